Source: an optimization exercise on an open RTL-to-GDS flow (aim: small area and a short achievable clock period). Production flows keep margins and buffers that such runs may drop. RTL that was checked went through simulation tests only; none was proved equivalent to the original. Runs are listed by start time; runs that overlapped did not see each other's results, and the first one shown may already differ from the original design. Some runs may be left out. An edit can pass the tests and still lose a function that they never use. Only the layout flow was run in runs 8, 9 and 12; the RTL was not checked for function there. Power is estimated from default activity; no workload was simulated.

==> flow/design.v <==
module simd_mem_arbiter #(
    parameter int ADDR_WIDTH     = 64,
    parameter int DATA_WIDTH     = 64,
    parameter int VEC_DATA_WIDTH = 512,
    parameter int TIMEOUT_CYCLES = 1024
) (
    input  logic                      CLK,
    input  logic                      RESET,
    input  logic                      S_REQ,
    input  logic                      S_WE,
    input  logic [ADDR_WIDTH-1:0]     S_ADDR,
    input  logic [DATA_WIDTH-1:0]     S_WDATA,
    input  logic [DATA_WIDTH/8-1:0]   S_WMASK,
    output logic [DATA_WIDTH-1:0]     S_RDATA,
    output logic                      S_ACK,
    input  logic                      V_REQ,
    input  logic                      V_WE,
    input  logic [ADDR_WIDTH-1:0]     V_ADDR,
    input  logic [VEC_DATA_WIDTH-1:0] V_WDATA,
    output logic [VEC_DATA_WIDTH-1:0] V_RDATA,
    output logic                      V_ACK,
    output logic                      M_REQ,
    output logic                      M_WE,
    output logic [ADDR_WIDTH-1:0]     M_ADDR,
    output logic [DATA_WIDTH-1:0]     M_WDATA,
    output logic [DATA_WIDTH/8-1:0]   M_WMASK,
    input  logic                      M_ACK,
    input  logic [DATA_WIDTH-1:0]     M_RDATA,
    output logic                      BUSY
);
    localparam int BEATS  = VEC_DATA_WIDTH / DATA_WIDTH;
    localparam int BYTES  = DATA_WIDTH / 8;
    localparam int BEAT_W = $clog2(BEATS);
    localparam int OFF_W  = $clog2(BYTES);
    localparam int AW     = ADDR_WIDTH - OFF_W;
    logic              busy_q, mreq_q, sack_q, vack_q;
    logic              prefer_vec, owner_vec;
    logic [BEAT_W-1:0] beat;
    logic              we_q;
    logic [BYTES-1:0]  wmask_q;
    logic [AW-1:0]     addr_q;
    logic [VEC_DATA_WIDTH-1:0] line_q;
    logic idle, accept, grant_vec, beat_done, last_done;
    assign idle      = !busy_q;
    assign accept    = idle && (S_REQ || V_REQ);
    assign grant_vec = V_REQ && (!S_REQ || prefer_vec);
    assign beat_done = mreq_q && M_ACK;
    assign last_done = beat_done && (!owner_vec || beat == BEAT_W'(BEATS - 1));
    always_ff @(posedge CLK or posedge RESET) begin
        if (RESET) begin
            busy_q     <= 1'b0;
            mreq_q     <= 1'b0;
            sack_q     <= 1'b0;
            vack_q     <= 1'b0;
            prefer_vec <= 1'b0;
        end else begin
            busy_q <= accept || mreq_q;
            mreq_q <= accept || (mreq_q && !last_done);
            sack_q <= last_done && !owner_vec;
            vack_q <= last_done && owner_vec;
            if (accept)
                prefer_vec <= !grant_vec;
        end
    end
    always_ff @(posedge CLK) begin
        if (idle) begin
            owner_vec <= grant_vec;
            beat      <= '0;
            we_q      <= grant_vec ? V_WE : S_WE;
            wmask_q   <= grant_vec ? '1 : S_WMASK;
            addr_q    <= grant_vec ? V_ADDR[ADDR_WIDTH-1:OFF_W] : S_ADDR[ADDR_WIDTH-1:OFF_W];
            line_q    <= {V_WDATA[VEC_DATA_WIDTH-1:DATA_WIDTH],
                          grant_vec ? V_WDATA[DATA_WIDTH-1:0] : S_WDATA};
        end else if (beat_done) begin
            beat   <= beat + BEAT_W'(1);
            addr_q <= addr_q + AW'(1);
            line_q <= {M_RDATA, line_q[VEC_DATA_WIDTH-1:DATA_WIDTH]};
        end
    end
    assign BUSY    = busy_q;
    assign M_REQ   = mreq_q;
    assign S_ACK   = sack_q;
    assign V_ACK   = vack_q;
    assign M_WE    = we_q;
    assign M_WMASK = wmask_q;
    assign M_ADDR  = {addr_q, {OFF_W{1'b0}}};
    assign M_WDATA = line_q[DATA_WIDTH-1:0];
    assign S_RDATA = line_q[VEC_DATA_WIDTH-1 -: DATA_WIDTH];
    assign V_RDATA = line_q;
endmodule
==> flow/config.mk <==
export PLATFORM = sky130hd
export DESIGN_NAME = simd_mem_arbiter
export DESIGN_NICKNAME = simd_mem_arbiter
export VERILOG_FILES = /design/flow/design.v
export SDC_FILE = /design/flow/constraint.sdc
export NUM_CORES = 4
export LEC_CHECK = 0
export CAP_MARGIN = 20
export CORE_AREA = 10 10 750 290
export DIE_AREA = 0 0 760 300
export SLEW_MARGIN = 20
==> flow/run.sh <==
#!/bin/bash
# synth_recipe.tcl (not shown) runs the flow's synth.tcl, then flattens the netlist and writes it again
# the make line also repeats each setting of config.mk as NAME=value (left out here)
make -C /OpenROAD-flow-scripts/flow DESIGN_CONFIG=/design/flow/config.mk WORK_HOME=/design/flow/orfs CLKGATE_MAP_FILE= SYNTH_SCRIPT=/design/flow/synth_recipe.tcl finish
==> flow/constraint.sdc <==
create_clock -name core_clock -period 5.0 [get_ports {CLK}]
set_input_delay 1.0000 -clock core_clock [delete_from_list [all_inputs] [get_ports {CLK}]]
set_output_delay 1.0000 -clock core_clock [all_outputs]
set_load 0.01 [all_outputs]
==> metrics.cfg, run 1 <==
[global_route]
grt_pass1_wl_um = 319000
grt_util_all_layers_pct = 22.1
grt_max_degree = 161
antenna_found_initial = 186
overflow = 0
grt_pass1_vias = 22500

[worst_setup_path]
cp_max_fo = 2
endpoint_kind = primary output
max_stage_delay_ns = 1.25
crit_type = register to primary output
cp.depth = 1
worstPathCellList = clkdlybuf4s50_1
r2r-end = addr_q[58]
cp_num_buf_inv = 1
startpoint_type = register
r2r_slack_ns = 2.10
r2r_cells = 6
cp_top_family = buffers and inverters
reg2reg_from = addr_q[0]
crit_slowest_cell = clkdlybuf4s50_1
crit_start = line_q[386]
crit_arrival_ns = 2.37
critPathCapture = V_RDATA[386]
worstPathRequired_ns = 4.00

[timing]
fin_hold_ws_ns = 0.477
final.setup.tns_ns = 0
tightest_slew_ns = 1.17
maxSlewViolCount = 0
slew_headroom_pct = 21.9
setup_viol = 0
fmax_mhz = 296
finalCritPeriodShare_pct = 67.5
min_period_ns = 3.37
fin_skew_ns = 0.0425
finalHoldViolations = 0
rsz0062_at_grt = false

[clock_tree]
ctsHoldBuffers = 0
cts_resized = 0
cts_tree = done
clkTransAtPathRegs_ns = 0.07
cts_setup_buffers = 0
cts_buffer_depth = 3
cts_max_level = 2
clkLatencyLatePin_ns = 0.75
numClockSinks = 591
cts_buffers = 61
cts_root_buf = clkbuf_16

[layout]
final_common_cell = clkdlybuf4s50_1
drive_above_1_share_pct = 19.2
final_nets = 4028
layout-area-overhead-vs-synth_pct = 70.2
final_cell_mix = clkdlybuf4s50_1, edfxtp_1, mux2_2

[detailed_routing]
drtAntennaViolNets = 0
wl_per_cell_um = 44.1
wl_met3_um = 44500
top_layer = met5
drc = 0
met1_length_um = 122000
drt_pass1_iterations = 5
via_per_inst = 4.04
wl_met2_um = 97000
drtIter0Drc = 3453
vias = 24600
drt_wl_total_um = 268000

[floorplan]
initial_utilization_pct = 13.7
rows = 102
dieHeight_um = 300
die_area_mm2 = 0.228
die_x_um = 760
core_mm2 = 0.205
pin_count = 1500

[placed_design]
portBuffers = 1490
dpl.hpwl_um = 235000
gp_congestion = 1.10

[run_status]
run_status = timing/DRC/antenna clean

[logic_synthesis]
avgSynthCellArea_um2 = 14.9
synth_seq_area_share_pct = 63.1
post_synth_inst_count = 1880
synth_warnings = 1
synth_cell_type_count = 37
synth_area_mm2 = 0.0280
ys_ff_latch = 591

[pwr]
power_density_mw_per_mm2 = 750
p_leak_nw = 16.3
peakVddDrop_v = 0.000374

[job]
maxCapViolations = 0

[min_path]
hold_class = register to register

## through the flow
step | instance area (um2) | instances | total power, W | setup slack [ns] | utilization (%)
final | 47700 | 6074 | 0.0358 | 1.63 | 23.2
after global routing | 47600 | 6048 | 0.0367 | 1.48 | 23.2
after CTS | 47600 | 6045 | 0.0358 | 1.53 | 23.2
after detailed placement | 45600 | 5935 | 0.0304 | 1.49 | 22.2
after global placement | 45600 | 5935 | 0.0304 | 1.50 | 22.2
after floorplan | 28100 | 1882 | 0.0176 | 0.866 | -
## layer usage
layer | track usage, % | vias to the layer above
met3 | 15.6 | 338
met4 | 2.05 | 188
li1 | - | 9793
met5 | 0 | -
met1 | 31.2 | 12600
met2 | 27.5 | 1664
## state kept, by name, summed over array words and instances (netlist names)
register,flops
owner_vec,1
wmask_q,8
mreq_q,1
beat,3
vack_q,1
busy_q,1
prefer_vec,1
addr_q,61
line_q,512
we_q,1
sack_q,1
## cell families after synthesis
family / count (synthesis) / share of synthesized area [%]
adders and majority gates: 3 / 0.134
xor gates and xnor gates: 39 / 1.22
other: 1 / 0.0134
muxes: 574 / 22.7
AOI/OAI and AO/OA: 155 / 2.94
and+or+nand+nor: 282 / 4.91
DFF: 591 / 63.1
buffers and inverters: 235 / 4.93
## worst min path at each step
stage	startpoint	end	slack, ns	depth (start not counted)
floorplan	owner_vec	sack_q	0.43	1
global placement	beat[2]	beat[2]	0.45	2
detailed placement	beat[1]	beat[1]	0.47	2
CTS	RESET	prefer_vec	0.43	2
global route	RESET	prefer_vec	0.43	2
finish	beat[1]	beat[1]	0.48	2
## synthesized netlist by cell type
| cell | count | area share, % |
|---|---|---|
| o21ai_0 | 117 | 2.1 |
| dfxtp_1 | 3 | 0.21 |
| clkbuf_1 | 82 | 1.1 |
| nand3_1 | 26 | 0.46 |
| nand4_1 | 21 | 0.47 |
| o21bai_1 | 1 | 0.027 |
| and4_1 | 8 | 0.25 |
| or3_1 | 17 | 0.38 |
| nor2_1 | 34 | 0.46 |
| nor4_1 | 10 | 0.22 |
| or4_1 | 8 | 0.21 |
| nor4_2 | 1 | 0.045 |
| ha_1 | 3 | 0.13 |
| o31ai_1 | 6 | 0.16 |
| xnor2_1 | 23 | 0.72 |
| or4_4 | 1 | 0.040 |
| buf_1 | 15 | 0.20 |
| nand2b_1 | 9 | 0.20 |
| nand2_1 | 125 | 1.7 |
| buf_2 | 1 | 0.018 |
| buf_6 | 1 | 0.040 |
| a31oi_1 | 21 | 0.47 |
| dfrtp_1 | 5 | 0.45 |
| conb_1 | 1 | 0.013 |
| nand4_2 | 1 | 0.045 |
| o32ai_1 | 1 | 0.031 |
| xor2_1 | 16 | 0.50 |
| nor3_1 | 5 | 0.089 |
| mux2i_1 | 74 | 2.6 |
| nand4b_1 | 1 | 0.031 |
| buf_4 | 131 | 3.5 |
| a21oi_1 | 9 | 0.16 |
| edfxtp_1 | 583 | 62 |
| and3_1 | 13 | 0.29 |
| and2_1 | 2 | 0.045 |
| inv_1 | 5 | 0.067 |
| mux2_2 | 500 | 20 |
## power by group
part           internal [W]  leakage (nW)  switching, W
Clock               0.00272         0.991       0.00248
Combinational       0.00790          9.49       0.00926
Sequential          0.00947          5.81       0.00396
Total                0.0201          16.3        0.0157
## cell type report
cell class	count	area, um2
Fill cell	21800	158000
Clock buffer	68	1550
Clock inverter	42	519
Tap cell	2756	3450
Antenna cell	29	72.6
Timing Repair Buffer	1527	15400
Sequential cell	591	17700
Inverter	5	18.8
Multi-Input combinational cell	1056	8990
==> run 2: changes to the inputs <==
--- a/flow/config.mk
+++ b/flow/config.mk
@@ -6,6 +6,7 @@
 export NUM_CORES = 4
 export LEC_CHECK = 0
 export CAP_MARGIN = 20
-export CORE_AREA = 10 10 750 290
-export DIE_AREA = 0 0 760 300
+export CORE_AREA = 5 5 265 265
+export DIE_AREA = 0 0 270 270
+export PLACE_DENSITY = 0.75
 export SLEW_MARGIN = 20
==> run 2 against run 1 <==
The flow now stops in 3_2_place_iop; area after synthesis unchanged; synthesized cell count unchanged.
==> metrics.cfg, run 2 <==
[logic_synthesis]
synth_warnings = 1  ; unchanged
synth_top_area_share_pct = 62.5  ; unchanged
async_flop_share_pct = 0.846  ; unchanged
post_synth_inst_count = 1880  ; unchanged
synth_area_leaders = edfxtp_1, mux2_2, buf_4
synth_edf_count = 583  ; unchanged
synth_top_cells_by_count = edfxtp_1, mux2_2, buf_4
ys_ff_latch = 591  ; unchanged
yosysMostFrequentCell = edfxtp_1
yosysTopAreaCell = edfxtp_1
synth_area_mm2 = 0.0280  ; unchanged
avgSynthCellArea_um2 = 14.9  ; unchanged
synth_cell_type_count = 37  ; unchanged
synth_seq_area_share_pct = 63.1  ; unchanged
ys.flop_type = edfxtp_1

[run_status]
tool.error = [ERROR PPL-0024] Number of IO pins (1500) exceeds maximum number of available positions (974). Increase the die perimeter from 1080.00um to 2040.00um.
run_status = stopped before the end
haltStage = 3_2_place_iop

[floorplan]
die_x_um = 270  ; -64%
rows = 95  ; -6.9%
initial_utilization_pct = 41.7  ; +28 points
dieHeight_um = 270  ; -10%

==> run 2: cell counts after synthesis <==
No cell type changed its count.
==> run 2: kinds of logic after synthesis <==
| group | share of synthesized area, % |
|---|---|
| buf+inv | 4.93 |
| other cells | 0.0134 |
| xor+xnor | 1.22 |
| fa+ha+maj | 0.134 |
| mux | 22.7 |
| flops | 63.1 |
| simple gates | 4.91 |
| compound gates | 2.94 |
==> run 3: changes to the inputs <==
--- a/flow/config.mk
+++ b/flow/config.mk
@@ -6,7 +6,8 @@
 export NUM_CORES = 4
 export LEC_CHECK = 0
 export CAP_MARGIN = 20
-export CORE_AREA = 5 5 265 265
-export DIE_AREA = 0 0 270 270
-export PLACE_DENSITY = 0.75
+export CORE_AREA = 5 5 295 295
+export DIE_AREA = 0 0 300 300
+export PLACE_DENSITY = 0.7
+export SETUP_SLACK_MARGIN = 2.5
 export SLEW_MARGIN = 20
==> run 3 against run 2 <==
The flow again stops in 3_2_place_iop; area after synthesis unchanged; synthesized cell count unchanged.
==> metrics.cfg, run 3 <==
[run_status]
haltStage = 3_2_place_iop
run_status = stopped before the end
tool.error = [ERROR PPL-0024] Number of IO pins (1500) exceeds maximum number of available positions (1082). Increase the die perimeter from 1200.00um to 2040.00um.

[logic_synthesis]
async_flop_share_pct = 0.846  ; unchanged
synth_xor_area_share_pct = 1.22  ; unchanged
yosysTopAreaCell = edfxtp_1
synth_edf_count = 583  ; unchanged
synth_comb_area_leader = multiplexers
post_synth_inst_count = 1880  ; unchanged
synth_top_area_share_pct = 62.5  ; unchanged
synth_top_cells_by_count = edfxtp_1, mux2_2, buf_4
ys.flop_type = edfxtp_1
avgSynthCellArea_um2 = 14.9  ; unchanged
synthSimpleGateAreaFrac_pct = 4.91  ; unchanged
muxShareOfSynthArea_pct = 22.7  ; unchanged
synth_cell_type_count = 37  ; unchanged
synth_compound_area_share_pct = 2.94  ; unchanged
synthAdderAreaFrac_pct = 0.134  ; unchanged
synth_warnings = 1  ; unchanged
synth_area_leaders = edfxtp_1, mux2_2, buf_4
synth_area_mm2 = 0.0280  ; unchanged
ys_ff_latch = 591  ; unchanged
synth_seq_area_share_pct = 63.1  ; unchanged
yosysMostFrequentCell = edfxtp_1

[floorplan]
dieHeight_um = 300  ; +11%
rows = 106  ; +12%
initial_utilization_pct = 33.5  ; -8.2 points
die_x_um = 300  ; +11%

run 3: cell families after synthesis:
family,Yosys count
compound gates,155
xor+xnor,39
fa+ha+maj,3
buf+inv,235
flops,591
mux,574
other cells,1
simple gates,282
==> run 4: changes to the inputs <==
--- a/flow/design.v
+++ b/flow/design.v
@@ -69,14 +69,21 @@
             we_q      <= grant_vec ? V_WE : S_WE;
             wmask_q   <= grant_vec ? '1 : S_WMASK;
             addr_q    <= grant_vec ? V_ADDR[ADDR_WIDTH-1:OFF_W] : S_ADDR[ADDR_WIDTH-1:OFF_W];
-            line_q    <= {V_WDATA[VEC_DATA_WIDTH-1:DATA_WIDTH],
-                          grant_vec ? V_WDATA[DATA_WIDTH-1:0] : S_WDATA};
         end else if (beat_done) begin
             beat   <= beat + BEAT_W'(1);
             addr_q <= addr_q + AW'(1);
-            line_q <= {M_RDATA, line_q[VEC_DATA_WIDTH-1:DATA_WIDTH]};
         end
     end
+    logic [VEC_DATA_WIDTH-1:0] line_load, line_shift;
+    logic                      line_hold;
+    assign line_load  = {V_WDATA[VEC_DATA_WIDTH-1:DATA_WIDTH],
+                         grant_vec ? V_WDATA[DATA_WIDTH-1:0] : S_WDATA};
+    assign line_shift = {M_RDATA, line_q[VEC_DATA_WIDTH-1:DATA_WIDTH]};
+    assign line_hold  = !idle && !beat_done;
+    always_ff @(posedge CLK)
+        line_q <= ({VEC_DATA_WIDTH{idle}} & line_load)
+                | ({VEC_DATA_WIDTH{beat_done}} & line_shift)
+                | ({VEC_DATA_WIDTH{line_hold}} & line_q);
     assign BUSY    = busy_q;
     assign M_REQ   = mreq_q;
     assign S_ACK   = sack_q;
--- a/flow/config.mk
+++ b/flow/config.mk
@@ -6,8 +6,7 @@
 export NUM_CORES = 4
 export LEC_CHECK = 0
 export CAP_MARGIN = 20
-export CORE_AREA = 5 5 295 295
-export DIE_AREA = 0 0 300 300
-export PLACE_DENSITY = 0.7
-export SETUP_SLACK_MARGIN = 2.5
+export CORE_AREA = 10 10 750 290
+export DIE_AREA = 0 0 760 300
+export SETUP_SLACK_MARGIN = 2.0
 export SLEW_MARGIN = 20
==> run 4 against run 3 <==
The run now finishes clean; synthesized cell count increased by 30%; area after synthesis shrank 7.8%.
==> metrics.cfg, run 4 <==
[logic_synthesis]
synth_seq_area_share_pct = 48.6  ; -14 points
synthAdderAreaFrac_pct = 0.145  ; +0.011 points
ys.flop_type = dfxtp_1
synth_top_area_share_pct = 39.9  ; -23 points
synth_top_cells_by_count = dfxtp_1, nor2b_1, a221o_1
muxShareOfSynthArea_pct = 5.15  ; -18 points
avgSynthCellArea_um2 = 10.6  ; -29%
synth_comb_area_leader = compound AO/OA/AOI/OAI gates
synth_cell_type_count = 45  ; +22%
synth_xor_area_share_pct = 1.25  ; +0.036 points
ys_ff_latch = 591  ; unchanged
synth_area_leaders = dfxtp_1, a221o_1, nor2b_1
post_synth_inst_count = 2435  ; +30%
synth_compound_area_share_pct = 22.5  ; +20 points
synth_warnings = 1  ; unchanged
synthSimpleGateAreaFrac_pct = 15.3  ; +10 points
async_flop_share_pct = 0.846  ; unchanged
synth_area_mm2 = 0.0258  ; -7.8%
yosysTopAreaCell = dfxtp_1
synth_edf_count = 71  ; -88%
yosysMostFrequentCell = dfxtp_1

[timing]
maxSlewViolCount = 0
setup_viol = 0
finalHoldViolations = 0
finalCritPeriodShare_pct = 60.1
min_period_ns = 3.01
final.setup.tns_ns = 0
fmax_mhz = 333
rsz0062_at_grt = true
fin_hold_ws_ns = 0.465
tightest_slew_ns = 1.27
fin_skew_ns = 0.0347
slew_headroom_pct = 14.9

[detailed_routing]
drtAntennaViolNets = 0
drt_pass1_iterations = 6
drc = 0
drt_wl_total_um = 281000
wl_per_cell_um = 43.1
drtIter0Drc = 3236
via_per_inst = 4.22
vias = 27500

[pwr]
peakVddDrop_v = 0.000662
p_leak_nw = 16.4
power.total_w = 0.0359
power_density_mw_per_mm2 = 794

[floorplan]
pin_count = 1500
dieHeight_um = 300  ; unchanged
core_mm2 = 0.205
initial_utilization_pct = 12.6  ; -21 points
rows = 102  ; -3.8%
die_x_um = 760  ; +150%
die_area_mm2 = 0.228

[worst_setup_path]
crit_slowest_cell = clkdlybuf4s15_1
cp_top_family = buffers and inverters
startpoint_type = register
worstPathRequired_ns = 4.00
worstPathCellList = clkdlybuf4s15_1
cp_max_fo = 3
crit_type = register to primary output
r2r_slack_ns = 2.14
endpoint_kind = primary output
crit_arrival_ns = 2.01
cp_num_buf_inv = 1
max_stage_delay_ns = 0.83

[placed_design]
place_inst = 6376
dpl.hpwl_um = 241000
dpl_cell_area_mm2 = 0.0428
portBuffers = 1490
gp_congestion = 1.05

[clock_tree]
ctsHoldBuffers = 0
cts_max_level = 3
cts_buffers = 67
cts_buffer_depth = 3
clkTransAtPathRegs_ns = 0.07
numClockSinks = 591
clkLatencyLatePin_ns = 0.68
cts_root_buf = clkbuf_16
cts_tree = done

[job]
maxCapViolations = 0

[layout]
largest_register_ff_count = 512
final_cell_mix = clkdlybuf4s50_1, nor2b_1, a221o_1
top_regs = line_q (512), addr_q (61), wmask_q (8)
stdcell_count = 6526
design_area_mm2 = 0.0452
final_nets = 4478
layout-area-overhead-vs-synth_pct = 75.1
drive_above_1_share_pct = 7.90
top_register = line_q
multi_input_comb_area_mm2 = 0.0115
final_common_cell = clkdlybuf4s50_1
layout.area.seq_mm2 = 0.0127
fillers = 22300

[min_path]
hold_class = register to register

[global_route]
overflow = 0
antenna_found_initial = 111
grt_pass1_wl_um = 341000
grt_max_degree = 170
grt_util_all_layers_pct = 23.3
grt_pass1_vias = 25700

[run_status]
run_status = timing/DRC/antenna clean

[run 4: changes by cell type after synthesis, moves of 12 or more]
| cell | before | now |
|---|---|---|
| a221o_1 | 0 | 448 |
| clkbuf_1 | 82 | 192 |
| a22oi_1 | 0 | 64 |
| dfxtp_1 | 3 | 515 |
| nand2_1 | 125 | 64 |
| edfxtp_1 | 583 | 71 |
| or4_1 | 8 | 20 |
| mux2_2 | 500 | 55 |
| o21ai_0 | 117 | 105 |
| nor2b_1 | 0 | 449 |
[run 4: layer usage]
layer  share of wire [%]  track usage, %  routed length [um]
met4                 1.4            2.78                4050
met2                  37            30.2              104000
met3                 8.6            7.68               24200
met1                  53            36.6              148000
met5                0.12               0                 341
[run 4: timing repair]
action / CTS / global route
setup buffers: 3 / 0
endpoints found under the hold margin: 0 / 0
pin swaps: 0 / 0
endpoints found under the setup margin: 221 / 28
gates resized for setup: 201 / 18
[run 4: per-stage QoR]
step / utilization, % / setup slack [ns]
2_1_floorplan: - / 2.00
3_3_place_gp: 20.9 / 1.42
3_5_place_dp: 20.9 / 1.37
4_1_cts: 22.0 / 1.99
5_1_grt: 22.0 / 1.98
6_report: 22.0 / 1.99
[run 4: cell families (layout without fill, tap and decap cells)]
group	after synthesis	after routing
compound gates	666	666
xor+xnor	37	37
fa+ha+maj	3	3
buf+inv	349	1657
flops	591	591
mux	126	126
other cells	1	28
simple gates	662	662
[run 4: cell type report]
class	instances	area share (%)
diodes	25	0.138
clock buffers	92	4.23
clock inverters	30	0.896
inverters	11	0.0995
multi-input cells	1497	25.4
flip-flops and latches	591	28.0
well taps	2756	7.62
repair buffers	1524	33.6
[run 4: report_power, final]
group / internal [W] / switching [W] / total, W / leakage (nW)
Combinational: 0.00772 / 0.0103 / 0.0180 / 10.1
Clock: 0.00305 / 0.00267 / 0.00572 / 1.13
Sequential: 0.00763 / 0.00460 / 0.0122 / 5.09
[run 4: worst paths after layout]
kind	startpoint	endpoint	depth (start not counted)
worst max-delay path	line_q[341]	V_RDATA[341]	1
worst min-delay path	beat[1]	beat[1]	2
worst max register to register	busy_q	line_q[461]	5
worst min register to register	beat[1]	beat[1]	2
max in group asynchronous	RESET	busy_q	2
min in group asynchronous	RESET	prefer_vec	2
==> run 5: changes to the inputs <==
--- a/flow/config.mk
+++ b/flow/config.mk
@@ -6,7 +6,6 @@
 export NUM_CORES = 4
 export LEC_CHECK = 0
 export CAP_MARGIN = 20
-export CORE_AREA = 10 10 750 290
-export DIE_AREA = 0 0 760 300
-export SETUP_SLACK_MARGIN = 2.0
+export CORE_AREA = 5 5 895 135
+export DIE_AREA = 0 0 900 140
 export SLEW_MARGIN = 20
==> run 5 against run 4 <==
Power is 8.5% lower; largest power group unchanged; combinational power is 8% lower; clock power is 22% lower; via count is 2.6% higher.
==> metrics.cfg, run 5 <==
[placed_design]
place_inst = 5186  ; -19%
gp_congestion = 1.17  ; +11%
portBuffers = 1490  ; unchanged
dpl.hpwl_um = 192000  ; -20%

[floorplan]
initial_utilization_pct = 22.7  ; +10 points
pin_count = 1500  ; unchanged
rows = 47  ; -54%
die_area_mm2 = 0.126  ; -45%
die_x_um = 900  ; +18%
core_mm2 = 0.114  ; -45%
dieHeight_um = 140  ; -53%

[detailed_routing]
wl_met3_um = 38200  ; +58%
drt_pass1_iterations = 5  ; -1
drc = 0  ; unchanged
drtIter0Drc = 4240  ; +31%
via_per_inst = 5.34  ; +26%
wl_met2_um = 78400  ; -25%
top_layer = met5
wl_per_cell_um = 43.0  ; -0.20%
drtAntennaViolNets = 0  ; unchanged
drt_wl_total_um = 228000  ; -19%
vias = 28300  ; +2.6%
met1_length_um = 109000  ; -27%

[min_path]
holdPathEnd = sack_q
worstHoldStart = owner_vec
hold_class = register to register
whs_path_depth = 1  ; -1

[logic_synthesis]
synth_seq_area_share_pct = 48.6  ; unchanged
ys.flop_type = dfxtp_1
synth_area_mm2 = 0.0258  ; unchanged
avgSynthCellArea_um2 = 10.6  ; unchanged
synth_cell_type_count = 45  ; unchanged
synth_top_cells_by_count = dfxtp_1, nor2b_1, a221o_1
synth_edf_count = 71  ; unchanged
ys_ff_latch = 591  ; unchanged
post_synth_inst_count = 2435  ; unchanged
async_flop_share_pct = 0.846  ; unchanged
synth_area_leaders = dfxtp_1, a221o_1, nor2b_1
synth_top_area_share_pct = 39.9  ; unchanged
yosysTopAreaCell = dfxtp_1
synth_warnings = 1  ; unchanged
yosysMostFrequentCell = dfxtp_1

[clock_tree]
cts_buffers = 46  ; -31%
clkTransAtPathRegs_ns = 0.09  ; +0.02 ns
numClockSinks = 591  ; unchanged
cts_root_buf = clkbuf_16
cts_max_level = 2  ; -1
cts_buffer_depth = 3  ; unchanged
cts_setup_buffers = 0  ; -3
cts_tree = done
clkLatencyLatePin_ns = 0.69  ; about the same
ctsHoldBuffers = 0  ; unchanged
cts_resized = 0  ; -100%

[layout]
top_regs = line_q (512), addr_q (61), wmask_q (8)
final_cell_mix = clkdlybuf4s50_1, dfxtp_1, nor2b_1
top_register = line_q
layout-area-overhead-vs-synth_pct = 66.5
fillers = 11300  ; -49%
final_nets = 4452  ; -0.58%
largest_register_ff_count = 512  ; unchanged
drive_above_1_share_pct = 4.91  ; -3.0 points
final_common_cell = clkdlybuf4s50_1
stdcell_count = 5296  ; -19%

[global_route]
grt_pass1_wl_um = 282000  ; -18%
grt_util_all_layers_pct = 34.1  ; +11 points
overflow = 0  ; unchanged
grt_pass1_vias = 24500  ; -4.6%
antenna_found_initial = 104  ; -6.3%
grt_max_degree = 182  ; +7.1%

[worst_setup_path]
max_stage_delay_ns = 0.74  ; -0.09 ns
worstPathCellList = ha_1 > nand4_1 > nor4_2 > nand3_1 > or4_1 > a31oi_1
r2r_cells = 6  ; +1
startpoint_type = register
cp_max_fo = 19  ; +16
endpoint_kind = register
worstPathRequired_ns = 5.51  ; +1.51 ns
r2r-end = addr_q[60]
crit_slowest_cell = or4_1
reg2reg_from = addr_q[1]
r2r_slack_ns = 1.44  ; -0.70 ns
crit_type = register to register
crit_arrival_ns = 4.07  ; +2.06 ns

[job]
maxCapViolations = 0  ; unchanged

[timing]
final.setup.tns_ns = 0  ; unchanged
slew_headroom_pct = 16.4  ; +1.5 points
fin_hold_ws_ns = 0.449  ; -0.0159 ns
maxSlewViolCount = 0  ; unchanged
fmax_mhz = 281  ; -16%
setup_viol = 0  ; unchanged
min_period_ns = 3.56  ; +0.553 ns
rsz0062_at_grt = false
finalHoldViolations = 0  ; unchanged
tightest_slew_ns = 1.25  ; -0.0223 ns
fin_skew_ns = 0.0302  ; -0.00451 ns
finalCritPeriodShare_pct = 71.2  ; +11 points

[run_status]
run_status = timing/DRC/antenna clean

[pwr]
power_density_mw_per_mm2 = 764  ; -3.8%
p_leak_nw = 15.7  ; -3.9%
peakVddDrop_v = 0.000458  ; -31%

-- run 5: cell counts after synthesis --
No cell type changed its count.
-- run 5: routing by layer --
metal,vias to the layer above,global-route usage [%]
met2,1721,39.5
met3,254,23.6
met5,-,0
met1,14600,50.7
li1,11600,-
met4,120,2.41
-- run 5: metrics by stage --
step                setup WS, ns  instance area, um2  power [W]  utilization [%]
floorplan                   1.61               25800     0.0165                -
global placement            1.53               41300     0.0277             36.4
detailed placement          1.51               41300     0.0277             36.4
CTS                         1.67               43000     0.0321             37.8
global route                1.27               43000     0.0335             37.8
finish                      1.44               43000     0.0329             37.8
-- run 5: worst max-delay path by stage --
stage / start / endpoint / slack [ns]
floorplan: M_ACK / addr_q[0] / 1.61
CTS: addr_q[1] / addr_q[60] / 1.67
detailed placement: S_REQ / addr_q[55] / 1.51
global placement: S_REQ / addr_q[55] / 1.53
global route: addr_q[1] / addr_q[60] / 1.27
finish: addr_q[1] / addr_q[60] / 1.44
-- run 5: critical path, delay by kind of cell (launching register included) --
family | cells | cell delay [ns]
compound gates | 1 | 0.17
flops | 1 | 0.44
simple gates | 4 | 2.52
fa+ha+maj | 1 | 0.24
-- run 5: area by class of cell --
cell class              count  area, um2  area share (%)
well taps                1568       1960            4.56
clock inverters            28        327           0.759
repair buffers           1519      15300            35.5
inverters                  11       41.3          0.0960
multi-input cells        1497      11500            26.7
clock buffers              58       1290            3.00
flip-flops and latches    591      12600            29.2
diodes                     24       60.1           0.140
-- run 5: cell families after synthesis --
| family | count (synthesis) | share of synthesized area [%] |
|---|---|---|
| AOI/OAI and AO/OA | 666 | 22.5 |
| xor gates and xnor gates | 37 | 1.25 |
| adders and majority gates | 3 | 0.145 |
| buffers and inverters | 349 | 6.99 |
| DFF | 591 | 48.6 |
| muxes | 126 | 5.15 |
| other | 1 | 0.0145 |
| and+or+nand+nor | 662 | 15.3 |
-- run 5: report_power, final --
| part | switching (W) | total [W] | internal [W] |
|---|---|---|---|
| logic | 0.00861 | 0.0166 | 0.00803 |
| clock network | 0.00228 | 0.00445 | 0.00217 |
| registers | 0.00425 | 0.0118 | 0.00754 |
| total | 0.0151 | 0.0329 | 0.0177 |
==> run 6: changes to the inputs <==
==> flow/flow/run.sh (new file) <==
#!/bin/bash
# Standard ORFS layout, with these changes: ports are buffered with buf_1 instead of the delay
# buffer buffer_ports picks by default; pins may sit one routing track apart so that a compact
# die has room for all 1500 of them; the clock pin is placed first, with a clear band around it.
set -euo pipefail
bash standard.sh \
  'BUFFER_PORTS_ARGS=-buffer_cell sky130_fd_sc_hd__buf_1' \
  "PRE_IO_PLACEMENT_TCL=$PWD/flow/pre_io.tcl" \
  'PLACE_PINS_ARGS=-min_distance 1 -min_distance_in_tracks -corner_avoidance 5 -exclude left:128-142' \
  finish > standard.log 2>&1
==> flow/flow/pre_io.tcl (new file) <==
# Put the clock pin in the middle of the left edge and keep other pins 7 um clear of it,
# so its wider clock wiring has room.
place_pin -pin_name CLK -layer met3 -location {0 135} -force_to_die_boundary
==> flow/standard.sh (new file) <==
#!/bin/bash
# synth_recipe.tcl (not shown) runs the flow's synth.tcl, then flattens the netlist and writes it again
# the make line also repeats each setting of config.mk as NAME=value (left out here)
make -C /OpenROAD-flow-scripts/flow DESIGN_CONFIG=/design/flow/config.mk WORK_HOME=/design/flow/orfs CLKGATE_MAP_FILE= SYNTH_SCRIPT=/design/flow/synth_recipe.tcl "${@:-finish}"
--- a/flow/config.mk
+++ b/flow/config.mk
@@ -6,6 +6,8 @@
 export NUM_CORES = 4
 export LEC_CHECK = 0
 export CAP_MARGIN = 20
-export CORE_AREA = 5 5 895 135
-export DIE_AREA = 0 0 900 140
+export CORE_AREA = 5 5 265 265
+export DIE_AREA = 0 0 270 270
+export PLACE_DENSITY = 0.7
+export SETUP_SLACK_MARGIN = 3.0
 export SLEW_MARGIN = 20
removed: flow/run.sh
==> run 6 against run 5 <==
Sequential share of layout area increased by 0.52 points; clock skew down 0.0037 ns; via count increased by 15%; cell area grew 6.7%; setup slack gained 1.1 ns; register-to-register slack improved by 1.1 ns; combinational power up 27%; clock power grew 14%; wire length decreased by 24%; area after synthesis stayed put; largest cell class unchanged; first-iteration DRC count decreased by 3.0%; die area fell by 42%.
==> metrics.cfg, run 6 <==
[floorplan]
pin_count = 1500  ; unchanged
die_area_mm2 = 0.0729  ; -42%
rows = 95  ; +100%
core_mm2 = 0.0672  ; -41%
dieHeight_um = 270  ; +93%
initial_utilization_pct = 38.5  ; +16 points
die_x_um = 270  ; -70%

[worst_setup_path]
endpoint_kind = register
startpoint_type = register
crit_type = register to register
r2r-end = addr_q[44]
reg2reg_from = addr_q[1]
r2r_slack_ns = 2.52  ; +1.08 ns
crit_arrival_ns = 2.91  ; -1.16 ns
worstPathRequired_ns = 5.43  ; -0.08 ns
cp_max_fo = 5  ; -14
r2r_cells = 8  ; +2

[detailed_routing]
drc = 0  ; unchanged
wl_per_cell_um = 32.3  ; -25%
drt_pass1_iterations = 6  ; +1
drtAntennaViolNets = 0  ; unchanged
via_per_inst = 6.06  ; +14%
drt_wl_total_um = 173000  ; -24%
drtIter0Drc = 4114  ; -3.0%
vias = 32500  ; +15%

[min_path]
hold_class = input pin to asynchronous set/reset pin

[logic_synthesis]
synth_top_area_share_pct = 39.9  ; unchanged
synth_cell_type_count = 45  ; unchanged
yosysMostFrequentCell = dfxtp_1
synth_edf_count = 71  ; unchanged
synth_area_leaders = dfxtp_1, a221o_1, nor2b_1
ys.flop_type = dfxtp_1
yosysTopAreaCell = dfxtp_1
synth_area_mm2 = 0.0258  ; unchanged
synth_seq_area_share_pct = 48.6  ; unchanged
ys_ff_latch = 591  ; unchanged
synth_warnings = 1  ; unchanged
synth_top_cells_by_count = dfxtp_1, nor2b_1, a221o_1
avgSynthCellArea_um2 = 10.6  ; unchanged
async_flop_share_pct = 0.846  ; unchanged
post_synth_inst_count = 2435  ; unchanged

[layout]
final_cell_mix = buf_1, buf_6, buf_4
final_common_cell = buf_1
layout.area.seq_mm2 = 0.0137  ; +8.6%
layout-area-overhead-vs-synth_pct = 77.7
drive_above_1_share_pct = 48.5  ; +44 points
design_area_mm2 = 0.0459  ; +6.7%
largest_register_ff_count = 512  ; unchanged
top_register = line_q
final_nets = 5112  ; +15%
fin_util_pct = 68.4  ; +31 points
fillers = 4883  ; -57%
multi_input_comb_area_mm2 = 0.0122  ; +6.5%
top_regs = line_q (512), addr_q (61), wmask_q (8)

[global_route]
antenna_found_initial = 144  ; +38%
grt_util_all_layers_pct = 43.1  ; +9.0 points
overflow = 0  ; unchanged
grt_max_degree = 105  ; -42%
grt_pass1_vias = 31100  ; +27%
grt_pass1_wl_um = 231000  ; -18%

[timing]
final.setup.tns_ns = 0  ; unchanged
setup_viol = 0  ; unchanged
slew_headroom_pct = 53.0  ; +37 points
min_period_ns = 2.48  ; -1.08 ns
finalHoldViolations = 0  ; unchanged
rsz0062_at_grt = true
finalCritPeriodShare_pct = 49.5  ; -22 points
maxSlewViolCount = 0  ; unchanged
fmax_mhz = 404  ; +44%
fin_skew_ns = 0.0265  ; -0.00366 ns
tightest_slew_ns = 0.705  ; -0.547 ns
setup_slack_ns = 2.52  ; +1.08 ns

[clock_tree]
numClockSinks = 591  ; unchanged
clkTransAtPathRegs_ns = 0.06  ; -0.03 ns
cts_max_level = 3  ; +1
cts_buffer_depth = 3  ; unchanged
cts_tree = done
clkLatencyLatePin_ns = 0.61  ; -0.08 ns
cts_root_buf = clkbuf_16
cts_buffers = 67  ; +46%

[placed_design]
portBuffers = 1490  ; unchanged
dpl_cell_area_mm2 = 0.0312  ; -25%
gp_congestion = 1.08  ; -7.2%
dpl.hpwl_um = 111000  ; -42%
pre_cts_ws_ns = 1.64  ; +0.129 ns

[pwr]
p_leak_nw = 19.3  ; +23%
peakVddDrop_v = 0.000514  ; +12%
power.total_w = 0.0373  ; +13%
power_density_mw_per_mm2 = 812  ; +6.2%

[run_status]
run_status = timing/DRC/antenna clean

[job]
maxCapViolations = 0  ; unchanged

[run 6: cell counts after synthesis]
No cell type changed its count.
[run 6: per-layer routing]
metal	vias to the layer above	global-route usage, %	part of all wire, %	wire length (um)
met4	58	39.5	11	19400
li1	13100	-	-	-
met2	2932	63.8	42	73500
met3	963	20.5	14	23800
met5	-	2.17	0.29	505
met1	15500	45.0	32	56000
[run 6: kinds of logic (layout without fill, tap and decap cells)]
logic type,count (synthesis),in the layout,share of synthesized area [%]
adders and majority gates,3,3,0.145
other,1,120,0.0145
DFF,591,591,48.6
xor gates and xnor gates,37,37,1.25
AOI/OAI and AO/OA,666,666,22.5
and+or+nand+nor,662,668,15.3
buffers and inverters,349,2280,6.99
muxes,126,126,5.15
[run 6: repair_timing]
action	4_1_cts	5_1_grt
hold buffers	0	0
hold endpoints to repair	0	0
pin swaps	44	50
setup buffers	565	65
gates resized for setup	2361	164
setup endpoints to repair	1325	872
gates cloned	19	2
[run 6: worst max-delay path by stage]
stage	startpoint	endpoint	slack [ns]	cells after the start
3_5_place_dp	M_ACK	line_q[38]	1.64	7
2_1_floorplan	M_ACK	addr_q[0]	2.00	6
3_3_place_gp	M_ACK	line_q[476]	1.71	6
6_report	addr_q[1]	addr_q[44]	2.52	8
4_1_cts	busy_q	BUSY	2.61	2
5_1_grt	addr_q[1]	addr_q[42]	2.48	8
[run 6: where the power goes]
group,switching (W),internal [W]
sequential,0.00284,0.00833
combinational,0.00976,0.0113
clock,0.00210,0.00297
total,0.0147,0.0226
[run 6: worst max-delay path, stage by stage, from the launching register on]
cell and delay (ns):
edfxtp_1 0.43, ha_2 0.22, nand4_1 0.11, buf_6 0.16, nor4_4 0.40, nand3_4 0.20
buf_12 0.19, or4_1 0.41, a31oi_1 0.20
[run 6: final cells by class]
class / instances / area share, %
inverter: 11 / 0.0981
clock buffer: 105 / 4.47
sequential: 591 / 29.7
tap: 873 / 2.38
antenna: 117 / 0.638
clock inverter: 12 / 0.308
timing repair inverter: 3 / 0.0490
multi-input combinational: 1503 / 26.7
timing repair buffer: 2149 / 35.7
[run 6: stage by stage]
stage / hold WS, ns / cells
2_1_floorplan: 0.412 / 2437
3_3_place_gp: 0.432 / 4479
3_5_place_dp: 0.434 / 4479
4_1_cts: 0.252 / 5180
5_1_grt: 0.288 / 5342
6_report: 0.281 / 5364
==> run 7: changes to the inputs <==
--- a/flow/config.mk
+++ b/flow/config.mk
@@ -9,5 +9,5 @@
 export CORE_AREA = 5 5 265 265
 export DIE_AREA = 0 0 270 270
 export PLACE_DENSITY = 0.7
-export SETUP_SLACK_MARGIN = 3.0
+export SETUP_SLACK_MARGIN = 2.5
 export SLEW_MARGIN = 20
==> run 7 against run 6 <==
Clock power increased by 1%; still clean; largest cell class is now flip-flops and latches; cell area decreased by 26%; wire length decreased by 12%; setup slack got worse by 0.065 ns; critical path depth unchanged.
==> metrics.cfg, run 7 <==
[run_status]
run_status = timing/DRC/antenna clean

[placed_design]
portBuffers = 1490  ; unchanged
gp_congestion = 1.11  ; +2.0%
dpl.hpwl_um = 118000  ; +6.4%
pre_cts_ws_ns = 1.47  ; -0.175 ns

[detailed_routing]
vias = 28100  ; -13%
drtAntennaViolNets = 0  ; unchanged
via_per_inst = 5.90  ; -2.7%
drc = 0  ; unchanged
drtIter0Drc = 3950  ; -4.0%
drt_wl_total_um = 152000  ; -12%
wl_per_cell_um = 31.9  ; -1.0%
drt_pass1_iterations = 6  ; unchanged

[logic_synthesis]
synth_top_cells_by_count = dfxtp_1, nor2b_1, a221o_1
synth_warnings = 1  ; unchanged
synth_top_area_share_pct = 39.9  ; unchanged
synth_area_leaders = dfxtp_1, a221o_1, nor2b_1
ys.flop_type = dfxtp_1
synth_seq_area_share_pct = 48.6  ; unchanged
synth_cell_type_count = 45  ; unchanged
avgSynthCellArea_um2 = 10.6  ; unchanged
yosysMostFrequentCell = dfxtp_1
synth_edf_count = 71  ; unchanged
yosysTopAreaCell = dfxtp_1
async_flop_share_pct = 0.846  ; unchanged
post_synth_inst_count = 2435  ; unchanged
ys_ff_latch = 591  ; unchanged
synth_area_mm2 = 0.0258  ; unchanged

[pwr]
p_switching_w = 0.0123  ; -16%
p_leak_nw = 12.2  ; -37%
p_seq_share_pct = 39.2  ; +9.2 points
switching_share_pct = 45.3  ; +5.9 points
power.total_w = 0.0271  ; -27%
intPower_w = 0.0148  ; -34%
peakVddDrop_v = 0.000421  ; -18%
p_clk_share_pct = 19.0  ; +5.4 points
power_density_mw_per_mm2 = 795  ; -2.0%
comb_power_share_pct = 41.8  ; -15 points

[worst_setup_path]
worstPathRequired_ns = 5.44  ; about the same
endpoint_kind = register
cp_num_buf_inv = 2  ; unchanged
r2r_slack_ns = 2.46  ; -0.07 ns
startpoint_type = register
r2r_cells = 8  ; unchanged
crit_arrival_ns = 2.98  ; +0.07 ns
worstPathCellList = ha_2 > nand4_1 > buf_6 > nor4_4 > nand3_4 > buf_12 > or4_1 > a31oi_1
r2r-end = addr_q[60]
cp_top_family = simple AND/OR/NAND/NOR gates
reg2reg_from = addr_q[0]
cp_max_fo = 9  ; +4
max_stage_delay_ns = 0.48  ; +0.05 ns
crit_type = register to register
crit_slowest_cell = edfxtp_1

[timing]
finalHoldViolations = 0  ; unchanged
setup_viol = 0  ; unchanged
finalCritPeriodShare_pct = 50.8  ; +1.3 points
min_period_ns = 2.54  ; +0.0651 ns
slew_headroom_pct = 19.1  ; -34 points
setup_slack_ns = 2.46  ; -0.0651 ns
maxSlewViolCount = 0  ; unchanged
final.setup.tns_ns = 0  ; unchanged
rsz0062_at_grt = true
fmax_mhz = 394  ; -2.6%
tightest_slew_ns = 1.21  ; +0.509 ns
fin_skew_ns = 0.0223  ; -0.00421 ns

[clock_tree]
ctsHoldBuffers = 0  ; unchanged
cts_root_buf = clkbuf_16
cts_max_level = 3  ; unchanged
clkTransAtPathRegs_ns = 0.06  ; about the same
cts_tree = done
cts_buffers = 68  ; +1.5%
cts_buffer_depth = 3  ; unchanged
numClockSinks = 591  ; unchanged
clkLatencyLatePin_ns = 0.60  ; about the same

[job]
maxCapViolations = 0  ; unchanged

[global_route]
grt_pass1_vias = 26200  ; -16%
grt_max_degree = 219  ; +110%
overflow = 0  ; unchanged
antenna_found_initial = 162  ; +13%
grt_pass1_wl_um = 206000  ; -11%
grt_util_all_layers_pct = 38.9  ; -4.2 points

[layout]
layout.area.seq_mm2 = 0.0126  ; -7.9%
fillers = 6541  ; +34%
final_nets = 4488  ; -12%
drive_above_1_share_pct = 5.97  ; -43 points
layout-area-overhead-vs-synth_pct = 31.9
largest_register_ff_count = 512  ; unchanged
top_regs = line_q (512), addr_q (61), wmask_q (8)
final_cell_mix = buf_1, dfxtp_1, nor2b_1
multi_input_comb_area_mm2 = 0.0116  ; -5.6%
final_common_cell = buf_1
top_register = line_q

[floorplan]
initial_utilization_pct = 38.5  ; unchanged
pin_count = 1500  ; unchanged
rows = 95  ; unchanged
die_x_um = 270  ; unchanged
die_area_mm2 = 0.0729  ; unchanged
dieHeight_um = 270  ; unchanged
core_mm2 = 0.0672  ; unchanged

[min_path]
hold_class = input pin to asynchronous set/reset pin

[run 7: cell count changes in the layout (fill, tap and decap cells not counted), moves of 27 or more]
cell     before   now
o21ai_0      78   105
diode_2     117   145
mux2_4       38     0
dfxtp_4     177     0
dfxtp_2     335     0
buf_4       595    24
dfxtp_1       3   515
buf_1       778  1488
mux2_2       17    55
buf_6       714     2
[run 7: logic make-up (layout without fill, tap and decap cells)]
| family | Yosys count | count (layout) | synth area share, % |
|---|---|---|---|
| compound gates | 666 | 666 | 22.5 |
| xor+xnor | 37 | 37 | 1.25 |
| fa+ha+maj | 3 | 3 | 0.145 |
| buf+inv | 349 | 1666 | 6.99 |
| flops | 591 | 591 | 48.6 |
| mux | 126 | 126 | 5.15 |
| other cells | 1 | 148 | 0.0145 |
| simple gates | 662 | 662 | 15.3 |
[run 7: routing by layer]
layer	vias up	part of all wire, %	GRT usage [%]
met1	13200	35	43.5
li1	11800	-	-
met4	64	10	34.8
met5	-	0.32	4.80
met3	742	14	19.3
met2	2320	41	53.5
[run 7: worst max-delay path by stage]
stage                   start         end  slack (ns)  cells past startpoint
floorplan               M_ACK   addr_q[0]        2.00                      6
global placement        M_ACK  addr_q[10]        1.48                      5
detailed placement      M_ACK   addr_q[8]        1.47                      5
CTS                 addr_q[0]  addr_q[60]        2.49                      6
global route        addr_q[0]  addr_q[52]        2.43                      8
finish              addr_q[0]  addr_q[60]        2.46                      8
[run 7: worst register-to-register path: cells and delay by family (launching register included)]
| family | cells | cell delay, ns |
|---|---|---|
| AO/OA/AOI/OAI | 1 | 0.18 |
| flip-flops | 1 | 0.48 |
| adder cells (fa/ha/maj) | 1 | 0.26 |
| AND/OR/NAND/NOR | 4 | 1.12 |
| buffers and inverters | 2 | 0.34 |
[run 7: cell type report]
cell class              count  area share (%)
diodes                    145            1.07
multi-input cells        1497            33.9
clock buffers             106            6.01
inverters                  11           0.132
well taps                 873            3.21
flip-flops and latches    591            36.9
repair inverters            1          0.0220
repair buffers           1532            18.1
clock inverters            16           0.628
[run 7: through the flow]
step,hold WS [ns],std cells,instance area [um2],util [%]
CTS,0.260,4617,33600,50.0
detailed placement,0.454,4481,31000,46.2
global route,0.292,4724,33900,50.5
floorplan,0.412,2437,25900,-
finish,0.302,4772,34100,50.7
global placement,0.431,4481,31000,46.2
[run 7: what timing repair did]
action                                 4_1_cts  5_1_grt
setup endpoints to repair                  343       32
gates resized for setup                      9       10
gates cloned                                 3        0
pin swaps                                    2        7
setup buffers                               11        9
endpoints found under the hold margin        0        0
[run 7: power by group through the flow]
stage	registers, W	clock network, W	logic (W)
after floorplan	0.0106	0	0.00596
after global placement	0.0104	0	0.0107
after detailed placement	0.0105	0	0.0107
after CTS	0.0104	0.00518	0.0110
after global routing	0.0108	0.00538	0.0119
final	0.0106	0.00514	0.0113
==> run 8: changes to the inputs <==
--- a/flow/design.v
+++ b/flow/design.v
@@ -34,14 +34,15 @@
     localparam int OFF_W  = $clog2(BYTES);
     localparam int AW     = ADDR_WIDTH - OFF_W;
     logic              busy_q, mreq_q, sack_q, vack_q;
+    logic              idle_q;
     logic              prefer_vec, owner_vec;
     logic [BEAT_W-1:0] beat;
     logic              we_q;
     logic [BYTES-1:0]  wmask_q;
     logic [AW-1:0]     addr_q;
     logic [VEC_DATA_WIDTH-1:0] line_q;
-    logic idle, accept, grant_vec, beat_done, last_done;
-    assign idle      = !busy_q;
+    logic idle, accept, grant_vec, beat_done, last_done, line_hold;
+    assign idle      = idle_q;
     assign accept    = idle && (S_REQ || V_REQ);
     assign grant_vec = V_REQ && (!S_REQ || prefer_vec);
     assign beat_done = mreq_q && M_ACK;
@@ -49,12 +50,14 @@
     always_ff @(posedge CLK or posedge RESET) begin
         if (RESET) begin
             busy_q     <= 1'b0;
+            idle_q     <= 1'b1;
             mreq_q     <= 1'b0;
             sack_q     <= 1'b0;
             vack_q     <= 1'b0;
             prefer_vec <= 1'b0;
         end else begin
             busy_q <= accept || mreq_q;
+            idle_q <= !(accept || mreq_q);
             mreq_q <= accept || (mreq_q && !last_done);
             sack_q <= last_done && !owner_vec;
             vack_q <= last_done && owner_vec;
@@ -65,25 +68,76 @@
     always_ff @(posedge CLK) begin
         if (idle) begin
             owner_vec <= grant_vec;
-            beat      <= '0;
             we_q      <= grant_vec ? V_WE : S_WE;
             wmask_q   <= grant_vec ? '1 : S_WMASK;
-            addr_q    <= grant_vec ? V_ADDR[ADDR_WIDTH-1:OFF_W] : S_ADDR[ADDR_WIDTH-1:OFF_W];
-        end else if (beat_done) begin
-            beat   <= beat + BEAT_W'(1);
-            addr_q <= addr_q + AW'(1);
         end
     end
-    logic [VEC_DATA_WIDTH-1:0] line_load, line_shift;
-    logic                      line_hold;
-    assign line_load  = {V_WDATA[VEC_DATA_WIDTH-1:DATA_WIDTH],
-                         grant_vec ? V_WDATA[DATA_WIDTH-1:0] : S_WDATA};
-    assign line_shift = {M_RDATA, line_q[VEC_DATA_WIDTH-1:DATA_WIDTH]};
-    assign line_hold  = !idle && !beat_done;
+    always_ff @(posedge CLK) begin
+        beat   <= idle ? '0 : beat + BEAT_W'(beat_done);
+    end
+    logic [AW-1:0] addr_load, addr_inc;
+    assign addr_load = grant_vec ? V_ADDR[ADDR_WIDTH-1:OFF_W] : S_ADDR[ADDR_WIDTH-1:OFF_W];
+    localparam int HW = AW - BEAT_W;
+    localparam int HB = 8;
+    localparam int NB = (HW + HB - 1) / HB;
+    logic [NB-1:0] below_ones_q, below_ones_d;
+    logic [HW-1:0] hi_load, hi_q, hi_inc;
+    logic          mid_wrap;
+    assign hi_load  = addr_load[AW-1:BEAT_W];
+    assign hi_q     = addr_q[AW-1:BEAT_W];
+    assign mid_wrap = &addr_q[BEAT_W-1:0];
+    always_comb begin
+        below_ones_d[0] = 1'b1;
+        for (int b = 1; b < NB; b++)
+            below_ones_d[b] = below_ones_d[b-1] && (&hi_load[(b-1)*HB +: HB]);
+    end
     always_ff @(posedge CLK)
-        line_q <= ({VEC_DATA_WIDTH{idle}} & line_load)
-                | ({VEC_DATA_WIDTH{beat_done}} & line_shift)
-                | ({VEC_DATA_WIDTH{line_hold}} & line_q);
+        if (idle)
+            below_ones_q <= below_ones_d;
+    always_comb begin
+        for (int i = 0; i < HW; i++) begin
+            logic run;
+            run = mid_wrap && below_ones_q[i / HB];
+            for (int j = (i / HB) * HB; j < i; j++)
+                run = run && hi_q[j];
+            hi_inc[i] = hi_q[i] ^ run;
+        end
+    end
+    assign addr_inc = {hi_inc, addr_q[BEAT_W-1:0] + BEAT_W'(1)};
+    assign line_hold = !idle && !beat_done;
+    always_ff @(posedge CLK)
+        addr_q <= ({AW{idle}} & addr_load)
+                | ({AW{beat_done}} & addr_inc)
+                | ({AW{line_hold}} & addr_q);
+    localparam int W = DATA_WIDTH;
+    logic                      shift_q;
+    logic [VEC_DATA_WIDTH-1:0] line_load;
+    logic [W-1:0]              slot0_next;
+    logic                      wr_step, rd_cap, s0_hold, mid_hold, s7_hold;
+    always_ff @(posedge CLK or posedge RESET)
+        if (RESET)
+            shift_q <= 1'b0;
+        else
+            shift_q <= beat_done;
+    assign line_load  = {V_WDATA[VEC_DATA_WIDTH-1:W], grant_vec ? V_WDATA[W-1:0] : S_WDATA};
+    assign slot0_next = shift_q ? line_q[3*W-1:2*W] : line_q[2*W-1:W];
+    assign wr_step    = beat_done && we_q;
+    assign rd_cap     = beat_done && !we_q;
+    assign s0_hold    = !idle && !wr_step && !(shift_q && !we_q);
+    assign mid_hold   = !idle && !shift_q;
+    assign s7_hold    = !idle && !rd_cap;
+    always_ff @(posedge CLK) begin
+        line_q[W-1:0] <= ({W{idle}} & line_load[W-1:0])
+                       | ({W{wr_step}} & slot0_next)
+                       | ({W{shift_q && !we_q}} & line_q[2*W-1:W])
+                       | ({W{s0_hold}} & line_q[W-1:0]);
+        line_q[7*W-1:W] <= ({6*W{idle}} & line_load[7*W-1:W])
+                         | ({6*W{shift_q}} & line_q[8*W-1:2*W])
+                         | ({6*W{mid_hold}} & line_q[7*W-1:W]);
+        line_q[8*W-1:7*W] <= ({W{idle}} & line_load[8*W-1:7*W])
+                           | ({W{rd_cap}} & M_RDATA)
+                           | ({W{s7_hold}} & line_q[8*W-1:7*W]);
+    end
     assign BUSY    = busy_q;
     assign M_REQ   = mreq_q;
     assign S_ACK   = sack_q;
==> run 8 against run 7 <==
Setup slack better by 0.058 ns; via count up 6.5%; final cell count up 8.5%; synthesized cell count up 19%; global-route usage up 0.62 points; power up 3.2%; sequential share of layout area down 0.67 points; first-iteration DRC count up 13%; register-to-register slack better by 0.06 ns; maximum frequency up 2.3%; worst hold slack better by 0.0079 ns; highest routed layer unchanged.
==> metrics.cfg, run 8 <==
[run_status]
run_status = timing/DRC/antenna clean

[logic_synthesis]
synthSimpleGateAreaFrac_pct = 17.1  ; +1.8 points
avgSynthCellArea_um2 = 8.74  ; -18%
synth_area_mm2 = 0.0254  ; -1.8%
synth_seq_area_share_pct = 48.2  ; -0.47 points
synth_edf_count = 17  ; -76%
synthAdderAreaFrac_pct = 2.66  ; +2.5 points
synth_top_area_share_pct = 45.5  ; +5.6 points
synth_compound_area_share_pct = 21.1  ; -1.4 points
muxShareOfSynthArea_pct = 2.89  ; -2.3 points
synth_xor_area_share_pct = 0.0345  ; -1.2 points
ys_ff_latch = 600  ; +1.5%
synth_area_leaders = dfxtp_1, nand2_1, a22oi_1
synth_top_cells_by_count = nand2_1, dfxtp_1, a22oi_1
synth_cell_type_count = 48  ; +6.7%
yosysMostFrequentCell = nand2_1
synth_warnings = 1  ; unchanged
ys.flop_type = dfxtp_1
post_synth_inst_count = 2902  ; +19%
async_flop_share_pct = 1.17  ; +0.32 points
yosysTopAreaCell = dfxtp_1
synth_comb_area_leader = compound AO/OA/AOI/OAI gates

[worst_setup_path]
cp_max_fo = 4  ; -5
worstPathRequired_ns = 4.00  ; -1.44 ns
max_stage_delay_ns = 0.45  ; -0.03 ns
crit_arrival_ns = 1.48  ; -1.50 ns
r2r_cells = 11  ; +3
crit_type = register to primary output
crit_slowest_cell = dfxtp_1
cp_num_buf_inv = 1  ; -1
cp.depth = 1  ; -7
cp_top_family = flip-flops
worstPathCellList = buf_1
startpoint_type = register
endpoint_kind = primary output

[placed_design]
dpl.hpwl_um = 122000  ; +2.8%
place_inst = 4944  ; +10%
gp_congestion = 1.16  ; +5.0%
portBuffers = 1490  ; unchanged

[floorplan]
dieHeight_um = 270  ; unchanged
die_area_mm2 = 0.0729  ; unchanged
initial_utilization_pct = 37.8  ; -0.71 points
rows = 95  ; unchanged
pin_count = 1500  ; unchanged
die_x_um = 270  ; unchanged
core_mm2 = 0.0672  ; unchanged

[global_route]
grt_util_all_layers_pct = 39.5  ; +0.62 points
use_met3_pct = 15.6  ; -3.6 points
grt_util_met1_pct = 45.5  ; +2.0 points
grt_pass1_wl_um = 209000  ; +1.5%
grt_busiest_layer = met2
antenna_found_initial = 117  ; -28%
grt_max_degree = 164  ; -25%
grt_pass1_vias = 27200  ; +4.1%
use_met2_pct = 55.3  ; +1.8 points
overflow = 0  ; unchanged

[layout]
drive_above_1_share_pct = 5.47  ; -0.49 points
final_nets = 4984  ; +11%
stdcell_count = 5176  ; +8.5%
final_common_cell = buf_1
layout-area-overhead-vs-synth_pct = 33.1
top_regs = line_q (512), addr_q (61), wmask_q (8)
top_register = line_q
largest_register_ff_count = 512  ; unchanged
final_cell_mix = buf_1, nand2_1, dfxtp_1

[pwr]
power_density_mw_per_mm2 = 828  ; +4.1%
p_leak_nw = 14.0  ; +15%
peakVddDrop_v = 0.000490  ; +17%

[timing]
setup_viol = 0  ; unchanged
tightest_slew_ns = 1.04  ; -0.171 ns
min_period_ns = 2.48  ; -0.0582 ns
maxSlewViolCount = 0  ; unchanged
rsz0062_at_grt = true
finalCritPeriodShare_pct = 49.7  ; -1.2 points
fmax_mhz = 403  ; +2.3%
slew_headroom_pct = 30.5  ; +11 points
final.setup.tns_ns = 0  ; unchanged
finalHoldViolations = 0  ; unchanged
fin_skew_ns = 0.0296  ; +0.00729 ns

[detailed_routing]
drt_pass1_iterations = 7  ; +1
drtAntennaViolNets = 0  ; unchanged
drtIter0Drc = 4459  ; +13%
drt_wl_total_um = 156000  ; +2.1%
via_per_inst = 5.79  ; -1.8%
wl_per_cell_um = 30.1  ; -5.9%
drc = 0  ; unchanged
vias = 30000  ; +6.5%

[clock_tree]
clkLatencyLatePin_ns = 0.60  ; about the same
cts_buffer_depth = 3  ; unchanged
cts_max_level = 3  ; unchanged
cts_root_buf = clkbuf_16
cts_buffers = 69  ; +1.5%
cts_tree = done
ctsHoldBuffers = 0  ; unchanged
clkTransAtPathRegs_ns = 0.06  ; about the same
numClockSinks = 600  ; +1.5%

[min_path]
hold_class = input pin to asynchronous set/reset pin

[job]
maxCapViolations = 0  ; unchanged

## run 8: changes by cell type in the layout (fill, tap and decap cells not counted), moves of 52 or more
cell      before   now
edfxtp_1      71    17
dfxtp_1      515   572
o21ai_1        3    61
o21ai_0      105    12
a22oi_1       64   448
a21oi_1        5    57
nand2_1       62  1019
a222oi_1       0    64
nor2b_1      449     3
a221o_1      448    52
mux2_2        55     0
## run 8: per-stage QoR
step / setup slack (ns) / cell area [um2] / power (W) / utilization (%) / hold slack, ns
after floorplan: 2.51 / 25400 / 0.0165 / - / 0.429
after global placement: 1.65 / 30400 / 0.0215 / 45.3 / 0.440
after detailed placement: 1.59 / 30400 / 0.0217 / 45.3 / 0.446
after CTS: 2.43 / 33300 / 0.0274 / 49.6 / 0.271
after global routing: 2.47 / 33700 / 0.0291 / 50.2 / 0.313
final: 2.52 / 33800 / 0.0280 / 50.3 / 0.310
## run 8: cell type report
cell class | count | area [um2]
diodes | 100 | 250
well taps | 873 | 1090
clock buffers | 99 | 2100
inverters | 7 | 28.8
repair buffers | 1520 | 5950
clock inverters | 28 | 377
fillers | 6847 | 33400
flip-flops and latches | 600 | 12200
multi-input cells | 1949 | 11700
## run 8: power by group
part	switching, W	internal [W]
clock network	0.00219	0.00335
registers	0.00320	0.00742
logic	0.00805	0.00375
## run 8: layer usage
| metal | up-vias | routed length, um |
|---|---|---|
| met3 | 692 | 20100 |
| met2 | 2555 | 63600 |
| li1 | 12800 | - |
| met5 | - | 183 |
| met4 | 30 | 17000 |
| met1 | 13900 | 54700 |
## run 8: kinds of logic (layout without fill, tap and decap cells)
logic type | Yosys count | in the layout
DFF | 600 | 600
and+or+nand+nor | 1104 | 1105
buffers and inverters | 356 | 1654
muxes | 73 | 73
other | 1 | 103
adders and majority gates | 54 | 54
xor gates and xnor gates | 1 | 1
AOI/OAI and AO/OA | 713 | 713
## run 8: repair_timing
| item | in CTS | in global routing |
|---|---|---|
| cloned | 0 | 1 |
| setup buffers | 4 | 0 |
| gates resized for setup | 61 | 33 |
| pin swaps | 7 | 10 |
| setup endpoints to repair | 137 | 51 |
## run 8: final timing paths
kind,from,endpoint,slack (ns)
min in group core_clock,line_q[322],line_q[322],0.46
max in group asynchronous,RESET,idle_q,4.42
setup / recovery,line_q[477],V_RDATA[477],2.52
setup reg to reg,addr_q[0],addr_q[25],2.52
hold reg to reg,line_q[322],line_q[322],0.46
hold / removal,RESET,prefer_vec,0.31
==> run 9: changes to the inputs <==
--- a/flow/config.mk
+++ b/flow/config.mk
@@ -9,5 +9,5 @@
 export CORE_AREA = 5 5 265 265
 export DIE_AREA = 0 0 270 270
 export PLACE_DENSITY = 0.7
-export SETUP_SLACK_MARGIN = 2.5
+export SETUP_SLACK_MARGIN = 2.7
 export SLEW_MARGIN = 20
==> run 9 against run 8 <==
Critical path type is now register to register; global-route usage up 0.31 points; setup slack better by 0.040 ns; cell area up 1.0%; final cell count up 0.44%; area after synthesis unchanged; still clean; clock skew up 0.0027 ns; die area unchanged.
==> metrics.cfg, run 9 <==
[timing]
maxSlewViolCount = 0  ; unchanged
finalHoldViolations = 0  ; unchanged
slew_headroom_pct = 11.7  ; -19 points
tightest_slew_ns = 1.32  ; +0.281 ns
fin_hold_ws_ns = 0.342  ; +0.0321 ns
min_period_ns = 2.44  ; -0.0402 ns
final.setup.tns_ns = 0  ; unchanged
finalCritPeriodShare_pct = 48.9  ; -0.80 points
rsz0062_at_grt = true
fmax_mhz = 409  ; +1.6%
setup_viol = 0  ; unchanged
fin_skew_ns = 0.0323  ; +0.00268 ns

[pwr]
intPower_w = 0.0144  ; -0.82%
comb_power_share_pct = 43.4  ; +1.2 points
p_seq_share_pct = 38.2  ; +0.2 points
power.total_w = 0.0280  ; about the same
p_switching_w = 0.0135  ; +0.80%
power_density_mw_per_mm2 = 820  ; -1.0%
peakVddDrop_v = 0.000505  ; +3.1%
switching_share_pct = 48.5  ; +0.40 points
p_clk_share_pct = 18.4  ; -1.4 points
p_leak_nw = 14.2  ; +1.6%

[logic_synthesis]
async_flop_share_pct = 1.17  ; unchanged
synth_area_mm2 = 0.0254  ; unchanged
synth_seq_area_share_pct = 48.2  ; unchanged
synth_cell_type_count = 48  ; unchanged
synth_top_area_share_pct = 45.5  ; unchanged
synthAdderAreaFrac_pct = 2.66  ; unchanged
synth_warnings = 1  ; unchanged
synth_top_cells_by_count = nand2_1, dfxtp_1, a22oi_1
synth_compound_area_share_pct = 21.1  ; unchanged
synth_xor_area_share_pct = 0.0345  ; unchanged
synth_comb_area_leader = compound AO/OA/AOI/OAI gates
ys.flop_type = dfxtp_1
synth_edf_count = 17  ; unchanged
post_synth_inst_count = 2902  ; unchanged
yosysMostFrequentCell = nand2_1
synth_area_leaders = dfxtp_1, nand2_1, a22oi_1
ys_ff_latch = 600  ; unchanged
muxShareOfSynthArea_pct = 2.89  ; unchanged
synthSimpleGateAreaFrac_pct = 17.1  ; unchanged
yosysTopAreaCell = dfxtp_1
avgSynthCellArea_um2 = 8.74  ; unchanged

[layout]
layout.area.seq_mm2 = 0.0123  ; +0.64%
final_cell_mix = buf_1, nand2_1, dfxtp_1
largest_register_ff_count = 512  ; unchanged
design_area_mm2 = 0.0341  ; +1.0%
final_common_cell = buf_1
multi_input_comb_area_mm2 = 0.0119  ; +1.4%
top_regs = line_q (512), addr_q (61), wmask_q (8)
fillers = 6799  ; -0.70%
layout-area-overhead-vs-synth_pct = 34.5
drive_above_1_share_pct = 9.13  ; +3.7 points
top_register = line_q
final_nets = 4991  ; +0.14%

[worst_setup_path]
startpoint_type = register
reg2reg_from = addr_q[1]
crit_start = addr_q[1]
r2r_cells = 11  ; unchanged
crit_arrival_ns = 2.93  ; +1.45 ns
r2r-end = addr_q[57]
r2r_slack_ns = 2.56  ; +0.04 ns
max_stage_delay_ns = 0.34  ; -0.11 ns
endpoint_kind = register
critPathCapture = addr_q[57]
worstPathRequired_ns = 5.49  ; +1.49 ns
crit_slowest_cell = dfxtp_2
cp_max_fo = 8  ; +4
path_common_cell = ha_4
crit_type = register to register
worstPathCellList = ha_4 > ha_4 > and2_4 > ha_4 > ha_4 > ha_4 > ha_4 > ha_4 > ha_4 > ha_4 > a221o_1
cp_num_buf_inv = 0  ; -1
cp_top_family = adder cells
cp.depth = 11  ; +10

[clock_tree]
cts_buffers = 69  ; unchanged
cts_root_buf = clkbuf_16
cts_max_level = 3  ; unchanged
clkTransAtPathRegs_ns = 0.06  ; about the same
cts_tree = done
numClockSinks = 600  ; unchanged
clkLatencyLatePin_ns = 0.61  ; about the same
cts_buffer_depth = 3  ; unchanged

[placed_design]
dpl.hpwl_um = 122000  ; +0.59%
gp_congestion = 1.14  ; -2.0%
portBuffers = 1490  ; unchanged
dpl_cell_area_mm2 = 0.0310  ; +1.8%

[detailed_routing]
via_per_inst = 5.79  ; about the same
vias = 30100  ; +0.53%
drt_pass1_iterations = 9  ; +2
wl_per_cell_um = 30.4  ; +1.2%
drt_wl_total_um = 158000  ; +1.7%
drc = 0  ; unchanged
drtAntennaViolNets = 0  ; unchanged
drtIter0Drc = 4317  ; -3.2%

[global_route]
grt_pass1_wl_um = 211000  ; +0.75%
overflow = 0  ; unchanged
grt_pass1_vias = 27800  ; +2.1%
grt_max_degree = 215  ; +31%
antenna_found_initial = 128  ; +9.4%
grt_util_all_layers_pct = 39.8  ; +0.31 points

[job]
maxCapViolations = 0  ; unchanged

[floorplan]
rows = 95  ; unchanged
die_x_um = 270  ; unchanged
dieHeight_um = 270  ; unchanged
die_area_mm2 = 0.0729  ; unchanged
initial_utilization_pct = 37.8  ; unchanged
pin_count = 1500  ; unchanged
core_mm2 = 0.0672  ; unchanged

[run_status]
run_status = timing/DRC/antenna clean

[min_path]
hold_class = input pin to asynchronous set/reset pin

## run 9: power by group through the flow
stage	clock network (W)	registers [W]	logic [W]
after floorplan	0	0.0104	0.00619
after global placement	0	0.0104	0.0113
after detailed placement	0	0.0105	0.0114
after CTS	0.00519	0.0105	0.0116
after global routing	0.00539	0.0108	0.0129
final	0.00515	0.0107	0.0121
## run 9: worst min-delay path by stage
stage,startpoint,end,cells past startpoint
after floorplan,owner_vec,sack_q,1
after global placement,owner_vec,sack_q,1
after detailed placement,owner_vec,sack_q,1
after CTS,RESET,vack_q,2
after global routing,RESET,sack_q,2
final,RESET,mreq_q,2
## run 9: routing by layer
metal | part of all wire (%) | up-vias | routed length, um | GRT usage [%]
li1 | - | 12900 | - | -
met1 | 35 | 14000 | 55300 | 44.7
met2 | 41 | 2539 | 65300 | 56.0
met3 | 13 | 711 | 20000 | 16.9
met4 | 11 | 28 | 17500 | 37.9
met5 | 0.13 | - | 210 | 0.921
## run 9: per-stage QoR
step           setup slack [ns]  util [%]  cells
2_1_floorplan              2.63         -   2904
3_3_place_gp               1.66      46.1   4947
3_5_place_dp               1.60      46.1   4947
4_1_cts                    2.54      50.0   5072
5_1_grt                    2.53      50.7   5164
6_report                   2.56      50.8   5199
## run 9: final cells by class
cell class	count	share of cell area [%]
inverters	7	0.114
clock inverters	19	0.536
clock buffers	102	6.11
diodes	122	0.895
repair buffers	1526	18.1
multi-input cells	1950	34.9
well taps	873	3.20
flip-flops and latches	600	36.1
## run 9: repair_timing
| action | 4_1_cts | 5_1_grt |
|---|---|---|
| pin swaps | 15 | 10 |
| setup endpoints to repair | 327 | 152 |
| hold buffers | 0 | 0 |
| cloned | 0 | 2 |
| resized for setup | 158 | 49 |
| setup buffers | 4 | 3 |
## run 9: worst reg2reg max path: stages, from the launching register on
cell	delay, ns
dfxtp_2	0.34
ha_4	0.16
ha_4	0.21
and2_4	0.18
ha_4	0.16
ha_4	0.16
ha_4	0.16
ha_4	0.15
ha_4	0.16
ha_4	0.16
ha_4	0.20
a221o_1	0.30
## run 9: kinds of logic after synthesis
logic type               after synthesis
AND/OR/NAND/NOR                     1104
AO/OA/AOI/OAI                        713
flip-flops                           600
buffers and inverters                356
multiplexers                          73
adder cells (fa/ha/maj)               54
other                                  1
XOR/XNOR                               1
==> run 10: changes to the inputs <==
--- a/flow/design.v
+++ b/flow/design.v
@@ -94,13 +94,14 @@
     always_ff @(posedge CLK)
         if (idle)
             below_ones_q <= below_ones_d;
+    logic [NB*HB-1:0] hi_pad;
+    assign hi_pad = (NB*HB)'(hi_q);
     always_comb begin
         for (int i = 0; i < HW; i++) begin
-            logic run;
-            run = mid_wrap && below_ones_q[i / HB];
-            for (int j = (i / HB) * HB; j < i; j++)
-                run = run && hi_q[j];
-            hi_inc[i] = hi_q[i] ^ run;
+            logic [HB-1:0] below_in_blk;
+            below_in_blk = HB'((1 << (i % HB)) - 1);
+            hi_inc[i] = hi_q[i] ^ (mid_wrap && below_ones_q[i / HB]
+                                   && (&(hi_pad[(i / HB) * HB +: HB] | ~below_in_blk)));
         end
     end
     assign addr_inc = {hi_inc, addr_q[BEAT_W-1:0] + BEAT_W'(1)};
--- a/flow/config.mk
+++ b/flow/config.mk
@@ -7,6 +7,8 @@
 export LEC_CHECK = 0
 export CAP_MARGIN = 20
 export CORE_AREA = 5 5 265 265
+export CTS_CLUSTER_DIAMETER = 60
+export CTS_CLUSTER_SIZE = 20
 export DIE_AREA = 0 0 270 270
 export PLACE_DENSITY = 0.7
 export SETUP_SLACK_MARGIN = 2.7
==> run 10 against run 9 <==
Sequential cell count did not move; setup slack improved by 0.13 ns; non-clock buffer count rose by 14; largest cell class unchanged; maximum frequency rose by 5.6%; worst hold slack got worse by 0.059 ns; die area did not move; wire length rose by 15%; largest power group unchanged; sequential power barely moved; via count rose by 3.4%; area after synthesis fell by 0.38%; cell area fell by 2.6%.
==> metrics.cfg, run 10 <==
[logic_synthesis]
synth_seq_area_share_pct = 48.4  ; +0.19 points
ys.flop_type = dfxtp_1
yosysMostFrequentCell = nand2_1
yosysTopAreaCell = dfxtp_1
synth_edf_count = 17  ; unchanged
synth_warnings = 1  ; unchanged
synth_area_mm2 = 0.0253  ; -0.38%
synth_cell_type_count = 56  ; +17%
async_flop_share_pct = 1.17  ; unchanged
avgSynthCellArea_um2 = 8.61  ; -1.5%
synth_area_leaders = dfxtp_1, nand2_1, a22oi_1
post_synth_inst_count = 2935  ; +1.1%
synth_top_cells_by_count = nand2_1, dfxtp_1, a22oi_1
ys_ff_latch = 600  ; unchanged
synth_top_area_share_pct = 45.6  ; +0.18 points

[timing]
fmax_mhz = 432  ; +5.6%
tightest_slew_ns = 1.06  ; -0.268 ns
min_period_ns = 2.31  ; -0.128 ns
fin_skew_ns = 0.0344  ; +0.00216 ns
setup_viol = 0  ; unchanged
finalHoldViolations = 0  ; unchanged
final.setup.tns_ns = 0  ; unchanged
maxSlewViolCount = 0  ; unchanged
fin_hold_ws_ns = 0.283  ; -0.0592 ns
slew_headroom_pct = 29.6  ; +18 points
rsz0062_at_grt = true
finalCritPeriodShare_pct = 46.3  ; -2.6 points

[worst_setup_path]
max_stage_delay_ns = 0.45  ; +0.11 ns
crit_slowest_cell = dfxtp_1
r2r-end = line_q[352]
startpoint_type = register
crit_arrival_ns = 1.31  ; -1.62 ns
cp_num_buf_inv = 1  ; +1
cp_max_fo = 3  ; -5
worstPathRequired_ns = 4.00  ; -1.49 ns
worstPathCellList = buf_1
cp_top_family = flip-flops
r2r_slack_ns = 2.78  ; +0.22 ns
endpoint_kind = primary output
crit_type = register to primary output
reg2reg_from = shift_q
r2r_cells = 3  ; -8

[layout]
final_common_cell = buf_1
top_regs = line_q (512), addr_q (61), wmask_q (8)
largest_register_ff_count = 512  ; unchanged
top_register = line_q
final_nets = 4977  ; -0.28%
drive_above_1_share_pct = 10.9  ; +1.7 points
design_area_mm2 = 0.0332  ; -2.6%
stdcell_count = 5224  ; +0.48%
layout-area-overhead-vs-synth_pct = 31.5
final_cell_mix = buf_1, nand2_1, dfxtp_1

[clock_tree]
cts_root_buf = clkbuf_16
clkTransAtPathRegs_ns = 0.09  ; +0.03 ns
clkLatencyLatePin_ns = 0.64  ; +0.03 ns
cts_tree = done
numClockSinks = 600  ; unchanged
ctsHoldBuffers = 0  ; unchanged
cts_buffer_depth = 3  ; unchanged
cts_buffers = 49  ; -29%
cts_max_level = 2  ; -1

[run_status]
run_status = timing/DRC/antenna clean

[detailed_routing]
via_per_inst = 5.96  ; +2.9%
drtAntennaViolNets = 0  ; unchanged
wl_per_cell_um = 34.7  ; +14%
drt_pass1_iterations = 10  ; +1
vias = 31100  ; +3.4%
drt_wl_total_um = 181000  ; +15%
drc = 0  ; unchanged
drtIter0Drc = 5065  ; +17%

[pwr]
power_density_mw_per_mm2 = 839  ; +2.3%
p_leak_nw = 14.1  ; -0.76%
peakVddDrop_v = 0.000559  ; +11%

[global_route]
grt_util_all_layers_pct = 46.8  ; +7.1 points
overflow = 0  ; unchanged
grt_pass1_wl_um = 241000  ; +14%
antenna_found_initial = 160  ; +25%
grt_pass1_vias = 28100  ; +0.96%
grt_max_degree = 184  ; -14%

[floorplan]
initial_utilization_pct = 37.6  ; -0.15 points
rows = 95  ; unchanged
die_area_mm2 = 0.0729  ; unchanged
core_mm2 = 0.0672  ; unchanged
dieHeight_um = 270  ; unchanged
pin_count = 1500  ; unchanged
die_x_um = 270  ; unchanged

[placed_design]
dpl_cell_area_mm2 = 0.0305  ; -1.7%
gp_congestion = 1.12  ; -2.0%
portBuffers = 1490  ; unchanged
place_inst = 4981  ; +0.69%
dpl.hpwl_um = 142000  ; +16%

[min_path]
hold_class = input pin to asynchronous set/reset pin

[job]
maxCapViolations = 0  ; unchanged

==> run 10: cell types whose count changed after synthesis, moves of 9 or more <==
| cell | before | now |
|---|---|---|
| buf_6 | 13 | 0 |
| mux2i_1 | 71 | 100 |
| a221o_1 | 52 | 15 |
| nor2_1 | 20 | 29 |
| ha_1 | 54 | 12 |
| o221ai_1 | 8 | 22 |
| clkbuf_1 | 107 | 172 |
| o21ai_0 | 13 | 45 |
| buf_2 | 67 | 24 |
| nand2_1 | 1019 | 976 |
| buf_1 | 26 | 16 |
| nand3_1 | 7 | 21 |
| a21oi_1 | 57 | 33 |
==> run 10: metrics by stage <==
| step | setup WS (ns) | total power, W | utilization, % |
|---|---|---|---|
| 2_1_floorplan | 2.71 | 0.0164 | - |
| 3_3_place_gp | 1.68 | 0.0222 | 45.4 |
| 3_5_place_dp | 1.63 | 0.0223 | 45.4 |
| 4_1_cts | 2.70 | 0.0270 | 48.7 |
| 5_1_grt | 2.67 | 0.0289 | 49.3 |
| 6_report | 2.69 | 0.0279 | 49.5 |
==> run 10: final cells by class <==
cell class | instances | area (um2)
Antenna cell | 132 | 330
Clock buffer | 53 | 1240
Multi-Input combinational cell | 1979 | 11300
Inverter | 12 | 52.6
Tap cell | 873 | 1090
Fill cell | 6877 | 33900
Sequential cell | 600 | 12400
Clock inverter | 35 | 399
Timing Repair Buffer | 1540 | 6450
==> run 10: worst max path at each step <==
stage,start,endpoint,cells past startpoint
floorplan,M_ACK,beat[1],7
global placement,M_ACK,line_q[51],8
detailed placement,M_ACK,line_q[51],8
CTS,line_q[378],V_RDATA[378],1
global route,line_q[298],V_RDATA[298],1
finish,line_q[107],V_RDATA[107],1
==> run 10: kinds of logic (layout without fill, tap and decap cells) <==
| kind of cell | after synthesis | count (layout) | share of synthesized area, % |
|---|---|---|---|
| mux | 108 | 108 | 4.32 |
| fa+ha+maj | 12 | 12 | 0.594 |
| other cells | 1 | 135 | 0.0148 |
| xor+xnor | 2 | 2 | 0.0694 |
| buf+inv | 360 | 1640 | 7.49 |
| compound gates | 733 | 734 | 21.3 |
| simple gates | 1119 | 1120 | 17.8 |
| flops | 600 | 600 | 48.4 |
==> run 10: per-layer routing <==
metal / routed length (um) / GRT usage [%] / vias up
met2: 73800 / 65.2 / 2752
met3: 24000 / 22.1 / 828
met5: 431 / 1.71 / -
met1: 61000 / 51.3 / 14500
met4: 22100 / 45.7 / 58
li1: - / - / 13000
==> run 10: timing repair <==
action	CTS	global route
pin swaps	3	2
setup buffers	10	10
endpoints found under the setup margin	483	268
gates resized for setup	275	78
cloned	3	0
==> run 10: where the power goes <==
part | internal, W | total, W | switching, W
sequential | 0.00754 | 0.0109 | 0.00334
clock | 0.00201 | 0.00420 | 0.00218
combinational | 0.00407 | 0.0128 | 0.00872
==> run 11: changes to the inputs <==
--- a/flow/flow/run.sh
+++ b/flow/flow/run.sh
@@ -6,5 +6,5 @@
 bash standard.sh \
   'BUFFER_PORTS_ARGS=-buffer_cell sky130_fd_sc_hd__buf_1' \
   "PRE_IO_PLACEMENT_TCL=$PWD/flow/pre_io.tcl" \
-  'PLACE_PINS_ARGS=-min_distance 1 -min_distance_in_tracks -corner_avoidance 5 -exclude left:128-142' \
+  'PLACE_PINS_ARGS=-min_distance 1 -min_distance_in_tracks -corner_avoidance 5 -exclude left:123-137' \
   finish > standard.log 2>&1
==> flow/flow/pre_io.tcl (replaced) <==
# Put the clock pin in the middle of the left edge and keep other pins 7 um clear of it,
# so its wider clock wiring has room.
place_pin -pin_name CLK -layer met3 -location {0 130} -force_to_die_boundary
--- a/flow/config.mk
+++ b/flow/config.mk
@@ -6,10 +6,10 @@
 export NUM_CORES = 4
 export LEC_CHECK = 0
 export CAP_MARGIN = 20
-export CORE_AREA = 5 5 265 265
+export CORE_AREA = 5 5 255 255
 export CTS_CLUSTER_DIAMETER = 60
 export CTS_CLUSTER_SIZE = 20
-export DIE_AREA = 0 0 270 270
+export DIE_AREA = 0 0 260 260
 export PLACE_DENSITY = 0.7
 export SETUP_SLACK_MARGIN = 2.7
 export SLEW_MARGIN = 20
==> run 11 against run 10 <==
Via count is 0.51% higher; setup slack worse by 0.013 ns; synthesized cell count stayed put; register-to-register slack worse by 0.08 ns; sequential cell count stayed put; final cell count is 0.77% lower; critical path depth stayed put; die area is 7.3% lower; critical path type unchanged; critical endpoint is now V_RDATA[389]; largest power group unchanged; highest routed layer unchanged.
==> metrics.cfg, run 11 <==
[timing]
fmax_mhz = 430  ; -0.56%
final.setup.tns_ns = 0  ; unchanged
rsz0062_at_grt = false
finalCritPeriodShare_pct = 46.5  ; +0.26 points
min_period_ns = 2.33  ; +0.0131 ns
fin_skew_ns = 0.0441  ; +0.00968 ns
maxSlewViolCount = 0  ; unchanged
tightest_slew_ns = 1.02  ; -0.0329 ns
setup_viol = 0  ; unchanged
finalHoldViolations = 0  ; unchanged
slew_headroom_pct = 31.7  ; +2.1 points

[run_status]
run_status = timing/DRC/antenna clean

[detailed_routing]
drt_pass1_iterations = 17  ; +7
via_per_inst = 6.04  ; +1.3%
drc = 0  ; unchanged
wl_per_cell_um = 31.0  ; -11%
vias = 31300  ; +0.51%
drtIter0Drc = 5644  ; +11%
drtAntennaViolNets = 0  ; unchanged
drt_wl_total_um = 161000  ; -11%

[placed_design]
place_inst = 4943  ; -0.76%
portBuffers = 1490  ; unchanged
dpl_cell_area_mm2 = 0.0304  ; -0.24%
dpl.hpwl_um = 124000  ; -13%
gp_congestion = 1.17  ; +5.3%

[worst_setup_path]
max_stage_delay_ns = 0.38  ; -0.07 ns
r2r_cells = 5  ; +2
worstPathCellList = buf_1
r2r-end = line_q[97]
startpoint_type = register
cp_top_family = flip-flops
crit_type = register to primary output
cp_num_buf_inv = 1  ; unchanged
reg2reg_from = idle_q
endpoint_kind = primary output
crit_start = line_q[389]
r2r_slack_ns = 2.70  ; -0.08 ns
crit_arrival_ns = 1.33  ; +0.02 ns
cp_max_fo = 3  ; unchanged
crit_slowest_cell = dfxtp_1
worstPathRequired_ns = 4.00  ; about the same

[logic_synthesis]
synth_area_mm2 = 0.0253  ; unchanged
ys_ff_latch = 600  ; unchanged
post_synth_inst_count = 2935  ; unchanged
ys.flop_type = dfxtp_1
synth_area_leaders = dfxtp_1, nand2_1, a22oi_1
synth_top_cells_by_count = nand2_1, dfxtp_1, a22oi_1
synth_top_area_share_pct = 45.6  ; unchanged
synth_edf_count = 17  ; unchanged
synth_seq_area_share_pct = 48.4  ; unchanged
yosysMostFrequentCell = nand2_1
yosysTopAreaCell = dfxtp_1
async_flop_share_pct = 1.17  ; unchanged
synth_cell_type_count = 56  ; unchanged
avgSynthCellArea_um2 = 8.61  ; unchanged
synth_warnings = 1  ; unchanged

[layout]
final_nets = 4973  ; -0.080%
final_cell_mix = buf_1, nand2_1, dfxtp_1
top_regs = line_q (512), addr_q (61), wmask_q (8)
layout-area-overhead-vs-synth_pct = 30.4
multi_input_comb_area_mm2 = 0.0113  ; -0.17%
final_common_cell = buf_1
top_register = line_q
drive_above_1_share_pct = 8.14  ; -2.7 points
largest_register_ff_count = 512  ; unchanged
fillers = 6126  ; -11%
stdcell_count = 5184  ; -0.77%
design_area_mm2 = 0.0330  ; -0.83%
layout.area.seq_mm2 = 0.0123  ; -0.53%

[global_route]
overflow = 0  ; unchanged
antenna_found_initial = 145  ; -9.4%
grt_max_degree = 185  ; +0.54%
grt_util_all_layers_pct = 43.6  ; -3.3 points
grt_pass1_vias = 27500  ; -2.1%
grt_pass1_wl_um = 211000  ; -12%

[job]
maxCapViolations = 0  ; unchanged

[floorplan]
pin_count = 1500  ; unchanged
die_area_mm2 = 0.0676  ; -7.3%
initial_utilization_pct = 40.9  ; +3.2 points
dieHeight_um = 260  ; -3.7%
die_x_um = 260  ; -3.7%
core_mm2 = 0.0618  ; -7.9%
rows = 91  ; -4.2%

[clock_tree]
numClockSinks = 600  ; unchanged
cts_buffer_depth = 3  ; unchanged
clkLatencyLatePin_ns = 0.63  ; about the same
cts_tree = done
cts_root_buf = clkbuf_16
ctsHoldBuffers = 0  ; unchanged
cts_buffers = 45  ; -8.2%
clkTransAtPathRegs_ns = 0.09  ; about the same
cts_max_level = 2  ; unchanged

[pwr]
p_leak_nw = 13.8  ; -1.9%
power_density_mw_per_mm2 = 819  ; -2.4%
peakVddDrop_v = 0.000547  ; -2.2%

[min_path]
hold_class = input pin to asynchronous set/reset pin

## run 11: area by class of cell
cell class,instances,area share [%]
inverter,12,0.182
sequential,600,37.4
tap,837,3.18
multi-input combinational,1980,34.1
clock inverter,27,1.07
clock buffer,56,3.73
timing repair buffer,1539,19.3
antenna,133,1.01
## run 11: logic make-up (layout without fill, tap and decap cells)
family	after synthesis	in the layout	share of synthesized area [%]
AO/OA/AOI/OAI	733	733	21.3
other	1	136	0.0148
adder cells (fa/ha/maj)	12	12	0.594
XOR/XNOR	2	2	0.0694
buffers and inverters	360	1634	7.49
flip-flops	600	600	48.4
AND/OR/NAND/NOR	1119	1122	17.8
multiplexers	108	108	4.32
## run 11: stage by stage
step	util (%)	worst slack [ns]	total power [W]	hold WS [ns]
2_1_floorplan	-	2.71	0.0164	0.429
3_3_place_gp	49.2	1.61	0.0215	0.444
3_5_place_dp	49.2	1.54	0.0217	0.445
4_1_cts	52.4	2.70	0.0260	0.287
5_1_grt	53.2	2.69	0.0279	0.308
6_report	53.3	2.67	0.0270	0.306
## run 11: worst reg2reg max path, stage by stage, from the launching register on
cell     delay (ns)
dfstp_4        0.54
buf_4          0.21
nor2_4         0.50
buf_12         0.55
nand2_1        0.31
nand2_1        0.11
## run 11: worst max-delay path by stage
stage	end	slack, ns	cells past startpoint
2_1_floorplan	beat[1]	2.71	7
3_3_place_gp	line_q[47]	1.61	7
3_5_place_dp	line_q[47]	1.54	7
4_1_cts	line_q[47]	2.70	7
5_1_grt	line_q[48]	2.69	8
6_report	V_RDATA[389]	2.67	1
## run 11: timing repair
action | CTS | global route
setup buffers | 8 | 12
resized for setup | 164 | 62
cloned | 3 | 2
pin swaps | 1 | 3
setup endpoints to repair | 674 | 359
## run 11: where the power goes
group          switching [W]  internal (W)  total [W]
sequential           0.00325       0.00749     0.0107
combinational        0.00824       0.00397     0.0122
clock                0.00200       0.00203    0.00403
## run 11: routing by layer
| metal | vias up | share of wire [%] | track usage, % |
|---|---|---|---|
| li1 | 13000 | - | - |
| met1 | 14200 | 33 | 49.4 |
| met2 | 3062 | 39 | 58.2 |
| met3 | 990 | 14 | 19.8 |
| met4 | 36 | 13 | 43.8 |
| met5 | - | 0.21 | 5.92 |
==> run 12: changes to the inputs <==
--- a/flow/design.v
+++ b/flow/design.v
@@ -110,35 +110,14 @@
         addr_q <= ({AW{idle}} & addr_load)
                 | ({AW{beat_done}} & addr_inc)
                 | ({AW{line_hold}} & addr_q);
-    localparam int W = DATA_WIDTH;
-    logic                      shift_q;
-    logic [VEC_DATA_WIDTH-1:0] line_load;
-    logic [W-1:0]              slot0_next;
-    logic                      wr_step, rd_cap, s0_hold, mid_hold, s7_hold;
-    always_ff @(posedge CLK or posedge RESET)
-        if (RESET)
-            shift_q <= 1'b0;
-        else
-            shift_q <= beat_done;
-    assign line_load  = {V_WDATA[VEC_DATA_WIDTH-1:W], grant_vec ? V_WDATA[W-1:0] : S_WDATA};
-    assign slot0_next = shift_q ? line_q[3*W-1:2*W] : line_q[2*W-1:W];
-    assign wr_step    = beat_done && we_q;
-    assign rd_cap     = beat_done && !we_q;
-    assign s0_hold    = !idle && !wr_step && !(shift_q && !we_q);
-    assign mid_hold   = !idle && !shift_q;
-    assign s7_hold    = !idle && !rd_cap;
-    always_ff @(posedge CLK) begin
-        line_q[W-1:0] <= ({W{idle}} & line_load[W-1:0])
-                       | ({W{wr_step}} & slot0_next)
-                       | ({W{shift_q && !we_q}} & line_q[2*W-1:W])
-                       | ({W{s0_hold}} & line_q[W-1:0]);
-        line_q[7*W-1:W] <= ({6*W{idle}} & line_load[7*W-1:W])
-                         | ({6*W{shift_q}} & line_q[8*W-1:2*W])
-                         | ({6*W{mid_hold}} & line_q[7*W-1:W]);
-        line_q[8*W-1:7*W] <= ({W{idle}} & line_load[8*W-1:7*W])
-                           | ({W{rd_cap}} & M_RDATA)
-                           | ({W{s7_hold}} & line_q[8*W-1:7*W]);
-    end
+    logic [VEC_DATA_WIDTH-1:0] line_load, line_shift;
+    assign line_load  = {V_WDATA[VEC_DATA_WIDTH-1:DATA_WIDTH],
+                         grant_vec ? V_WDATA[DATA_WIDTH-1:0] : S_WDATA};
+    assign line_shift = {M_RDATA, line_q[VEC_DATA_WIDTH-1:DATA_WIDTH]};
+    always_ff @(posedge CLK)
+        line_q <= ({VEC_DATA_WIDTH{idle}} & line_load)
+                | ({VEC_DATA_WIDTH{beat_done}} & line_shift)
+                | ({VEC_DATA_WIDTH{line_hold}} & line_q);
     assign BUSY    = busy_q;
     assign M_REQ   = mreq_q;
     assign S_ACK   = sack_q;
--- a/flow/flow/run.sh
+++ b/flow/flow/run.sh
@@ -6,5 +6,5 @@
 bash standard.sh \
   'BUFFER_PORTS_ARGS=-buffer_cell sky130_fd_sc_hd__buf_1' \
   "PRE_IO_PLACEMENT_TCL=$PWD/flow/pre_io.tcl" \
-  'PLACE_PINS_ARGS=-min_distance 1 -min_distance_in_tracks -corner_avoidance 5 -exclude left:123-137' \
+  'PLACE_PINS_ARGS=-min_distance 1 -min_distance_in_tracks -corner_avoidance 5 -exclude left:128-142' \
   finish > standard.log 2>&1
==> flow/flow/pre_io.tcl (replaced) <==
# Put the clock pin in the middle of the left edge and keep other pins 7 um clear of it,
# so its wider clock wiring has room.
place_pin -pin_name CLK -layer met3 -location {0 135} -force_to_die_boundary
--- a/flow/config.mk
+++ b/flow/config.mk
@@ -6,10 +6,10 @@
 export NUM_CORES = 4
 export LEC_CHECK = 0
 export CAP_MARGIN = 20
-export CORE_AREA = 5 5 255 255
+export CORE_AREA = 5 5 265 265
 export CTS_CLUSTER_DIAMETER = 60
 export CTS_CLUSTER_SIZE = 20
-export DIE_AREA = 0 0 260 260
+export DIE_AREA = 0 0 270 270
 export PLACE_DENSITY = 0.7
 export SETUP_SLACK_MARGIN = 2.7
 export SLEW_MARGIN = 20
==> run 12 against run 11 <==
The flow now stops in 5_1_grt; synthesized cell count is 1.9% higher; area after synthesis shrank 0.40%.
==> metrics.cfg, run 12 <==
[global_route]
grt_max_degree = 216
grt_pass1_wl_um = 220000
grt_pass1_vias = 28700
overflow = 1
grt_util_all_layers_pct = 42.2

[logic_synthesis]
ys_ff_latch = 599  ; -0.17%
synth_cell_type_count = 59  ; +5.4%
async_flop_share_pct = 1.00  ; -0.16 points
synth_area_mm2 = 0.0252  ; -0.40%
avgSynthCellArea_um2 = 8.41  ; -2.3%
synth_top_cells_by_count = nand2_1, dfxtp_1, a22oi_1
synth_top_area_share_pct = 45.8  ; +0.18 points
post_synth_inst_count = 2991  ; +1.9%
synth_warnings = 1  ; unchanged
synth_area_leaders = dfxtp_1, nand2_1, a22oi_1
synth_seq_area_share_pct = 48.5  ; +0.095 points
yosysMostFrequentCell = nand2_1
yosysTopAreaCell = dfxtp_1
ys.flop_type = dfxtp_1
synth_edf_count = 17  ; unchanged

[placed_design]
dpl.hpwl_um = 124000  ; -0.32%
dpl_cell_area_mm2 = 0.0301  ; -0.82%
gp_congestion = 1.11  ; -5.6%
portBuffers = 1490  ; unchanged
pre_cts_ws_ns = 1.43  ; -0.107 ns

[clock_tree]
cts_buffer_depth = 3  ; unchanged
numClockSinks = 599  ; -0.17%
cts_max_level = 2  ; unchanged
cts_root_buf = clkbuf_16
cts_buffers = 52  ; +16%

[floorplan]
initial_utilization_pct = 37.5  ; -3.4 points
dieHeight_um = 270  ; +3.8%
rows = 95  ; +4.4%
pin_count = 1500  ; unchanged
die_x_um = 270  ; +3.8%

[run_status]
run_status = stopped before the end
tool.error = [ERROR GRT-0116] Global routing finished with congestion. Check the congestion regions in the DRC Viewer.
haltStage = 5_1_grt

## run 12: cell count changes after synthesis, moves of 64 or more
cell      change
nand2_1     +117
a222oi_1     -64
a21oi_1      +69
clkbuf_1     -81
mux2i_1      -64
buf_2        +84
## run 12: through the flow
| step | hold WS [ns] | cells |
|---|---|---|
| floorplan | 0.429 | 2993 |
| global placement | 0.443 | 5023 |
| detailed placement | 0.445 | 5023 |
| CTS | 0.212 | 5127 |
## run 12: power by group through the flow
| stage | sequential (W) | combinational, W | clock [W] |
|---|---|---|---|
| 3_5_place_dp | 0.0103 | 0.0111 | 0 |
| 4_1_cts | 0.0102 | 0.0115 | 0.00453 |
| 2_1_floorplan | 0.0103 | 0.00597 | 0 |
| 3_3_place_gp | 0.0102 | 0.0110 | 0 |
## run 12: worst min path at each step
| stage | cells past startpoint | to | slack, ns |
|---|---|---|---|
| global placement | 2 | line_q[382] | 0.44 |
| CTS | 2 | busy_q | 0.21 |
| floorplan | 1 | sack_q | 0.43 |
| detailed placement | 2 | line_q[238] | 0.45 |
## run 12: timing repair
item	4_1_cts
setup buffers	5
gates resized for setup	174
gates cloned	2
hold buffers	0
setup endpoints to repair	743
pin swaps	2
## run 12: logic make-up after synthesis
family	after synthesis	share of synthesized area, %
compound gates	739	21.5
xor+xnor	2	0.0696
fa+ha+maj	12	0.597
buf+inv	362	7.99
flops	599	48.5
mux	43	1.75
other cells	1	0.0149
simple gates	1233	19.6
## run 12: routing by layer
| metal | GRT usage (%) | GRT overflow |
|---|---|---|
| met5 | 3.29 | 0 |
| met3 | 18.6 | 0 |
| met4 | 39.6 | 0 |
| met2 | 59.4 | 1 |
| met1 | 47.1 | 0 |
==> run 13: changes to the inputs <==
--- a/flow/design.v
+++ b/flow/design.v
@@ -110,14 +110,35 @@
         addr_q <= ({AW{idle}} & addr_load)
                 | ({AW{beat_done}} & addr_inc)
                 | ({AW{line_hold}} & addr_q);
-    logic [VEC_DATA_WIDTH-1:0] line_load, line_shift;
-    assign line_load  = {V_WDATA[VEC_DATA_WIDTH-1:DATA_WIDTH],
-                         grant_vec ? V_WDATA[DATA_WIDTH-1:0] : S_WDATA};
-    assign line_shift = {M_RDATA, line_q[VEC_DATA_WIDTH-1:DATA_WIDTH]};
-    always_ff @(posedge CLK)
-        line_q <= ({VEC_DATA_WIDTH{idle}} & line_load)
-                | ({VEC_DATA_WIDTH{beat_done}} & line_shift)
-                | ({VEC_DATA_WIDTH{line_hold}} & line_q);
+    localparam int W = DATA_WIDTH;
+    logic                      shift_q;
+    logic [VEC_DATA_WIDTH-1:0] line_load;
+    logic [W-1:0]              slot0_next;
+    logic                      wr_step, rd_cap, s0_hold, mid_hold, s7_hold;
+    always_ff @(posedge CLK or posedge RESET)
+        if (RESET)
+            shift_q <= 1'b0;
+        else
+            shift_q <= beat_done;
+    assign line_load  = {V_WDATA[VEC_DATA_WIDTH-1:W], grant_vec ? V_WDATA[W-1:0] : S_WDATA};
+    assign slot0_next = shift_q ? line_q[3*W-1:2*W] : line_q[2*W-1:W];
+    assign wr_step    = beat_done && we_q;
+    assign rd_cap     = beat_done && !we_q;
+    assign s0_hold    = !idle && !wr_step && !(shift_q && !we_q);
+    assign mid_hold   = !idle && !shift_q;
+    assign s7_hold    = !idle && !rd_cap;
+    always_ff @(posedge CLK) begin
+        line_q[W-1:0] <= ({W{idle}} & line_load[W-1:0])
+                       | ({W{wr_step}} & slot0_next)
+                       | ({W{shift_q && !we_q}} & line_q[2*W-1:W])
+                       | ({W{s0_hold}} & line_q[W-1:0]);
+        line_q[7*W-1:W] <= ({6*W{idle}} & line_load[7*W-1:W])
+                         | ({6*W{shift_q}} & line_q[8*W-1:2*W])
+                         | ({6*W{mid_hold}} & line_q[7*W-1:W]);
+        line_q[8*W-1:7*W] <= ({W{idle}} & line_load[8*W-1:7*W])
+                           | ({W{rd_cap}} & M_RDATA)
+                           | ({W{s7_hold}} & line_q[8*W-1:7*W]);
+    end
     assign BUSY    = busy_q;
     assign M_REQ   = mreq_q;
     assign S_ACK   = sack_q;
--- a/flow/flow/run.sh
+++ b/flow/flow/run.sh
@@ -6,5 +6,5 @@
 bash standard.sh \
   'BUFFER_PORTS_ARGS=-buffer_cell sky130_fd_sc_hd__buf_1' \
   "PRE_IO_PLACEMENT_TCL=$PWD/flow/pre_io.tcl" \
-  'PLACE_PINS_ARGS=-min_distance 1 -min_distance_in_tracks -corner_avoidance 5 -exclude left:128-142' \
+  'PLACE_PINS_ARGS=-min_distance 1 -min_distance_in_tracks -corner_avoidance 5 -exclude left:133-147' \
   finish > standard.log 2>&1
==> flow/flow/pre_io.tcl (replaced) <==
# Put the clock pin in the middle of the left edge and keep other pins 7 um clear of it,
# so its wider clock wiring has room.
place_pin -pin_name CLK -layer met3 -location {0 140} -force_to_die_boundary
--- a/flow/config.mk
+++ b/flow/config.mk
@@ -6,10 +6,10 @@
 export NUM_CORES = 4
 export LEC_CHECK = 0
 export CAP_MARGIN = 20
-export CORE_AREA = 5 5 265 265
+export CORE_AREA = 5 5 275 275
 export CTS_CLUSTER_DIAMETER = 60
 export CTS_CLUSTER_SIZE = 20
-export DIE_AREA = 0 0 270 270
+export DIE_AREA = 0 0 280 280
 export PLACE_DENSITY = 0.7
 export SETUP_SLACK_MARGIN = 2.7
 export SLEW_MARGIN = 20
==> run 13 against run 12 <==
The run now finishes clean; synthesized cell count is 1.9% lower; area after synthesis is 0.40% higher.
==> metrics.cfg, run 13 <==
[worst_setup_path]
cp_max_fo = 2
worstPathRequired_ns = 4.00
worstPathCellList = buf_6
crit_arrival_ns = 1.33
crit_type = register to primary output
cp_num_buf_inv = 1
startpoint_type = register
cp.depth = 1
cp_top_family = flip-flops
endpoint_kind = primary output
reg2reg_from = idle_q
max_stage_delay_ns = 0.52
crit_slowest_cell = edfxtp_1
r2r_cells = 5
crit_start = we_q

[timing]
final.setup.tns_ns = 0
rsz0062_at_grt = true
fmax_mhz = 429
setup_slack_ns = 2.67
min_period_ns = 2.33
setup_viol = 0
finalCritPeriodShare_pct = 46.6
tightest_slew_ns = 1.06
slew_headroom_pct = 29.2
fin_skew_ns = 0.0408
maxSlewViolCount = 0
finalHoldViolations = 0

[logic_synthesis]
synth_warnings = 1  ; unchanged
ys_ff_latch = 600  ; +0.17%
avgSynthCellArea_um2 = 8.61  ; +2.3%
synth_seq_area_share_pct = 48.4  ; -0.095 points
yosysMostFrequentCell = nand2_1
yosysTopAreaCell = dfxtp_1
post_synth_inst_count = 2935  ; -1.9%
ys.flop_type = dfxtp_1
synth_top_cells_by_count = nand2_1, dfxtp_1, a22oi_1
synth_edf_count = 17  ; unchanged
async_flop_share_pct = 1.17  ; +0.16 points
synth_area_mm2 = 0.0253  ; +0.40%
synth_area_leaders = dfxtp_1, nand2_1, a22oi_1
synth_top_area_share_pct = 45.6  ; -0.18 points
synth_cell_type_count = 56  ; -5.1%

[floorplan]
die_area_mm2 = 0.0784
dieHeight_um = 280  ; +3.7%
core_mm2 = 0.0726
pin_count = 1500  ; unchanged
rows = 99  ; +4.2%
die_x_um = 280  ; +3.7%
initial_utilization_pct = 34.8  ; -2.7 points

[layout]
top_register = line_q
layout-area-overhead-vs-synth_pct = 33.5
final_nets = 4986
fillers = 7435
top_regs = line_q (512), addr_q (61), wmask_q (8)
final_cell_mix = buf_1, nand2_1, a22oi_1
final_common_cell = buf_1
drive_above_1_share_pct = 12.5
largest_register_ff_count = 512

[placed_design]
pre_cts_ws_ns = 1.73  ; +0.292 ns
portBuffers = 1490  ; unchanged
gp_congestion = 1.15  ; +3.8%
dpl.hpwl_um = 133000  ; +7.4%

[detailed_routing]
drtIter0Drc = 4485
wl_per_cell_um = 31.9
vias = 30800
drt_pass1_iterations = 8
drt_wl_total_um = 169000
drtAntennaViolNets = 0
drc = 0
via_per_inst = 5.81

[clock_tree]
cts_tree = done
cts_root_buf = clkbuf_16
clkTransAtPathRegs_ns = 0.08
cts_buffer_depth = 3  ; unchanged
numClockSinks = 600  ; +0.17%
cts_buffers = 54  ; +3.8%
ctsHoldBuffers = 0  ; unchanged
cts_max_level = 2  ; unchanged
clkLatencyLatePin_ns = 0.66

[global_route]
use_met3_pct = 19.6
use_met2_pct = 54.4
antenna_found_initial = 135
grt_max_degree = 185
overflow = 0
grt_busiest_layer = met2
grt_pass1_wl_um = 222000
grt_util_all_layers_pct = 39.7
grt_pass1_vias = 27700
grt_util_met1_pct = 46.1

[pwr]
switching_share_pct = 49.8
comb_power_share_pct = 44.9
p_clk_share_pct = 17.0
p_leak_nw = 14.4
p_switching_w = 0.0140
p_seq_share_pct = 38.1
intPower_w = 0.0141
peakVddDrop_v = 0.000463
power_density_mw_per_mm2 = 831

[min_path]
hold_class = input pin to asynchronous set/reset pin

[run_status]
run_status = timing/DRC/antenna clean

[job]
maxCapViolations = 0

run 13: cell count changes after synthesis, moves of 5 or more:
cell,before,now
nand2_1,1093,976
buf_2,108,24
clkbuf_1,91,172
a21oi_1,102,33
a222oi_1,0,64
mux2i_1,36,100
a221o_1,78,15
o21ai_1,0,59
o221ai_1,12,22
o211ai_1,13,8
o21ai_0,40,45
run 13: layout make-up:
| class | instances | area, um2 | area share, % |
|---|---|---|---|
| multi-input cells | 1980 | 11300 | 33.4 |
| clock inverters | 41 | 566 | 1.68 |
| inverters | 12 | 55.1 | 0.163 |
| repair buffers | 1543 | 6480 | 19.2 |
| clock buffers | 61 | 1460 | 4.33 |
| flip-flops and latches | 600 | 12400 | 36.8 |
| well taps | 959 | 1200 | 3.56 |
| diodes | 113 | 283 | 0.838 |
run 13: routing by layer:
metal,wire length [um],vias to the layer above
li1,-,13000
met1,58300,14300
met2,66900,2636
met3,25600,783
met4,18200,48
met5,379,-
run 13: logic make-up after synthesis:
kind of cell             share of synthesized area, %
XOR/XNOR                                       0.0694
AND/OR/NAND/NOR                                  17.8
adder cells (fa/ha/maj)                         0.594
buffers and inverters                            7.49
AO/OA/AOI/OAI                                    21.3
other                                          0.0148
flip-flops                                       48.4
multiplexers                                     4.32
run 13: path summary, 6_finish.rpt:
kind	to	slack (ns)
worst max register to register	line_q[294]	2.76
worst max-delay path	M_WE	2.67
worst min-delay path	vack_q	0.28
min in group core_clock	line_q[60]	0.45
max in group asynchronous	idle_q	4.42
worst min register to register	line_q[60]	0.45
run 13: repair_timing:
action | CTS | global route
resized for setup | 314 | 80
endpoints found under the setup margin | 770 | 241
pin swaps | 4 | 3
endpoints found under the hold margin | 0 | 0
gates cloned | 3 | 1
setup buffers | 7 | 17
run 13: power by group through the flow:
stage               Sequential (W)  Clock (W)  Combinational [W]
global route                0.0108    0.00498             0.0133
finish                      0.0107    0.00478             0.0126
global placement            0.0104          0             0.0114
detailed placement          0.0105          0             0.0115
floorplan                   0.0104          0            0.00603
CTS                         0.0105    0.00480             0.0121
run 13: stage by stage:
| step | total power [W] | hold WS (ns) | utilization, % | instances | instance area [um2] |
|---|---|---|---|---|---|
| 6_report | 0.0280 | 0.278 | 46.5 | 5309 | 33700 |
| 5_1_grt | 0.0291 | 0.274 | 46.3 | 5264 | 33600 |
| 4_1_cts | 0.0273 | 0.252 | 45.7 | 5178 | 33200 |
| 3_5_place_dp | 0.0220 | 0.447 | 42.1 | 5066 | 30500 |
| 3_3_place_gp | 0.0218 | 0.439 | 42.1 | 5066 | 30500 |
| 2_1_floorplan | 0.0164 | 0.429 | - | 2937 | 25300 |

==> what the ideal ports hide <==
Ports are ideal in the flow. The routed layouts listed here were re-timed in OpenROAD.
Step 1, drivers: a clkbuf_16 drives CLK and a buf_2 each remaining input, both assumed.
Step 2 adds t to the input delays and takes it off the output delays; t is the mean of the earliest and latest rising clock arrival at the registers after step 1. Input paths then give back, and output paths get back, about the clock's delay inside the block.
Three values: ideal, step 1, step 2; two values: the first two.
run | shift t [ns] | setup slack, ns | worst hold slack (ns) | clock arrival spread, ns | slew at the worst register clock pin (ns)
run 1 | 0.795 | 1.625 / 1.551 / 1.448 | 0.477 / 0.450 / 0.477 | 0.049 / 0.049 | 0.08 / 0.08
run 4 | 0.738 | 1.994 / 1.919 / 1.320 | 0.465 / 0.465 / 0.465 | 0.041 / 0.041 | 0.09 / 0.09
run 5 | 0.724 | 1.441 / 1.441 / 1.354 | 0.449 / 0.449 / 0.449 | 0.037 / 0.037 | 0.10 / 0.10
run 6 | 0.643 | 2.524 / 2.524 / 2.194 | 0.281 / 0.311 / 0.440 | 0.027 / 0.027 | 0.07 / 0.07
run 7 | 0.631 | 2.459 / 2.459 / 1.951 | 0.302 / 0.289 / 0.463 | 0.023 / 0.023 | 0.07 / 0.07
run 8 | 0.631 | 2.517 / 2.472 / 1.954 | 0.310 / 0.321 / 0.456 | 0.036 / 0.037 | 0.07 / 0.07
run 9 | 0.641 | 2.557 / 2.552 / 1.911 | 0.342 / 0.322 / 0.452 | 0.033 / 0.033 | 0.07 / 0.07
run 10 | 0.665 | 2.686 / 2.636 / 2.052 | 0.283 / 0.283 / 0.460 | 0.046 / 0.046 | 0.09 / 0.09
run 11 | 0.653 | 2.673 / 2.624 / 2.106 | 0.306 / 0.283 / 0.459 | 0.049 / 0.050 | 0.09 / 0.09
run 13 | 0.682 | 2.668 / 2.621 / 2.061 | 0.278 / 0.262 / 0.448 | 0.054 / 0.054 | 0.09 / 0.09
After both steps setup and hold are still met in every run listed. The setup slack of run 4, which loses most, moves by -0.075 ns with the drivers and by -0.674 ns with both steps.
